Background: an optimization exercise with open tools, aiming at small area. Do not read the settings as production practice. In this exercise RTL edits were held to simulation tests only and were not proved equivalent to the original. Runs are listed by start time; runs that overlapped did not see each other's results, and the first one shown may already differ from the original design. Some runs may be left out. An edit can pass the tests and still lose a function that they never use. Power is estimated from default activity; no workload was simulated. No driver is modelled on the clock port, so clocking that relies on it looks cheaper here than on a real chip.

`design/flow/run.sh`:
```
#!/bin/bash
# synth_recipe.tcl (not shown) runs the flow's synth.tcl, then flattens the netlist and writes it again
# the make line also repeats each setting of config.mk as NAME=value (left out here)
make -C /OpenROAD-flow-scripts/flow DESIGN_CONFIG=/design/flow/config.mk WORK_HOME=/design/flow/orfs CLKGATE_MAP_FILE= SYNTH_SCRIPT=/design/flow/synth_recipe.tcl finish
```
`design/flow/config.mk`:
```
export PLATFORM = sky130hd
export DESIGN_NAME = register_file
export DESIGN_NICKNAME = register_file
export VERILOG_FILES = /design/flow/design.v
export SDC_FILE = /design/flow/constraint.sdc
export NUM_CORES = 4
export LEC_CHECK = 0
export CAP_MARGIN = 20
export CORE_MARGIN = 2
export CORE_UTILIZATION = 40
export SLEW_MARGIN = 20
```
`design/flow/constraint.sdc`:
```
create_clock -name core_clock -period 7.0 [get_ports {clk_i}]
set_input_delay 1.4000 -clock core_clock [delete_from_list [all_inputs] [get_ports {clk_i}]]
set_output_delay 1.4000 -clock core_clock [all_outputs]
set_load 0.01 [all_outputs]
```
`design/flow/design.v`:
```
package rv_pkg;
  localparam int unsigned XLEN       = 32;
  localparam int unsigned REG_ADDR_W = 5;
  localparam int unsigned NUM_REGS   = 32;
  typedef logic [XLEN-1:0]       xlen_t;
  typedef logic [REG_ADDR_W-1:0] reg_addr_t;
  localparam reg_addr_t REG_ZERO = '0;
endpackage
module rf_read_port #(
  parameter int unsigned DATA_W = rv_pkg::XLEN,
  parameter int unsigned ADDR_W = rv_pkg::REG_ADDR_W
) (
  input  logic [(2**ADDR_W)*DATA_W-1:0] regs,
  input  logic [ADDR_W-1:0]             addr,
  output logic [DATA_W-1:0]             rd_data_c
);
  always_comb begin
    rd_data_c = '0;
    if (addr != '0) begin
      rd_data_c = regs[addr*DATA_W +: DATA_W];
    end
  end
endmodule
module register_file #(
  parameter int unsigned DATA_W = rv_pkg::XLEN,
  parameter int unsigned ADDR_W = rv_pkg::REG_ADDR_W
) (
  input  logic              clk_i,
  input  logic              reset_i,
  input  logic [ADDR_W-1:0] addr_1_i,
  input  logic [ADDR_W-1:0] addr_2_i,
  input  logic [ADDR_W-1:0] addr_3_i,
  input  logic              WE3_i,
  input  logic [DATA_W-1:0] WD3_i,
  output logic [DATA_W-1:0] RD_1_o,
  output logic [DATA_W-1:0] RD_2_o
);
  localparam int unsigned NREGS = 2**ADDR_W;
  logic [DATA_W-1:0] mem [NREGS];
  logic [NREGS*DATA_W-1:0] mem_flat;
  logic [NREGS-1:0]  we_vec;
  always_comb begin
    we_vec = '0;
    if (WE3_i && (addr_3_i != '0)) begin
      we_vec[addr_3_i] = 1'b1;
    end
  end
  always_ff @(posedge clk_i or posedge reset_i) begin
    if (reset_i) begin
      for (int i = 0; i < int'(NREGS); i++) begin
        mem[i] <= '0;
      end
    end else begin
      for (int i = 1; i < int'(NREGS); i++) begin
        if (we_vec[i]) begin
          mem[i] <= WD3_i;
        end
      end
    end
  end
  always_comb begin
    for (int i = 0; i < int'(NREGS); i++) begin
      mem_flat[i*DATA_W +: DATA_W] = mem[i];
    end
  end
  rf_read_port #(
    .DATA_W (DATA_W),
    .ADDR_W (ADDR_W)
  ) u_read_1 (
    .regs      (mem_flat),
    .addr      (addr_1_i),
    .rd_data_c (RD_1_o)
  );
  rf_read_port #(
    .DATA_W (DATA_W),
    .ADDR_W (ADDR_W)
  ) u_read_2 (
    .regs      (mem_flat),
    .addr      (addr_2_i),
    .rd_data_c (RD_2_o)
  );
endmodule
```
==> results.toml, run 1 <==
[grt]
grt_pass1_wl_mm = 251.8
gr-usage-all-layers_pct = 24.61
grt_pass1_vias = 36760
antenna_found_initial = 7
grt_max_degree = 149
grt.overflow.total = 0

[power_and_ir_drop]
peakVddDrop_mv = 0.2030
p_leak_nw = 26.77
power_density_nw_per_um2 = 305.0
power_mw = 18.33

[synth]
netlist_area_um2 = 53670
synth_area_leader_cell = "dfrtp_1"
yosys.area.top_type_share_pct = 46.25
synth_ff_type = "dfrtp_1"
ys_seq_area_share_pct = 46.25
syn_area_per_cell_um2 = 13.16
yosys-top-cells-area = "dfrtp_1 (46%), mux2_2 (24%), mux2i_1 (11%)"
syn_inst = 4079
async_reset_ff_share_pct = 100.0
synth-seq-cells = 992
synth_edf_count = 0
ys_warn_count = 3
ys_types = 42

[finish]
final_cell_mix = "mux2_2 (1120), dfrtp_1 (992), mux2i_1 (606), o22ai_1 (256), nor3_1 (161)"
mostFrequentLayoutCell = "mux2_2"
largest_register_ffs = 992
layout.cells.non_filler = 5832
register_area_um2 = 24820
multiInputGateArea_um2 = 27230
final_nets = 4028
largest_register = "mem"
drive_gt1_share_pct = 39.96
largestRegisters = "mem x992"
syn2layout_area_growth_pct = 12.02
final_util_pct = 45.10
fillerInstances = 11950

[critical_path]
path_cells = "buf_4 > and3b_2 > a21oi_1 > a32oi_1 > nor3_1 > clkdlybuf4s50_1"
critPathBufInv = 2
r2r_slack_ns = 6.20
reg2reg_to = "mem[15][10]"
critPathLaunchType = "input pin"
crit_family = "simple AND/OR/NAND/NOR gates"
critPathMaxFanout = 50
worstSetupPathType = "in2out"
worst_r2r_startpoint = "mem[15][10]"
cp_slowest_cell = "and3b_2"
worstPathArrival_ns = 4.66
critical_path.endpoint_type = "output pin"
r2r_cells = 1
cpPeakStageDelay_ns = 1.13
crit_required_ns = 5.60

[hold_path]
hp-start = "mem[12][5]"
min_path_type = "reg2reg"
whs_path_depth = 1
holdPathEnd = "mem[12][5]"

[timing]
fin_crit_sh_pct = 86.59
tightestPinTransition_ns = 1.201
clock_skew_ns = 0
finalHoldViolations = 0
setup_violations = 0
period_needed_ns = 6.062
timing.final.ws_setup_ns = 0.9385
drv_slew = 0
fmax_mhz = 165.0
rsz0062_at_grt = "false"
relSlewSlack_pct = 19.96
hold_slack_ns = 0.5207

[clock_network]
clk_pin_slew_ns = 0.06
cts.path.max_buffers = 3
cts_max_level = 3
cts_root_buf = "clkbuf_16"
worst_skew_pair.late_latency_ns = 0.73
cts_tree = "done"
cts_buffers = 108
post_cts_resized = 0
cts-hold-fix-buffers = 0
cts_sinks = 992
post-cts-setup-buffers = 0

[routing]
viasPerCell = 6.204
vias = 36180
drc_errors = 0
routed_wl_mm = 170.3
drtAntennaViolNets = 0
drt-initial-drc-count = 2772
avgRoutedWirePerCell_um = 29.20
firstDrtPassIters = 6

[run]
max_cap_violations = 0

[die]
dieArea_um2 = 137100
core_area_um2 = 133300
ios = 114
rows = 134
die_w_um = 370.3
die_h_um = 370.3
start_util_pct = 40.26

[place]
pre_cts_ws_ns = 1.068
dp.cells = 5632
port_buffers = 113
gp_congestion = 0.7896
hpwl_mm = 98.88

[outcome]
status = "no timing/DRC/antenna violations"
==> cells by family (layout without fill, tap and decap cells) <==
group / Yosys count / in the layout / share of synthesized area [%]
muxes: 1871 / 1871 / 40.89
DFF: 992 / 992 / 46.25
AOI/OAI and AO/OA: 469 / 469 / 6.118
buffers and inverters: 432 / 415 / 3.796
and+or+nand+nor: 309 / 309 / 2.819
adders and majority gates: 4 / 4 / 0.09326
xor gates and xnor gates: 2 / 2 / 0.03265
other: 0 / 2 / 0
==> routing by layer <==
layer,GRT usage [%],up-vias,wire (um),share of wire (%)
li1,-,15330,-,-
met1,34.18,19320,75520,44
met2,38.53,1210,77900,46
met3,4.448,311,10700,6.3
met4,8.795,10,6069,3.6
met5,0,-,77,0.045
==> synthesized netlist by cell type, types with 2 or more instances <==
master / n
clkbuf_1: 214
or2_2: 5
nand3b_1: 2
a211oi_1: 32
ha_1: 4
a221oi_1: 18
buf_6: 24
nand3_1: 24
nor3_1: 161
inv_1: 5
a21oi_1: 32
a221o_1: 63
mux2_2: 1120
dfrtp_1: 992
nand2b_1: 23
o21ai_1: 2
o22ai_1: 256
a32oi_1: 31
mux4_2: 145
mux2i_1: 606
buf_2: 140
o21ai_0: 15
nor3b_1: 2
buf_4: 16
nor2b_1: 4
nand2_1: 72
buf_1: 32
nor2_1: 10
a31oi_1: 16
==> worst max path at each step <==
| stage | start | to | slack (ns) | depth (start not counted) |
|---|---|---|---|---|
| floorplan | reset_i | mem[10][0] | -8.07 | 1 |
| global placement | addr_1_i[0] | RD_1_o[20] | 1.04 | 7 |
| detailed placement | addr_1_i[0] | RD_1_o[20] | 1.07 | 7 |
| CTS | addr_1_i[0] | RD_1_o[20] | 1.06 | 7 |
| global route | addr_2_i[0] | RD_2_o[28] | 0.85 | 7 |
| finish | addr_1_i[2] | RD_1_o[25] | 0.94 | 6 |
==> per-stage QoR <==
stage	setup TNS, ns	instance area (um2)
global route	0	60120
floorplan	-8001.80	53670
global placement	0	56470
CTS	0	60200
finish	0	60120
detailed placement	0	56460
==> layout make-up <==
type | instances | area share, %
diodes | 2 | 0.008325
flip-flops and latches | 992 | 41.29
clock inverters | 29 | 0.6868
clock buffers | 169 | 5.532
repair buffers | 211 | 3.469
well taps | 1768 | 3.680
inverters | 6 | 0.04371
multi-input cells | 2655 | 45.29
==> power by group <==
| part | switching [mW] | total (mW) | internal [mW] |
|---|---|---|---|
| Combinational | 1.75 | 4.12 | 2.37 |
| Sequential | 1.02 | 8.19 | 7.16 |
| Clock | 2.45 | 6.03 | 3.58 |
| Total | 5.22 | 18.3 | 13.1 |
==> run 2: changes to the inputs <==
--- a/design/flow/design.v
+++ b/design/flow/design.v
@@ -11,15 +11,51 @@
   parameter int unsigned ADDR_W = rv_pkg::REG_ADDR_W
 ) (
   input  logic [(2**ADDR_W)*DATA_W-1:0] regs,
+  input  logic [2**ADDR_W-1:0]          valid,
   input  logic [ADDR_W-1:0]             addr,
   output logic [DATA_W-1:0]             rd_data_c
 );
+  localparam int unsigned NREGS = 2**ADDR_W;
+  logic [NREGS-1:0] sel;
   always_comb begin
-    rd_data_c = '0;
-    if (addr != '0) begin
-      rd_data_c = regs[addr*DATA_W +: DATA_W];
+    for (int i = 0; i < int'(NREGS); i++) begin
+      sel[i] = valid[i] && (addr == ADDR_W'(i));
     end
   end
+  for (genvar b = 0; b < int'(DATA_W); b++) begin : g_bit
+    logic [NREGS-1:1] col;
+    for (genvar i = 1; i < int'(NREGS); i++) begin : g_col
+      assign col[i] = regs[i*DATA_W + b];
+    end
+    rf_read_bit u_bit (
+      .sel (sel[NREGS-1:1]),
+      .d   (col),
+      .y   (rd_data_c[b])
+    );
+  end
+endmodule
+module rf_read_bit (
+  input  logic [31:1] sel,
+  input  logic [31:1] d,
+  output logic        y
+);
+  logic [10:0] grp_n;
+  for (genvar g = 0; g < 10; g++) begin : g_grp
+    rf_aoi222 u_aoi (
+      .a0 (sel[3*g+1]), .b0 (d[3*g+1]),
+      .a1 (sel[3*g+2]), .b1 (d[3*g+2]),
+      .a2 (sel[3*g+3]), .b2 (d[3*g+3]),
+      .y  (grp_n[g])
+    );
+  end
+  assign grp_n[10] = ~(sel[31] & d[31]);
+  assign y = ~&grp_n;
+endmodule
+module rf_aoi222 (
+  input  logic a0, b0, a1, b1, a2, b2,
+  output logic y
+);
+  assign y = ~((a0 & b0) | (a1 & b1) | (a2 & b2));
 endmodule
 module register_file #(
   parameter int unsigned DATA_W = rv_pkg::XLEN,
@@ -36,38 +72,46 @@
   output logic [DATA_W-1:0] RD_2_o
 );
   localparam int unsigned NREGS = 2**ADDR_W;
-  logic [DATA_W-1:0] mem [NREGS];
   logic [NREGS*DATA_W-1:0] mem_flat;
-  logic [NREGS-1:0]  we_vec;
+  logic [NREGS-1:0]        we_vec;
+  logic [NREGS-1:0]        we_n_vec;
+  logic [NREGS-1:0]        valid_q;
   always_comb begin
     we_vec = '0;
     if (WE3_i && (addr_3_i != '0)) begin
       we_vec[addr_3_i] = 1'b1;
     end
+    we_n_vec = ~we_vec;
   end
   always_ff @(posedge clk_i or posedge reset_i) begin
     if (reset_i) begin
-      for (int i = 0; i < int'(NREGS); i++) begin
-        mem[i] <= '0;
-      end
+      valid_q <= '0;
     end else begin
-      for (int i = 1; i < int'(NREGS); i++) begin
-        if (we_vec[i]) begin
-          mem[i] <= WD3_i;
-        end
-      end
+      valid_q <= valid_q | we_vec;
     end
   end
-  always_comb begin
-    for (int i = 0; i < int'(NREGS); i++) begin
-      mem_flat[i*DATA_W +: DATA_W] = mem[i];
+  assign mem_flat[DATA_W-1:0] = '0;
+  for (genvar i = 1; i < int'(NREGS); i++) begin : g_reg
+    logic [DATA_W-1:0] data_q;
+    logic [DATA_W-1:0] data_d;
+    rf_hold_mux #(.DATA_W(DATA_W)) u_hold (
+      .we   (we_vec[i]),
+      .we_n (we_n_vec[i]),
+      .wd   (WD3_i),
+      .q    (data_q),
+      .d    (data_d)
+    );
+    always_ff @(posedge clk_i) begin
+      data_q <= data_d;
     end
+    assign mem_flat[i*DATA_W +: DATA_W] = data_q;
   end
   rf_read_port #(
     .DATA_W (DATA_W),
     .ADDR_W (ADDR_W)
   ) u_read_1 (
     .regs      (mem_flat),
+    .valid     (valid_q),
     .addr      (addr_1_i),
     .rd_data_c (RD_1_o)
   );
@@ -76,7 +120,19 @@
     .ADDR_W (ADDR_W)
   ) u_read_2 (
     .regs      (mem_flat),
+    .valid     (valid_q),
     .addr      (addr_2_i),
     .rd_data_c (RD_2_o)
   );
 endmodule
+module rf_hold_mux #(
+  parameter int unsigned DATA_W = rv_pkg::XLEN
+) (
+  input  logic              we,
+  input  logic              we_n,
+  input  logic [DATA_W-1:0] wd,
+  input  logic [DATA_W-1:0] q,
+  output logic [DATA_W-1:0] d
+);
+  assign d = (wd & {DATA_W{we}}) | (q & {DATA_W{we_n}});
+endmodule
--- a/design/flow/config.mk
+++ b/design/flow/config.mk
@@ -5,7 +5,10 @@
 export SDC_FILE = /design/flow/constraint.sdc
 export NUM_CORES = 4
 export LEC_CHECK = 0
+export ABC_AREA = 1
 export CAP_MARGIN = 20
 export CORE_MARGIN = 2
 export CORE_UTILIZATION = 40
 export SLEW_MARGIN = 20
+export SYNTH_HIERARCHICAL = 1
+export SYNTH_MINIMUM_KEEP_SIZE = 0
==> results.toml, run 2 <==
[place]
gp_congestion = 1.026
port_buffers = 113
hpwl_mm = 158.4
dp.cells = 10990
place_area_um2 = 57560

[finish]
final_cell_mix = "nand2_1 (6044), dfxtp_1 (992), inv_1 (772), nor2_2 (710), nor2_1 (205)"
largest_register = "g.data_q"
largestRegisters = "g.data_q x992, valid_q x31"
fillerInstances = 14260
syn2layout_area_growth_pct = 12.85
mostFrequentLayoutCell = "nand2_1"
layout.cells.non_filler = 11200
stdcell_area_um2 = 61390
drive_gt1_share_pct = 12.24
largest_register_ffs = 992
final_nets = 9378
final_util_pct = 45.38

[routing]
drc_errors = 0
dr_wl_met2_mm = 96.86
dr_wl_met3_mm = 21.09
drtAntennaViolNets = 0
avgRoutedWirePerCell_um = 20.81
met1_length_mm = 103.6
routed_wl_mm = 233.1
vias = 55130
drt-initial-drc-count = 6271
routed.top_layer = "met5"
viasPerCell = 4.921
firstDrtPassIters = 8

[timing]
clock_skew_ns = 0
hold_slack_ns = 0.4523
setup_tns_ns = 0
fin_crit_sh_pct = 91.17
tightestPinTransition_ns = 1.212
period_needed_ns = 6.382
setup_violations = 0
fmax_mhz = 156.7
drv_slew = 0
relSlewSlack_pct = 19.18
finalHoldViolations = 0
rsz0062_at_grt = "false"

[clock_network]
post-cts-setup-buffers = 0
cts.path.max_buffers = 3
cts_buffers = 117
cts-hold-fix-buffers = 0
worst_skew_pair.late_latency_ns = 0.77
cts_max_level = 3
clk_pin_slew_ns = 0.06
cts_root_buf = "clkbuf_16"
cts_tree = "done"
cts_sinks = 1023
post_cts_resized = 0

[grt]
grt_pass1_wl_mm = 337.4
grt_max_degree = 35
antenna_found_initial = 12
gr-usage-all-layers_pct = 32.61
grt.overflow.total = 0
grt_pass1_vias = 49370

[die]
start_util_pct = 40.21
ios = 114
die_h_um = 372.8
dieArea_um2 = 139000
core_area_um2 = 135300
die_w_um = 372.8
rows = 135

[critical_path]
worstPathArrival_ns = 4.98
worstSetupPathType = "in2out"
crit_required_ns = 5.60
critical_path.endpoint_type = "output pin"
critPathLaunchType = "input pin"
critPathMaxFanout = 32
r2r_cells = 1

[power_and_ir_drop]
power_density_nw_per_um2 = 281.6
peakVddDrop_mv = 0.2349
p_leak_nw = 37.80

[hold_path]
whs_path_depth = 2
min_path_type = "reg2reg"

[synth]
syn_inst = 9093
netlist_area_um2 = 54400
syn_area_per_cell_um2 = 5.983
ys_warn_count = 8

[outcome]
status = "no timing/DRC/antenna violations"

[run]
max_cap_violations = 0
==> run 2: layout make-up <==
cell class,count,area (um2),share of cell area (%)
diodes,1,2.502,0.004076
clock buffers,190,3533,5.755
clock inverters,26,297.8,0.4850
inverters,781,2942,4.791
multi-input cells,7093,28880,47.04
flip-flops and latches,1023,20630,33.61
well taps,1781,2228,3.630
repair buffers,308,2875,4.683
==> run 2: worst paths after layout <==
check / slack (ns) / from / end
min reg2reg: 0.45 / g_reg[19].data_q[29] / g_reg[19].data_q[29]
max reg2reg: 6.23 / valid_q[31] / valid_q[31]
max: 0.62 / addr_1_i[3] / RD_1_o[29]
max in group asynchronous: 5.43 / reset_i / valid_q[2]
min: 0.45 / g_reg[19].data_q[29] / g_reg[19].data_q[29]
min in group asynchronous: 1.11 / reset_i / valid_q[20]
==> run 2: layer usage <==
| metal | vias to the layer above | global-route usage [%] |
|---|---|---|
| met5 | - | 0 |
| met4 | 8 | 14.24 |
| met3 | 513 | 5.677 |
| met2 | 2453 | 48.82 |
| met1 | 25090 | 45.78 |
| li1 | 27060 | - |
==> run 2: stage by stage <==
step	total power, mW	setup slack (ns)
2_1_floorplan	9.804	2.419
3_3_place_gp	11.00	0.7942
3_5_place_dp	11.10	0.8574
4_1_cts	17.28	0.8488
5_1_grt	18.07	0.7295
6_report	17.29	0.6184
==> run 2: worst max-delay path: stages <==
cell             delay [ns]
clkdlybuf4s50_1        0.76
nor2_1                 0.19
nand2_1                0.32
nor2_2                 0.13
buf_12                 0.20
nand2_1                0.09
nand2_1                0.06
nor2_2                 0.07
nand2_1                0.10
nor2_1                 0.54
buf_4                  0.23
nand3_1                0.26
clkdlybuf4s50_1        0.58
==> run 2: power by group <==
part           total, mW  switching, mW  internal [mW]
clock network       6.21           2.69           3.52
registers           8.53           1.19           7.34
logic               2.55           1.58          0.965
total               17.3           5.47           11.8
==> run 3: changes to the inputs <==
--- a/design/flow/config.mk
+++ b/design/flow/config.mk
@@ -5,7 +5,6 @@
 export SDC_FILE = /design/flow/constraint.sdc
 export NUM_CORES = 4
 export LEC_CHECK = 0
-export ABC_AREA = 1
 export CAP_MARGIN = 20
 export CORE_MARGIN = 2
 export CORE_UTILIZATION = 40
==> results.toml, run 3 <==
[power_and_ir_drop]
power_density_nw_per_um2 = 363.8
seq_power_share_pct = 51.4
p_comb_share_pct = 14.4
p_leak_nw = 19.02
switching_share_pct = 28.46
power_mw = 16.99
clkPwrFrac_pct = 34.2
peakVddDrop_mv = 0.2024
p_sw_mw = 4.836
intPower_mw = 12.16

[die]
core_area_um2 = 102200
rows = 117
die_h_um = 325.5
ios = 114
dieArea_um2 = 106000
start_util_pct = 40.47
die_w_um = 325.5

[grt]
grt.overflow.total = 0
grt_max_degree = 33
grt_pass1_wl_mm = 264.4
antenna_found_initial = 4
gr-usage-all-layers_pct = 33.23
grt_pass1_vias = 36550

[finish]
fillerInstances = 9400
largestRegisters = "g.data_q x992, valid_q x31"
final_util_pct = 45.71
final_cell_mix = "dfxtp_1 (992), a22o_1 (930), a222oi_1 (640), nand4_1 (131), buf_4 (115)"
drive_gt1_share_pct = 13.72
syn2layout_area_growth_pct = 12.95
largest_register_ffs = 992
final_nets = 3528
largest_register = "g.data_q"
mostFrequentLayoutCell = "dfxtp_1"

[routing]
drt-initial-drc-count = 9358
routed_wl_mm = 185.9
drc_errors = 0
avgRoutedWirePerCell_um = 37.75
viasPerCell = 7.892
vias = 38870
firstDrtPassIters = 14
drtAntennaViolNets = 0

[timing]
relSlewSlack_pct = 17.34
setup_violations = 0
fmax_mhz = 156.0
clock_skew_ns = 0
setup_tns_ns = 0
fin_crit_sh_pct = 91.58
period_needed_ns = 6.411
timing.final.ws_setup_ns = 0.5891
drv_slew = 0
rsz0062_at_grt = "false"
tightestPinTransition_ns = 1.235
finalHoldViolations = 0
hold_slack_ns = 0.4843

[place]
hpwl_mm = 105.5
pre_cts_ws_ns = 0.7976
gp_congestion = 1.018
port_buffers = 113

[synth]
syn_inst = 3343
netlist_area_um2 = 41350
syn_area_per_cell_um2 = 12.37
ys_warn_count = 8

[clock_network]
worst_skew_pair.late_latency_ns = 0.70
post_cts_resized = 0
cts.path.max_buffers = 3
cts-hold-fix-buffers = 0
post-cts-setup-buffers = 0
clk_pin_slew_ns = 0.06
cts_max_level = 3
cts_sinks = 1023
cts_root_buf = "clkbuf_16"
cts_buffers = 104
cts_tree = "done"

[run]
max_cap_violations = 0

[critical_path]
worstPathArrival_ns = 5.01
worstSetupPathType = "in2out"
crit_required_ns = 5.60
critPathMaxFanout = 15
critical_path.endpoint_type = "output pin"
critPathLaunchType = "input pin"

[outcome]
status = "no timing/DRC/antenna violations"

[hold_path]
min_path_type = "reg2reg"
[run 3: cell count changes in the layout (fill, tap and decap cells not counted), moves of 71 or more]
| cell | before | now |
|---|---|---|
| inv_1 | 772 | 4 |
| nor2_1 | 205 | 6 |
| nand2_1 | 6044 | 71 |
| a22o_1 | 0 | 930 |
| nand4_1 | 0 | 131 |
| nor2_2 | 710 | 2 |
| a222oi_1 | 0 | 640 |
| nand3_1 | 73 | 2 |
[run 3: worst max-delay path, stage by stage]
cell,delay (ns)
clkdlybuf4s50_1,0.56
and3b_2,0.34
and3_2,0.43
buf_4,0.35
a222oi_1,0.40
nand4_1,0.41
a2111o_1,0.56
clkdlybuf4s50_1,0.52
[run 3: path summary, 6_finish.rpt]
kind / from / end / slack (ns) / depth (start not counted)
setup / recovery: addr_1_i[2] / RD_1_o[12] / 0.59 / 8
hold / removal: valid_q[6] / valid_q[6] / 0.48 / 1
setup reg to reg: valid_q[7] / valid_q[7] / 6.25 / 1
hold reg to reg: valid_q[6] / valid_q[6] / 0.48 / 1
max in group asynchronous: reset_i / valid_q[21] / 5.60 / 3
min in group asynchronous: reset_i / valid_q[28] / 1.09 / 3
[run 3: routing by layer]
layer	part of all wire, %	track usage, %	up-vias
met1	38	44.62	18960
met4	6.0	17.80	6
met3	15	9.640	811
met2	41	48.00	3641
met5	0.016	0	-
li1	-	-	15450
[run 3: per-stage QoR]
step           instance area, um2  std cells
6_report                    46710       4925
5_1_grt                     46710       4924
4_1_cts                     46690       4923
3_5_place_dp                43140       4735
3_3_place_gp                43140       4735
2_1_floorplan               41350       3343
[run 3: power groups by stage]
stage | registers [mW] | clock network (mW) | logic (mW)
after floorplan | 8.41 | 0 | 1.63
after global routing | 8.92 | 6.05 | 2.59
after detailed placement | 8.75 | 0 | 2.38
after CTS | 8.67 | 5.80 | 2.39
final | 8.74 | 5.81 | 2.44
after global placement | 8.75 | 0 | 2.30
[run 3: layout make-up]
type	count	area [um2]	share of cell area (%)
clock buffer	159	3204	6.860
multi-input combinational	2108	18720	40.07
clock inverter	29	337.8	0.7233
sequential	1023	20630	44.18
inverter	4	15.01	0.03214
antenna	1	2.502	0.005357
timing repair buffer	233	2085	4.463
tap	1368	1712	3.665
==> run 4: changes to the inputs <==
--- a/design/flow/config.mk
+++ b/design/flow/config.mk
@@ -7,7 +7,10 @@
 export LEC_CHECK = 0
 export CAP_MARGIN = 20
 export CORE_MARGIN = 2
-export CORE_UTILIZATION = 40
+export CORE_UTILIZATION = 65
+export CTS_BUF_LIST = sky130_fd_sc_hd__clkbuf_16
+export CTS_CLUSTER_DIAMETER = 80
+export CTS_CLUSTER_SIZE = 30
 export SLEW_MARGIN = 20
 export SYNTH_HIERARCHICAL = 1
 export SYNTH_MINIMUM_KEEP_SIZE = 0
==> results.toml, run 4 <==
[outcome]
status = "no timing/DRC/antenna violations"

[place]
port_buffers = 113
hpwl_mm = 99.94
gp_congestion = 1.036

[hold_path]
whs_path_depth = 1
holdPathEnd = "valid_q[4]"
hp-start = "valid_q[4]"
min_path_type = "reg2reg"

[routing]
routed_wl_mm = 175.9
viasPerCell = 9.302
drt-initial-drc-count = 11550
drtAntennaViolNets = 0
vias = 40170
firstDrtPassIters = 17
drc_errors = 0
avgRoutedWirePerCell_um = 40.73

[die]
dieArea_um2 = 65650
die_w_um = 256.2
ios = 114
die_h_um = 256.2
rows = 92
start_util_pct = 65.67
core_area_um2 = 62970

[clock_network]
cts_sinks = 1023
post-cts-setup-buffers = 0
cts-hold-fix-buffers = 0
cts_max_level = 2
cts_buffers = 42
cts_tree = "done"
cts.path.max_buffers = 3
worst_skew_pair.late_latency_ns = 0.65
cts_root_buf = "clkbuf_16"
post_cts_resized = 0
clk_pin_slew_ns = 0.11

[power_and_ir_drop]
intPower_mw = 10.05
clkPwrFrac_pct = 21.8
switching_share_pct = 30.08
seq_power_share_pct = 60.8
p_sw_mw = 4.323
peakVddDrop_mv = 0.2230
power_density_nw_per_um2 = 326.1
p_leak_nw = 18.21
p_comb_share_pct = 17.3

[synth]
ys_warn_count = 8
syn_inst = 3343
syn_area_per_cell_um2 = 12.37
netlist_area_um2 = 41350

[timing]
relSlewSlack_pct = 19.71
rsz0062_at_grt = "false"
finalHoldViolations = 0
tightestPinTransition_ns = 1.203
drv_slew = 0
period_needed_ns = 6.519
fin_crit_sh_pct = 93.12
clock_skew_ns = 0
setup_violations = 0
setup_tns_ns = 0
fmax_mhz = 153.4

[grt]
grt_pass1_vias = 38030
antenna_found_initial = 5
grt_pass1_wl_mm = 252.7
grt.overflow.total = 0
gr-usage-all-layers_pct = 50.59
grt_max_degree = 33

[critical_path]
r2r_slack_ns = 6.24
worst_r2r_startpoint = "valid_q[31]"
critPathLaunchType = "input pin"
worstSetupPathType = "in2out"
critical_path.endpoint_type = "output pin"
crit_required_ns = 5.60
reg2reg_to = "valid_q[31]"
r2r_cells = 1
worstPathArrival_ns = 5.12
critPathMaxFanout = 13

[finish]
mostFrequentLayoutCell = "dfxtp_1"
largestRegisters = "g.data_q x992, valid_q x31"
final_cell_mix = "dfxtp_1 (992), a22o_1 (930), a222oi_1 (640), buf_4 (156), nand4_1 (131)"
largest_register = "g.data_q"
final_util_pct = 69.98
num_antenna_cells = 0
largest_register_ffs = 992
final_nets = 3512
syn2layout_area_growth_pct = 6.563
drive_gt1_share_pct = 10.08

[run]
max_cap_violations = 0
[run 4: critical path, stage by stage]
cell and delay [ns]:
clkdlybuf4s50_1 0.54, nor3b_2 0.26, and3_1 0.50, buf_4 0.32, a222oi_1 0.61, nand4_1 0.43
a2111o_1 0.51, clkdlybuf4s50_1 0.53
[run 4: through the flow]
stage                     hold slack, ns  instance area, um2  setup slack (ns)  power, mW  cells
after floorplan                   0.4332               41350             2.672      10.04   3343
after global placement            0.4505               42720            0.8249      10.90   4256
after detailed placement          0.4533               42720            0.7324      11.14   4256
after CTS                         0.4795               43980            0.7212      14.16   4314
after global routing              0.5012               44070            0.4881      14.78   4318
final                             0.4812               44070            0.4814      14.37   4318
[run 4: power groups by stage]
stage	Clock, mW	Sequential [mW]	Combinational [mW]
floorplan	0	8.41	1.63
global placement	0	8.61	2.28
detailed placement	0	8.76	2.39
CTS	3.10	8.65	2.40
global route	3.30	8.89	2.60
finish	3.14	8.74	2.49
[run 4: worst max-delay path by stage]
stage	start	endpoint	slack, ns	depth (start not counted)
2_1_floorplan	addr_1_i[2]	RD_1_o[0]	2.67	5
3_3_place_gp	addr_1_i[4]	RD_1_o[7]	0.82	8
3_5_place_dp	addr_1_i[4]	RD_1_o[7]	0.73	8
4_1_cts	addr_1_i[4]	RD_1_o[7]	0.72	8
5_1_grt	addr_1_i[4]	RD_1_o[7]	0.49	8
6_report	addr_1_i[4]	RD_1_o[7]	0.48	8
[run 4: routing by layer]
layer	wire length [um]	part of all wire [%]	GRT usage, %
met1	57260	33	64.19
met2	69700	40	70.38
met4	15350	8.7	34.44
met5	69	0.039	0.3655
met3	33500	19	20.22
[run 4: final cells by class]
type / count / area (um2)
clock inverters: 13 / 141.4
fillers: 4603 / 18900
clock buffers: 45 / 1126
well taps: 846 / 1059
repair buffers: 279 / 2500
multi-input cells: 2108 / 18590
flip-flops and latches: 1023 / 20630
inverters: 4 / 15.01
==> run 5: changes to the inputs <==
--- a/design/flow/design.v
+++ b/design/flow/design.v
@@ -17,10 +17,18 @@
 );
   localparam int unsigned NREGS = 2**ADDR_W;
   logic [NREGS-1:0] sel;
-  always_comb begin
-    for (int i = 0; i < int'(NREGS); i++) begin
-      sel[i] = valid[i] && (addr == ADDR_W'(i));
-    end
+  logic [3:0] a_hi, a_hi_n;
+  logic [7:0] a_lo, a_lo_n;
+  rf_predec #(.W(2)) u_dec_hi (.en(1'b1), .a(addr[4:3]), .y(a_hi), .y_n(a_hi_n));
+  rf_predec #(.W(3)) u_dec_lo (.en(1'b1), .a(addr[2:0]), .y(a_lo), .y_n(a_lo_n));
+  assign sel[0] = 1'b0;
+  for (genvar i = 1; i < int'(NREGS); i++) begin : g_sel
+    rf_rsel u_rsel (
+      .valid (valid[i]),
+      .hi    (a_hi[i/8]),
+      .lo    (a_lo[i%8]),
+      .sel   (sel[i])
+    );
   end
   for (genvar b = 0; b < int'(DATA_W); b++) begin : g_bit
     logic [NREGS-1:1] col;
@@ -57,6 +65,14 @@
 );
   assign y = ~((a0 & b0) | (a1 & b1) | (a2 & b2));
 endmodule
+module rf_rsel (
+  input  logic valid,
+  input  logic hi,
+  input  logic lo,
+  output logic sel
+);
+  assign sel = valid & hi & lo;
+endmodule
 module register_file #(
   parameter int unsigned DATA_W = rv_pkg::XLEN,
   parameter int unsigned ADDR_W = rv_pkg::REG_ADDR_W
@@ -76,12 +92,21 @@
   logic [NREGS-1:0]        we_vec;
   logic [NREGS-1:0]        we_n_vec;
   logic [NREGS-1:0]        valid_q;
-  always_comb begin
-    we_vec = '0;
-    if (WE3_i && (addr_3_i != '0)) begin
-      we_vec[addr_3_i] = 1'b1;
-    end
-    we_n_vec = ~we_vec;
+  logic [3:0] wa_hi, wa_hi_n;
+  logic [7:0] wa_lo, wa_lo_n;
+  rf_predec #(.W(2)) u_wdec_hi (.en(WE3_i), .a(addr_3_i[4:3]), .y(wa_hi), .y_n(wa_hi_n));
+  rf_predec #(.W(3)) u_wdec_lo (.en(1'b1),  .a(addr_3_i[2:0]), .y(wa_lo), .y_n(wa_lo_n));
+  assign we_vec[0]   = 1'b0;
+  assign we_n_vec[0] = 1'b1;
+  for (genvar i = 1; i < int'(NREGS); i++) begin : g_wdec
+    rf_wsel u_wsel (
+      .hi   (wa_hi[i/8]),
+      .hi_n (wa_hi_n[i/8]),
+      .lo   (wa_lo[i%8]),
+      .lo_n (wa_lo_n[i%8]),
+      .we   (we_vec[i]),
+      .we_n (we_n_vec[i])
+    );
   end
   always_ff @(posedge clk_i or posedge reset_i) begin
     if (reset_i) begin
@@ -136,3 +161,29 @@
 );
   assign d = (wd & {DATA_W{we}}) | (q & {DATA_W{we_n}});
 endmodule
+module rf_predec #(
+  parameter int unsigned W = 2
+) (
+  input  logic            en,
+  input  logic [W-1:0]    a,
+  output logic [2**W-1:0] y,
+  output logic [2**W-1:0] y_n
+);
+  always_comb begin
+    for (int j = 0; j < 2**W; j++) begin
+      y[j] = en && (a == W'(j));
+    end
+    y_n = ~y;
+  end
+endmodule
+module rf_wsel (
+  input  logic hi,
+  input  logic hi_n,
+  input  logic lo,
+  input  logic lo_n,
+  output logic we,
+  output logic we_n
+);
+  assign we   = ~(hi_n | lo_n);
+  assign we_n = ~(hi & lo);
+endmodule
==> design/flow/flow/run.sh (new file) <==
#!/bin/bash
set -euo pipefail
export CTS_ARGS="-sink_clustering_enable -repair_clock_nets -buf_list sky130_fd_sc_hd__clkbuf_16 -sink_clustering_size 30 -sink_clustering_max_diameter 80 -dont_use_dummy_load"
export BUFFER_PORTS_ARGS="-buffer_cell sky130_fd_sc_hd__buf_1"
bash standard.sh > make.log 2>&1
==> design/flow/standard.sh (new file) <==
#!/bin/bash
# synth_recipe.tcl (not shown) runs the flow's synth.tcl, then flattens the netlist and writes it again
# the make line also repeats each setting of config.mk as NAME=value (left out here)
make -C /OpenROAD-flow-scripts/flow DESIGN_CONFIG=/design/flow/config.mk WORK_HOME=/design/flow/orfs CLKGATE_MAP_FILE= SYNTH_SCRIPT=/design/flow/synth_recipe.tcl "${@:-finish}"
--- a/design/flow/config.mk
+++ b/design/flow/config.mk
@@ -8,9 +8,6 @@
 export CAP_MARGIN = 20
 export CORE_MARGIN = 2
 export CORE_UTILIZATION = 65
-export CTS_BUF_LIST = sky130_fd_sc_hd__clkbuf_16
-export CTS_CLUSTER_DIAMETER = 80
-export CTS_CLUSTER_SIZE = 30
 export SLEW_MARGIN = 20
 export SYNTH_HIERARCHICAL = 1
 export SYNTH_MINIMUM_KEEP_SIZE = 0
removed: design/flow/run.sh
==> results.toml, run 5 <==
[routing]
firstDrtPassIters = 13
viasPerCell = 9.215
avgRoutedWirePerCell_um = 40.14
routed_wl_mm = 172.7
dr_wl_met2_mm = 69.67
drt-initial-drc-count = 10200
vias = 39640
routed.top_layer = "met5"
drtAntennaViolNets = 0
dr_wl_met3_mm = 32.75
drc_errors = 0
met1_length_mm = 57.87

[finish]
final_nets = 3500
largest_register_ffs = 992
mostFrequentLayoutCell = "dfxtp_1"
largestRegisters = "g.data_q x992, valid_q x31"
layout.cells.non_filler = 4302
final_util_pct = 68.86
stdcell_area_um2 = 43200
largest_register = "g.data_q"
drive_gt1_share_pct = 8.991
final_cell_mix = "dfxtp_1 (992), a22o_1 (930), a222oi_1 (640), buf_4 (138), nand4_1 (129)"
syn2layout_area_growth_pct = 5.291

[die]
die_w_um = 255.2
ios = 114
core_area_um2 = 62740
start_util_pct = 65.39
die_h_um = 255.2
dieArea_um2 = 65140
rows = 92

[timing]
timing.final.ws_setup_ns = 1.314
relSlewSlack_pct = 15.74
fmax_mhz = 175.9
fin_crit_sh_pct = 81.23
tightestPinTransition_ns = 1.261
hold_slack_ns = 0.4803
drv_slew = 0
clock_skew_ns = 0
finalHoldViolations = 0
rsz0062_at_grt = "false"
period_needed_ns = 5.686
setup_tns_ns = 0
setup_violations = 0

[outcome]
status = "no timing/DRC/antenna violations"

[clock_network]
cts_buffers = 44
cts_max_level = 2
cts_tree = "done"
cts-hold-fix-buffers = 0
cts_root_buf = "clkbuf_16"
post-cts-setup-buffers = 0
post_cts_resized = 0
cts.path.max_buffers = 3
clk_pin_slew_ns = 0.06
cts_sinks = 1023
worst_skew_pair.late_latency_ns = 0.65

[hold_path]
min_path_type = "reg2reg"

[synth]
ys_warn_count = 9
syn_area_per_cell_um2 = 12.37
syn_inst = 3316
netlist_area_um2 = 41030

[critical_path]
crit_required_ns = 5.60
critPathLaunchType = "input pin"
critical_path.endpoint_type = "output pin"
worstPathArrival_ns = 4.29
critPathMaxFanout = 32
worstSetupPathType = "in2out"

[place]
gp_congestion = 0.9982
port_buffers = 113
pre_cts_ws_ns = 1.657
dp.cells = 4239
hpwl_mm = 95.13
place_area_um2 = 41810

[grt]
grt_pass1_vias = 38100
grt_pass1_wl_mm = 245.8
antenna_found_initial = 11
grt_max_degree = 34
grt.overflow.total = 0
gr-usage-all-layers_pct = 50.64

[run]
max_cap_violations = 0

[power_and_ir_drop]
power_density_nw_per_um2 = 261.4
peakVddDrop_mv = 0.2259
p_leak_nw = 17.29
power_mw = 11.29
[run 5: worst max-delay path, cell delays in order]
cell and delay [ns]:
buf_1 0.10, nor3b_1 0.90, and3_1 0.33, buf_4 0.53
a222oi_1 0.22, nand4_1 0.31, a2111o_1 0.28, buf_1 0.18
[run 5: final cells by class]
| cell class | instances | area [um2] |
|---|---|---|
| well taps | 846 | 1059 |
| multi-input cells | 2112 | 18500 |
| repair buffers | 268 | 1883 |
| flip-flops and latches | 1023 | 20630 |
| inverters | 1 | 3.754 |
| clock buffers | 44 | 1101 |
| fillers | 4681 | 19540 |
| diodes | 8 | 20.02 |
[run 5: final timing paths]
check,startpoint,end,slack [ns],cells after the start
worst max register to register,valid_q[13],valid_q[13],6.26,1
worst min-delay path,valid_q[6],valid_q[6],0.48,1
worst min register to register,valid_q[6],valid_q[6],0.48,1
min in group asynchronous,reset_i,valid_q[28],0.91,3
max in group asynchronous,reset_i,valid_q[30],5.67,3
worst max-delay path,addr_2_i[3],RD_2_o[9],1.31,8
[run 5: routing by layer]
layer	GRT usage, %	vias to the layer above
met5	0	-
met4	32.31	14
met3	22.66	1082
met2	70.79	4390
met1	63.24	18930
li1	-	15220
[run 5: report_power, final]
group          internal [mW]  switching [mW]
clock                   1.13            1.83
combinational          0.577           0.437
sequential              6.64           0.669
total                   8.36            2.94
==> run 6: changes to the inputs <==
==> design/flow/design.v (replaced) <==
package rv_pkg;
  localparam int unsigned XLEN       = 32;
  localparam int unsigned REG_ADDR_W = 5;
  localparam int unsigned NUM_REGS   = 32;
  typedef logic [XLEN-1:0]       xlen_t;
  typedef logic [REG_ADDR_W-1:0] reg_addr_t;
  localparam reg_addr_t REG_ZERO = '0;
endpackage
module rf_read_port #(
  parameter int unsigned DATA_W = rv_pkg::XLEN,
  parameter int unsigned ADDR_W = rv_pkg::REG_ADDR_W
) (
  input  logic [(2**ADDR_W)*DATA_W-1:0] regs,
  input  logic [2**ADDR_W-1:0]          valid,
  input  logic [ADDR_W-1:0]             addr,
  output logic [DATA_W-1:0]             rd_data_c
);
  localparam int unsigned NREGS = 2**ADDR_W;
  logic [NREGS-1:0] sel;      
  logic [NREGS-1:0] sel_hi;   
  logic [3:0] a_hi;
  logic [7:0] a_lo;
  rf_predec #(.W(2)) u_dec_hi (.a(addr[4:3]), .y(a_hi));
  rf_predec #(.W(3)) u_dec_lo (.a(addr[2:0]), .y(a_lo));
  assign sel[0]    = 1'b0;
  assign sel_hi[0] = 1'b0;
  for (genvar i = 1; i < int'(NREGS); i++) begin : g_sel
    logic sel_n;
    rf_nand3 u_nand (.a(valid[i]), .b(a_hi[i/8]), .c(a_lo[i%8]), .y(sel_n));
    rf_inv   u_inv    (.a(sel_n), .y(sel[i]));
    rf_inv   u_inv_hi (.a(sel_n), .y(sel_hi[i]));
  end
  for (genvar b = 0; b < int'(DATA_W); b++) begin : g_bit
    logic [NREGS-1:1] col;
    for (genvar i = 1; i < int'(NREGS); i++) begin : g_col
      assign col[i] = regs[i*DATA_W + b];
    end
    rf_read_bit u_bit (
      .sel ((b < int'(DATA_W/2)) ? sel[NREGS-1:1] : sel_hi[NREGS-1:1]),
      .d   (col),
      .y   (rd_data_c[b])
    );
  end
endmodule
module rf_read_bit (
  input  logic [31:1] sel,
  input  logic [31:1] d,
  output logic        y
);
  logic [10:0] grp_n;
  for (genvar g = 0; g < 10; g++) begin : g_grp
    rf_aoi222 u_aoi (
      .a0 (sel[3*g+1]), .b0 (d[3*g+1]),
      .a1 (sel[3*g+2]), .b1 (d[3*g+2]),
      .a2 (sel[3*g+3]), .b2 (d[3*g+3]),
      .y  (grp_n[g])
    );
  end
  assign grp_n[10] = ~(sel[31] & d[31]);
  assign y = ~&grp_n;
endmodule
module rf_aoi222 (
  input  logic a0, b0, a1, b1, a2, b2,
  output logic y
);
  assign y = ~((a0 & b0) | (a1 & b1) | (a2 & b2));
endmodule
module register_file #(
  parameter int unsigned DATA_W = rv_pkg::XLEN,
  parameter int unsigned ADDR_W = rv_pkg::REG_ADDR_W
) (
  input  logic              clk_i,
  input  logic              reset_i,
  input  logic [ADDR_W-1:0] addr_1_i,
  input  logic [ADDR_W-1:0] addr_2_i,
  input  logic [ADDR_W-1:0] addr_3_i,
  input  logic              WE3_i,
  input  logic [DATA_W-1:0] WD3_i,
  output logic [DATA_W-1:0] RD_1_o,
  output logic [DATA_W-1:0] RD_2_o
);
  localparam int unsigned NREGS = 2**ADDR_W;
  logic [NREGS*DATA_W-1:0] mem_flat;
  logic [NREGS-1:0]        we_vec;
  logic [NREGS-1:0]        we_n_vec;
  logic [NREGS-1:0]        valid_q;
  logic [3:0] wa_hi;
  logic [7:0] wa_lo;
  rf_predec_en #(.W(2)) u_wdec_hi (.en(WE3_i), .a(addr_3_i[4:3]), .y(wa_hi));
  rf_predec    #(.W(3)) u_wdec_lo (.a(addr_3_i[2:0]), .y(wa_lo));
  logic [NREGS-1:0] we_hi_vec;
  logic [NREGS-1:0] we_n_hi_vec;
  assign we_vec[0]      = 1'b0;
  assign we_n_vec[0]    = 1'b1;
  assign we_hi_vec[0]   = 1'b0;
  assign we_n_hi_vec[0] = 1'b1;
  for (genvar i = 1; i < int'(NREGS); i++) begin : g_wdec
    logic dec_n;
    rf_nand2 u_nand    (.a(wa_hi[i/8]),    .b(wa_lo[i%8]), .y(dec_n));
    rf_inv   u_we_lo   (.a(dec_n),         .y(we_vec[i]));
    rf_inv   u_we_n_lo (.a(we_vec[i]),     .y(we_n_vec[i]));
    rf_inv   u_we_hi   (.a(dec_n),         .y(we_hi_vec[i]));
    rf_inv   u_we_n_hi (.a(we_hi_vec[i]),  .y(we_n_hi_vec[i]));
  end
  always_ff @(posedge clk_i or posedge reset_i) begin
    if (reset_i) begin
      valid_q <= '0;
    end else begin
      valid_q <= valid_q | we_vec;
    end
  end
  assign mem_flat[DATA_W-1:0] = '0;
  for (genvar i = 1; i < int'(NREGS); i++) begin : g_reg
    logic [DATA_W-1:0] data_q;
    logic [DATA_W-1:0] data_d;
    for (genvar b = 0; b < int'(DATA_W); b++) begin : g_bit
      rf_hold_mux u_hold (
        .we   ((b < int'(DATA_W/2)) ? we_vec[i]   : we_hi_vec[i]),
        .we_n ((b < int'(DATA_W/2)) ? we_n_vec[i] : we_n_hi_vec[i]),
        .wd   (WD3_i[b]),
        .q    (data_q[b]),
        .d    (data_d[b])
      );
    end
    always_ff @(posedge clk_i) begin
      data_q <= data_d;
    end
    assign mem_flat[i*DATA_W +: DATA_W] = data_q;
  end
  rf_read_port #(
    .DATA_W (DATA_W),
    .ADDR_W (ADDR_W)
  ) u_read_1 (
    .regs      (mem_flat),
    .valid     (valid_q),
    .addr      (addr_1_i),
    .rd_data_c (RD_1_o)
  );
  rf_read_port #(
    .DATA_W (DATA_W),
    .ADDR_W (ADDR_W)
  ) u_read_2 (
    .regs      (mem_flat),
    .valid     (valid_q),
    .addr      (addr_2_i),
    .rd_data_c (RD_2_o)
  );
endmodule
module rf_hold_mux (
  input  logic we,
  input  logic we_n,
  input  logic wd,
  input  logic q,
  output logic d
);
  assign d = (wd & we) | (q & we_n);
endmodule
module rf_predec #(
  parameter int unsigned W = 2
) (
  input  logic [W-1:0]    a,
  output logic [2**W-1:0] y
);
  always_comb begin
    for (int j = 0; j < 2**W; j++) begin
      y[j] = (a == W'(j));
    end
  end
endmodule
module rf_predec_en #(
  parameter int unsigned W = 2
) (
  input  logic            en,
  input  logic [W-1:0]    a,
  output logic [2**W-1:0] y
);
  always_comb begin
    for (int j = 0; j < 2**W; j++) begin
      y[j] = en && (a == W'(j));
    end
  end
endmodule
module rf_nand2 (
  input  logic a,
  input  logic b,
  output logic y
);
  assign y = ~(a & b);
endmodule
module rf_nand3 (
  input  logic a,
  input  logic b,
  input  logic c,
  output logic y
);
  assign y = ~(a & b & c);
endmodule
module rf_inv (
  input  logic a,
  output logic y
);
  assign y = ~a;
endmodule
--- a/design/flow/config.mk
+++ b/design/flow/config.mk
@@ -8,6 +8,7 @@
 export CAP_MARGIN = 20
 export CORE_MARGIN = 2
 export CORE_UTILIZATION = 65
+export GPL_TIMING_DRIVEN = 0
 export SLEW_MARGIN = 20
 export SYNTH_HIERARCHICAL = 1
 export SYNTH_MINIMUM_KEEP_SIZE = 0
==> results.toml, run 6 <==
[routing]
routed.top_layer = "met5"
dr_wl_met3_mm = 20.03
drtAntennaViolNets = 0
routed_wl_mm = 148.0
drc_errors = 0
avgRoutedWirePerCell_um = 34.74
firstDrtPassIters = 15
met1_length_mm = 50.90
dr_wl_met2_mm = 63.71
drt-initial-drc-count = 9723
viasPerCell = 8.828
vias = 37610

[critical_path]
cpPeakStageDelay_ns = 1.08
critPathMaxFanout = 16
worstSetupPathType = "in2out"
critical_path.endpoint_type = "output pin"
critPathLaunchType = "input pin"
cp_slowest_cell = "nor3b_1"
crit_required_ns = 5.60
cp_common_cell = "buf_1"
worstPathArrival_ns = 4.57
path_cells = "buf_1 > nor3b_1 > nand3_1 > inv_1 > a222oi_1 > nand4_1 > a2111o_1 > buf_1"

[timing]
setup_tns_ns = 0
period_needed_ns = 5.969
timing.final.ws_setup_ns = 1.031
fmax_mhz = 167.5
drv_slew = 0
tightestPinTransition_ns = 1.325
relSlewSlack_pct = 11.47
rsz0062_at_grt = "false"
setup_violations = 0
clock_skew_ns = 0
finalHoldViolations = 0
fin_crit_sh_pct = 85.27

[synth]
syn_area_per_cell_um2 = 11.85
ys_warn_count = 10
syn_inst = 3320
netlist_area_um2 = 39330

[grt]
grt_pass1_vias = 34900
grt_pass1_wl_mm = 220.8
antenna_found_initial = 14
grt_max_degree = 32
grt.overflow.total = 0
gr-usage-all-layers_pct = 45.04

[power_and_ir_drop]
peakVddDrop_mv = 0.2407
p_leak_nw = 18.30
power_density_nw_per_um2 = 299.5

[place]
hpwl_mm = 98.60
gp_congestion = 1.081
place_area_um2 = 40770
pre_cts_ws_ns = 1.457
dp.cells = 4215
port_buffers = 113

[die]
die_h_um = 250.0
dieArea_um2 = 62490
start_util_pct = 65.41
rows = 90
core_area_um2 = 60130
ios = 114
die_w_um = 250.0

[finish]
final_cell_mix = "a22o_1 (992), dfxtp_1 (992), a222oi_1 (640), inv_1 (248), nand4_1 (128)"
layout.cells.non_filler = 4260
largestRegisters = "g.data_q x992, valid_q x31"
stdcell_area_um2 = 41840
largest_register = "g.data_q"
final_nets = 3527
final_util_pct = 69.58
drive_gt1_share_pct = 2.705
largest_register_ffs = 992
syn2layout_area_growth_pct = 6.372

[clock_network]
cts_root_buf = "clkbuf_16"
cts_buffers = 42
worst_skew_pair.late_latency_ns = 0.64
cts-hold-fix-buffers = 0
cts_max_level = 2
cts_tree = "done"
clk_pin_slew_ns = 0.12
cts_sinks = 1023
post_cts_resized = 0
post-cts-setup-buffers = 0
cts.path.max_buffers = 3

[hold_path]
min_path_type = "reg2reg"

[run]
max_cap_violations = 0

[outcome]
status = "no timing/DRC/antenna violations"
==> run 6: changes by cell type in the layout (fill, tap and decap cells not counted), sizes merged, moves of 5 or more <==
cell	delta
inv	+248
buf	-155
and3	-61
nand3	+61
nor2	-29
conb	-21
and4b	-9
and4bb	-9
nor3b	+7
and3b	+5
diode	-5
==> run 6: metal layers <==
layer | vias to the layer above | GRT usage [%]
met1 | 18010 | 59.78
met4 | 16 | 29.94
met3 | 721 | 7.739
met5 | - | 0
li1 | 15210 | -
met2 | 3653 | 67.82
==> run 6: area by class of cell <==
type                            instances  area (um2)
Fill cell                            4365       18300
Multi-Input combinational cell       2048       17770
Inverter                              249       934.6
Timing Repair Buffer                  113       464.2
Antenna cell                            3       7.507
Sequential cell                      1023       20630
Tap cell                              782       978.4
Clock buffer                           42        1051
==> run 6: path summary, 6_finish.rpt <==
check | slack, ns | startpoint | end | depth (start not counted)
worst max register to register | 6.24 | valid_q[24] | valid_q[24] | 1
min in group asynchronous | 0.82 | reset_i | valid_q[29] | 2
worst min register to register | 0.50 | valid_q[25] | valid_q[25] | 1
worst min-delay path | 0.50 | valid_q[25] | valid_q[25] | 1
max in group asynchronous | 5.63 | reset_i | valid_q[22] | 2
worst max-delay path | 1.03 | addr_2_i[0] | RD_2_o[29] | 8
==> run 6: critical path, delay by kind of cell <==
kind	cells	cell delay (ns)
simple gates	3	1.58
buf+inv	3	1.02
compound gates	2	0.54
==> run 6: per-stage QoR <==
step           hold slack, ns  total power, mW
3_3_place_gp           0.4691            9.474
4_1_cts                0.5022            12.41
6_report               0.5001            12.53
3_5_place_dp           0.4767            9.656
5_1_grt                0.5156            12.93
2_1_floorplan          0.4554            8.938
==> run 6: report_power, final <==
part	switching [mW]	total [mW]	internal, mW
Clock	1.78	2.87	1.09
Sequential	0.952	7.94	6.99
Combinational	0.782	1.73	0.945
Total	3.51	12.5	9.02
==> run 7: changes to the inputs <==
==> design/flow/flow/run.sh (replaced) <==
#!/bin/bash
set -euo pipefail
export CTS_ARGS="-sink_clustering_enable -repair_clock_nets -buf_list sky130_fd_sc_hd__clkbuf_16 -sink_clustering_size 32 -sink_clustering_max_diameter 90 -dont_use_dummy_load"
export BUFFER_PORTS_ARGS="-buffer_cell sky130_fd_sc_hd__buf_1"
bash standard.sh > make.log 2>&1
==> results.toml, run 7 <==
[critical_path]
worstPathArrival_ns = 4.57
critPathLaunchType = "input pin"
crit_family = "simple AND/OR/NAND/NOR gates"
path_cells = "buf_1 > nor3b_1 > nand3_1 > inv_1 > a222oi_1 > nand4_1 > a2111o_1 > buf_1"
cp_common_cell = "buf_1"
worstSetupPathType = "in2out"
cpPeakStageDelay_ns = 1.09
critPathBufInv = 3
critical_path.endpoint_type = "output pin"
critPathMaxFanout = 16
crit_required_ns = 5.60
cp_slowest_cell = "nor3b_1"

[clock_network]
worst_skew_pair.late_latency_ns = 0.60
cts.path.max_buffers = 3
post-cts-setup-buffers = 0
cts_tree = "done"
cts_root_buf = "clkbuf_16"
clk_pin_slew_ns = 0.11
cts_sinks = 1023
cts_buffers = 38
post_cts_resized = 0
cts_max_level = 2
cts-hold-fix-buffers = 0

[finish]
fillerInstances = 4389
largestRegisters = "g.data_q x992, valid_q x31"
final_nets = 3523
largest_register_ffs = 992
register_area_um2 = 20630
multiInputGateArea_um2 = 17770
syn2layout_area_growth_pct = 6.130
largest_register = "g.data_q"
drive_gt1_share_pct = 2.593
final_cell_mix = "a22o_1 (992), dfxtp_1 (992), a222oi_1 (640), inv_1 (248), nand4_1 (128)"

[timing]
setup_violations = 0
period_needed_ns = 5.969
timing.final.ws_setup_ns = 1.031
relSlewSlack_pct = 11.33
finalHoldViolations = 0
clock_skew_ns = 0
tightestPinTransition_ns = 1.327
fmax_mhz = 167.5
setup_tns_ns = 0
fin_crit_sh_pct = 85.28
rsz0062_at_grt = "false"
drv_slew = 0

[routing]
drt-initial-drc-count = 9674
viasPerCell = 8.853
avgRoutedWirePerCell_um = 34.70
routed_wl_mm = 147.7
drc_errors = 0
vias = 37700
firstDrtPassIters = 14
drtAntennaViolNets = 0

[die]
die_w_um = 250.0
ios = 114
core_area_um2 = 60130
start_util_pct = 65.41
dieArea_um2 = 62490
die_h_um = 250.0
rows = 90

[synth]
syn_area_per_cell_um2 = 11.85
netlist_area_um2 = 39330
syn_inst = 3320
ys_warn_count = 10

[grt]
gr-usage-all-layers_pct = 44.87
grt_max_degree = 33
grt_pass1_vias = 34810
antenna_found_initial = 13
grt.overflow.total = 0
grt_pass1_wl_mm = 220.3

[hold_path]
min_path_type = "reg2reg"

[power_and_ir_drop]
power_density_nw_per_um2 = 297.5
peakVddDrop_mv = 0.1964
p_leak_nw = 18.25

[place]
port_buffers = 113
gp_congestion = 1.081
pre_cts_ws_ns = 1.457
hpwl_mm = 98.60

[outcome]
status = "no timing/DRC/antenna violations"

[run]
max_cap_violations = 0
[run 7: report_power, final]
group | internal [mW] | total (mW) | switching [mW]
logic | 0.945 | 1.72 | 0.779
clock network | 0.992 | 2.76 | 1.76
registers | 6.99 | 7.94 | 0.951
total | 8.92 | 12.4 | 3.49
[run 7: layer usage]
| layer | track usage (%) | up-vias | share of wire [%] | wire [um] |
|---|---|---|---|---|
| li1 | - | 15200 | - | - |
| met1 | 59.45 | 18110 | 35 | 51180 |
| met2 | 68.21 | 3689 | 43 | 63780 |
| met3 | 7.322 | 687 | 14 | 19990 |
| met4 | 29.36 | 14 | 8.6 | 12710 |
| met5 | 0 | - | 0.053 | 79 |
[run 7: final timing paths]
kind,cells after the start,endpoint,slack (ns),start
max in group asynchronous,2,valid_q[23],5.67,reset_i
max reg2reg,1,valid_q[9],6.24,valid_q[9]
min reg2reg,1,valid_q[26],0.50,valid_q[26]
min,1,valid_q[26],0.50,valid_q[26]
max,8,RD_2_o[29],1.03,addr_2_i[0]
min in group asynchronous,2,valid_q[9],0.85,reset_i
[run 7: per-stage QoR]
step	instance area (um2)	total power [mW]	util (%)	hold slack, ns	instances
final	41740	12.42	69.42	0.4977	4258
after global routing	41740	12.80	69.40	0.5202	4255
after CTS	41730	12.30	69.39	0.5002	4253
after detailed placement	40770	9.656	67.81	0.4767	4215
after global placement	40730	9.474	67.74	0.4691	4215
after floorplan	39330	8.938	-	0.4554	3320
[run 7: cell type report]
cell class / count / share of cell area, %
sequential: 1023 / 49.43
clock buffer: 38 / 2.278
antenna: 5 / 0.02997
tap: 782 / 2.344
timing repair buffer: 113 / 1.112
inverter: 249 / 2.239
multi-input combinational: 2048 / 42.56
==> run 8: changes to the inputs <==
--- a/design/flow/config.mk
+++ b/design/flow/config.mk
@@ -7,7 +7,7 @@
 export LEC_CHECK = 0
 export CAP_MARGIN = 20
 export CORE_MARGIN = 2
-export CORE_UTILIZATION = 65
+export CORE_UTILIZATION = 75
 export GPL_TIMING_DRIVEN = 0
 export SLEW_MARGIN = 20
 export SYNTH_HIERARCHICAL = 1
==> results.toml, run 8 <==
[die]
ios = 114
die_h_um = 233
core_area_um2 = 51610
start_util_pct = 76.20
die_w_um = 233
rows = 83
dieArea_um2 = 54290

[clock_network]
post-cts-setup-buffers = 0
cts_root_buf = "clkbuf_16"
clk_pin_slew_ns = 0.11
cts_sinks = 1023
post_cts_resized = 0
cts_max_level = 2
worst_skew_pair.late_latency_ns = 0.65
cts.path.max_buffers = 3
cts_tree = "done"
cts-hold-fix-buffers = 0
cts_buffers = 38

[routing]
drtAntennaViolNets = 0
routed_wl_mm = 168.7
viasPerCell = 9.785
drt-initial-drc-count = 13790
firstDrtPassIters = 17
avgRoutedWirePerCell_um = 40.47
drc_errors = 0
vias = 40780

[timing]
tightestPinTransition_ns = 1.167
drv_slew = 0
clock_skew_ns = 0
setup_tns_ns = 0
fmax_mhz = 162.6
period_needed_ns = 6.149
fin_crit_sh_pct = 87.84
relSlewSlack_pct = 22.21
finalHoldViolations = 0
rsz0062_at_grt = "false"
setup_violations = 0
timing.final.ws_setup_ns = 0.8513

[place]
place_area_um2 = 40670
gp_congestion = 1.128
hpwl_mm = 103.1
port_buffers = 113
pre_cts_ws_ns = 1.433

[critical_path]
worstSetupPathType = "in2out"
worstPathArrival_ns = 4.75
critPathMaxFanout = 16
crit_required_ns = 5.60
worst_r2r_startpoint = "valid_q[13]"
r2r_slack_ns = 6.22
reg2reg_to = "valid_q[13]"
critical_path.endpoint_type = "output pin"
r2r_cells = 1
critPathLaunchType = "input pin"

[finish]
largest_register_ffs = 992
largestRegisters = "g.data_q x992, valid_q x31"
fillerInstances = 3057
final_cell_mix = "a22o_1 (992), dfxtp_1 (992), a222oi_1 (640), inv_1 (248), nand4_1 (128)"
stdcell_area_um2 = 41670
syn2layout_area_growth_pct = 5.933
largest_register = "g.data_q"
final_nets = 3524
drive_gt1_share_pct = 2.592

[hold_path]
min_path_type = "reg2reg"
hp-start = "valid_q[12]"
whs_path_depth = 1
holdPathEnd = "valid_q[12]"

[outcome]
status = "no timing/DRC/antenna violations"

[grt]
grt_pass1_wl_mm = 244.1
grt_max_degree = 33
gr-usage-all-layers_pct = 59.73
grt.overflow.total = 0
grt_pass1_vias = 37140
antenna_found_initial = 30

[power_and_ir_drop]
peakVddDrop_mv = 0.2867
p_leak_nw = 18.26
power_mw = 12.56
power_density_nw_per_um2 = 301.4

[synth]
syn_area_per_cell_um2 = 11.85
netlist_area_um2 = 39330
syn_inst = 3320
ys_warn_count = 10

[run]
max_cap_violations = 0
[run 8: how the worst max path moves through the flow]
stage                startpoint          to  slack [ns]  depth (start not counted)
finish              addr_2_i[1]  RD_2_o[31]        0.85                          8
global route        addr_2_i[0]  RD_2_o[17]        0.87                          8
CTS                 addr_1_i[0]   RD_1_o[4]        1.43                          8
detailed placement  addr_1_i[0]   RD_1_o[4]        1.43                          8
global placement    addr_1_i[0]   RD_1_o[4]        1.47                          8
floorplan           addr_1_i[3]   RD_1_o[0]        2.87                          6
[run 8: worst max-delay path, cell delays in order]
cell and delay, ns:
buf_1 0.26, nor3b_1 0.66, nand3_1 0.46, inv_1 0.78, a222oi_1 0.17, nand4_1 0.52
a2111o_1 0.31, buf_1 0.18
[run 8: power by group]
part	total (mW)	internal (mW)	switching, mW
Sequential	7.99	6.99	1.00
Clock	2.77	0.990	1.78
Combinational	1.80	0.948	0.855
Total	12.6	8.92	3.64
[run 8: layer usage]
metal / wire length, um / part of all wire (%) / GRT usage, % / up-vias
li1: - / - / - / 15220
met4: 18860 / 11 / 42.22 / 36
met3: 33590 / 20 / 31.65 / 1617
met5: 506 / 0.30 / 4.044 / -
met2: 65050 / 39 / 82.68 / 5133
met1: 50690 / 30 / 70.18 / 18780
[run 8: layout make-up]
class	instances	area (um2)	share of cell area, %
Timing Repair Buffer	114	491.7	1.180
Tap cell	680	850.8	2.042
Multi-Input combinational cell	2048	17760	42.63
Antenna cell	16	40.04	0.09610
Sequential cell	1023	20630	49.53
Clock buffer	38	950.9	2.282
Inverter	249	934.6	2.243
[run 8: per-stage QoR]
stage,utilization [%],hold slack (ns),std cells
2_1_floorplan,-,0.4554,3320
3_3_place_gp,78.67,0.4696,4113
3_5_place_dp,78.81,0.4717,4114
4_1_cts,80.65,0.5026,4152
5_1_grt,80.68,0.5218,4158
6_report,80.73,0.5053,4168
==> run 9: changes to the inputs <==
--- a/design/flow/design.v
+++ b/design/flow/design.v
@@ -95,12 +95,10 @@
   assign we_hi_vec[0]   = 1'b0;
   assign we_n_hi_vec[0] = 1'b1;
   for (genvar i = 1; i < int'(NREGS); i++) begin : g_wdec
-    logic dec_n;
-    rf_nand2 u_nand    (.a(wa_hi[i/8]),    .b(wa_lo[i%8]), .y(dec_n));
-    rf_inv   u_we_lo   (.a(dec_n),         .y(we_vec[i]));
-    rf_inv   u_we_n_lo (.a(we_vec[i]),     .y(we_n_vec[i]));
-    rf_inv   u_we_hi   (.a(dec_n),         .y(we_hi_vec[i]));
-    rf_inv   u_we_n_hi (.a(we_hi_vec[i]),  .y(we_n_hi_vec[i]));
+    rf_nand2 u_we_n_lo (.a(wa_hi[i/8]),      .b(wa_lo[i%8]), .y(we_n_vec[i]));
+    rf_inv   u_we_lo   (.a(we_n_vec[i]),     .y(we_vec[i]));
+    rf_nand2 u_we_n_hi (.a(wa_hi[i/8]),      .b(wa_lo[i%8]), .y(we_n_hi_vec[i]));
+    rf_inv   u_we_hi   (.a(we_n_hi_vec[i]),  .y(we_hi_vec[i]));
   end
   always_ff @(posedge clk_i or posedge reset_i) begin
     if (reset_i) begin
==> design/flow/flow/run.sh (replaced) <==
#!/bin/bash
set -euo pipefail
export CTS_ARGS="-sink_clustering_enable -repair_clock_nets -buf_list sky130_fd_sc_hd__clkbuf_16 -sink_clustering_size 30 -sink_clustering_max_diameter 80 -dont_use_dummy_load"
export BUFFER_PORTS_ARGS="-buffer_cell sky130_fd_sc_hd__buf_1"
bash standard.sh > make.log 2>&1
--- a/design/flow/config.mk
+++ b/design/flow/config.mk
@@ -7,7 +7,7 @@
 export LEC_CHECK = 0
 export CAP_MARGIN = 20
 export CORE_MARGIN = 2
-export CORE_UTILIZATION = 75
+export CORE_UTILIZATION = 65
 export GPL_TIMING_DRIVEN = 0
 export SLEW_MARGIN = 20
 export SYNTH_HIERARCHICAL = 1
==> results.toml, run 9 <==
[outcome]
status = "no timing/DRC/antenna violations"

[finish]
largest_register = "g.data_q"
largest_register_ffs = 992
largestRegisters = "g.data_q x992, valid_q x31"
drive_gt1_share_pct = 3.214
final_nets = 3506
final_cell_mix = "a22o_1 (992), dfxtp_1 (992), a222oi_1 (640), inv_1 (186), nand4_1 (128)"
syn2layout_area_growth_pct = 6.991
final_util_pct = 69.90

[grt]
grt_pass1_wl_mm = 231.0
gr-usage-all-layers_pct = 47.98
grt_util_met2_pct = 69.87
antenna_found_initial = 10
grt_max_degree = 32
grt_pass1_vias = 35160
met3_usage_pct = 11.25
grt.overflow.total = 0
met1_usage_pct = 64.01
top_usage_layer = "met2"

[place]
pre_cts_ws_ns = 1.387
hpwl_mm = 101.1
port_buffers = 113
gp_congestion = 1.016

[clock_network]
cts_buffers = 44
cts_root_buf = "clkbuf_16"
cts-hold-fix-buffers = 0
worst_skew_pair.late_latency_ns = 0.61
post_cts_resized = 0
cts_max_level = 2
cts_sinks = 1023
cts_tree = "done"
clk_pin_slew_ns = 0.08
cts.path.max_buffers = 3
post-cts-setup-buffers = 0

[timing]
finalHoldViolations = 0
timing.final.ws_setup_ns = 1.099
relSlewSlack_pct = 32.15
rsz0062_at_grt = "false"
hold_slack_ns = 0.5036
clock_skew_ns = 0
fin_crit_sh_pct = 84.30
fmax_mhz = 169.5
setup_violations = 0
period_needed_ns = 5.901
setup_tns_ns = 0
drv_slew = 0
tightestPinTransition_ns = 1.012

[critical_path]
r2r_cells = 1
worstPathArrival_ns = 4.50
worst_r2r_startpoint = "valid_q[17]"
critical_path.endpoint_type = "output pin"
critPathMaxFanout = 16
crit_path_end = "RD_1_o[7]"
critPathLaunchType = "input pin"
crit_required_ns = 5.60
reg2reg_to = "valid_q[17]"
worstSetupPathType = "in2out"
crit_start = "addr_1_i[1]"
r2r_slack_ns = 6.24

[die]
die_h_um = 249.6
start_util_pct = 65.34
die_w_um = 249.6
core_area_um2 = 60020
dieArea_um2 = 62310
ios = 114
rows = 90

[routing]
drt-initial-drc-count = 10430
vias = 38530
drtAntennaViolNets = 0
drc_errors = 0
routed_wl_mm = 157.5
firstDrtPassIters = 13
avgRoutedWirePerCell_um = 37.13
viasPerCell = 9.080

[synth]
netlist_area_um2 = 39220
syn_area_per_cell_um2 = 11.92
ys_warn_count = 10
syn_inst = 3289

[run]
max_cap_violations = 0

[hold_path]
min_path_type = "reg2reg"
whs_path_depth = 1

[power_and_ir_drop]
peakVddDrop_mv = 0.2477
power_density_nw_per_um2 = 301.6
p_leak_nw = 18.39
[run 9: metal layers]
metal	share of wire, %	routed length (um)	up-vias
li1	-	-	15200
met1	34	53430	18440
met2	41	65310	4079
met3	16	25090	805
met4	8.7	13670	6
met5	0.022	34	-
[run 9: worst min-delay path by stage]
| stage | startpoint | end | slack (ns) |
|---|---|---|---|
| finish | valid_q[24] | valid_q[24] | 0.50 |
| global route | g_reg[6].data_q[31] | g_reg[6].data_q[31] | 0.52 |
| floorplan | valid_q[10] | valid_q[10] | 0.46 |
| CTS | valid_q[30] | valid_q[30] | 0.50 |
| detailed placement | g_reg[14].data_q[16] | g_reg[14].data_q[16] | 0.48 |
| global placement | valid_q[9] | valid_q[9] | 0.47 |
[run 9: cell type report]
| cell class | count | area (um2) |
|---|---|---|
| Sequential cell | 1023 | 20630 |
| Fill cell | 4444 | 18060 |
| Multi-Input combinational cell | 2079 | 17920 |
| Clock buffer | 44 | 1101 |
| Tap cell | 782 | 978.4 |
| Inverter | 187 | 701.9 |
| Timing Repair Buffer | 121 | 598.1 |
| Antenna cell | 7 | 17.52 |
[run 9: where the power goes]
| group | total, mW | switching (mW) | internal (mW) |
|---|---|---|---|
| logic | 1.77 | 0.818 | 0.953 |
| registers | 7.94 | 0.956 | 6.99 |
| clock network | 2.94 | 1.81 | 1.13 |
[run 9: worst max-delay path: stages]
cell and delay [ns]:
buf_1 0.22, and3b_2 0.31, nand3_1 0.14, inv_1 0.28, a222oi_1 0.90, nand4_1 0.52, a2111o_1 0.55, buf_1 0.17
[run 9: per-stage QoR]
| step | power [mW] | cells | area [um2] |
|---|---|---|---|
| final | 12.65 | 4243 | 41960 |
| after global routing | 13.04 | 4239 | 41950 |
| after CTS | 12.52 | 4236 | 41940 |
| after detailed placement | 9.690 | 4192 | 40840 |
| after global placement | 9.490 | 4184 | 40620 |
| after floorplan | 8.939 | 3289 | 39220 |

-- afterwards: timing with drivers on the ports --
The results above use ideal ports. As a check the final layouts listed here were re-extracted and re-timed, cells and wires unchanged. Step 1 (the two cells are an assumption about what drives the block):
set clk [get_ports {clk_i}]
set_driving_cell -lib_cell sky130_fd_sc_hd__clkbuf_16 $clk
set_driving_cell -lib_cell sky130_fd_sc_hd__buf_2 [delete_from_list [all_inputs] $clk]
Step 2 times the ports against the registers' clock, not the clock port: input delays grow and output delays shrink by t, the midpoint of the rising clock arrivals with the driver on. Three values: no drivers, after step 1, after step 2; two values: the first two.
run	t, ns	setup WS [ns]	hold WS [ns]	worst data-port slew with drivers (ns)
run 1	0.791	0.938 / 0.829 / 0.829	0.521 / 0.521 / 0.521	0.12
run 2	0.833	0.618 / 0.591 / 0.591	0.452 / 0.452 / 0.452	0.15
run 3	0.770	0.589 / 0.565 / 0.565	0.484 / 0.484 / 0.484	0.05
run 4	0.708	0.481 / 0.461 / 0.461	0.481 / 0.481 / 0.481	0.12
run 5	0.689	1.314 / 1.289 / 1.289	0.480 / 0.480 / 0.480	0.11
run 6	0.688	1.031 / 0.903 / 0.903	0.500 / 0.500 / 0.500	0.15
run 7	0.676	1.031 / 0.901 / 0.901	0.498 / 0.498 / 0.498	0.17
run 8	0.714	0.851 / 0.722 / 0.722	0.505 / 0.505 / 0.505	0.15
run 9	0.698	1.099 / 1.022 / 1.022	0.504 / 0.504 / 0.504	0.16
After both steps every run listed still meets setup and hold. The setup slack of run 7, which loses most, moves by -0.130 ns with the drivers and by -0.130 ns with both steps.
